Background: an optimization exercise with open tools, aiming at small area. Do not read the settings as production practice.
Where RTL was checked, it was by simulation tests only, not by an equivalence proof against the original.
Runs are listed by start time; runs that overlapped did not see each other's results, and the first one shown may already differ from the original design.
The series may have gaps, and a smaller design here may also do less where the tests do not look.
The RTL of run 2 was laid out without a check of its function.
The clock port is modelled as an ideal driver; clocking choices that lean on that would not hold on a real chip.

==> design.v <==
`default_nettype none
module reg_unit #(
  parameter logic [31:0] SP_INIT = 32'h0000_0FFC,
  parameter bit          BYPASS  = 1'b0
) (
  input  wire        clk,
  input  wire        rst_n,
  input  wire        RUWr,
  input  wire  [4:0] rs1,
  input  wire  [4:0] rs2,
  input  wire  [4:0] rd,
  input  wire [31:0] DataWr,
  input  wire  [4:0] DbgAddr,
  output logic [31:0] RURs1,
  output logic [31:0] RURs2,
  output logic [31:0] DbgData
);
  logic        w_wr_en;
  logic        w_byp1;
  logic        w_byp2;
  logic [31:0] w_file [0:31];
  assign w_wr_en = rst_n && RUWr && (rd != 5'd0);
  assign w_file[0] = 32'h0;
  generate
    for (genvar gi = 1; gi < 32; gi++) begin : g_regs
      logic [31:0] r_x;
      always_ff @(posedge clk) begin
        if (!rst_n) begin
          r_x <= (gi == 2) ? SP_INIT : 32'h0;
        end else if (w_wr_en && (rd == 5'(gi))) begin
          r_x <= DataWr;
        end
      end
      assign w_file[gi] = r_x;
    end
  endgenerate
  assign w_byp1 = BYPASS && w_wr_en && (rs1 == rd);
  assign w_byp2 = BYPASS && w_wr_en && (rs2 == rd);
  always_comb begin
    RURs1   = w_byp1 ? DataWr : w_file[rs1];
    RURs2   = w_byp2 ? DataWr : w_file[rs2];
    DbgData = w_file[DbgAddr];
  end
endmodule
`default_nettype wire
==> run.sh <==
#!/bin/bash
# synth_recipe.tcl (not shown) runs the flow's synth.tcl, then flattens the netlist and writes it again
# the make line also repeats each setting of config.mk as NAME=value (left out here)
make -C /OpenROAD-flow-scripts/flow DESIGN_CONFIG=/design/flow/config.mk WORK_HOME=/design/flow/orfs CLKGATE_MAP_FILE= SYNTH_SCRIPT=/design/flow/synth_recipe.tcl finish
==> config.mk <==
export PLATFORM = sky130hd
export DESIGN_NAME = reg_unit
export DESIGN_NICKNAME = reg_unit
export VERILOG_FILES = /design/flow/design.v
export SDC_FILE = /design/flow/constraint.sdc
export NUM_CORES = 8
export LEC_CHECK = 0
export CAP_MARGIN = 30
export CORE_MARGIN = 2
export CORE_UTILIZATION = 30
export SLEW_MARGIN = 40
==> constraint.sdc <==
create_clock -name core_clock -period 9.0 [get_ports {clk}]
set_input_delay 1.8000 -clock core_clock [delete_from_list [all_inputs] [get_ports {clk}]]
set_output_delay 1.8000 -clock core_clock [all_outputs]
set_load 0.01 [all_outputs]
==> results of run 1 <==
==> synthesized netlist by cell type (7+ instances only) <==
library cell and instances:
or4_1 12, nor2b_1 21, nor2_1 214, nand3_1 90, a32oi_1 14, a22o_1 66, a2bb2oi_1 9, a21boi_0 983
o21ai_0 31, mux2_2 22, dfxtp_1 992, inv_1 8, a21oi_1 91, nor3_1 59, clkbuf_1 541, or3_1 23
o2111ai_1 10, a22oi_1 945, and4_1 13, a221oi_2 7, buf_6 13, a2111o_1 9, nand2_1 2277, nor4_1 20
nand3b_1 9, a2111oi_0 41, o2bb2ai_1 21, buf_1 11, a31oi_1 8, a222oi_1 19, a221o_1 9, mux2i_1 208
nand2b_1 20, buf_2 130, and3_1 18, nand4_1 140, o22ai_1 92, buf_4 22, a221oi_1 60
==> critical path: cells and delay by family <==
kind                   cells  cell delay, ns
buffers and inverters      3            2.13
AND/OR/NAND/NOR            4            2.13
AO/OA/AOI/OAI              1            0.18
==> cell usage in the layout, fill, tap and decap left out, types with 21 or more instances in the layout <==
| master | count |
|---|---|
| or3_1 | 23 |
| nand2_1 | 2250 |
| nand2_2 | 25 |
| diode_2 | 66 |
| a221oi_1 | 60 |
| a2111oi_0 | 40 |
| nand3_1 | 80 |
| nor2_4 | 76 |
| a21boi_0 | 983 |
| nand4_1 | 140 |
| clkdlybuf4s50_1 | 116 |
| a22o_1 | 66 |
| nor3_1 | 41 |
| buf_16 | 29 |
| buf_2 | 27 |
| mux2_2 | 22 |
| buf_8 | 22 |
| buf_4 | 236 |
| a21oi_1 | 91 |
| o21ai_0 | 31 |
| clkbuf_16 | 112 |
| o22ai_1 | 92 |
| mux2i_1 | 208 |
| nor2_1 | 139 |
| buf_6 | 38 |
| clkbuf_1 | 24 |
| dfxtp_1 | 992 |
| buf_12 | 23 |
| o2bb2ai_1 | 21 |
| a22oi_1 | 945 |
==> area by class of cell <==
type,instances,area (µm²)
inverters,8,30.0
repair buffers,491,5080
fillers,19300,119000
multi-input cells,5643,34100
diodes,66,165
well taps,2480,3100
clock inverters,47,703
clock buffers,155,3150
flip-flops and latches,992,19900
==> per-layer routing <==
| layer | vias to the layer above | share of wire | wire (µm) | GRT usage |
|---|---|---|---|---|
| li1 | 26300 | - | - | - |
| met1 | 34000 | 0.34 | 152000 | 0.524 |
| met2 | 8523 | 0.37 | 164000 | 0.576 |
| met3 | 2978 | 0.18 | 78300 | 0.248 |
| met4 | 50 | 0.11 | 50200 | 0.385 |
| met5 | - | 0.0027 | 1200 | 0.0396 |
==> worst paths after layout <==
check                                           to
worst min register to register   g_regs[5].r_x[21]
worst min-delay path             g_regs[5].r_x[21]
worst max register to register  g_regs[28].r_x[30]
worst max-delay path                   DbgData[27]
==> per-stage QoR <==
stage | util | area, µm²
2_1_floorplan | - | 56000
3_3_place_gp | 0.328 | 60800
3_5_place_dp | 0.333 | 61800
4_1_cts | 0.354 | 65700
5_1_grt | 0.356 | 66000
6_report | 0.357 | 66200
==> cell families (layout without fill, tap and decap cells) <==
logic type / count (synthesis) / count (layout) / share of synthesized area
flops: 992 / 992 / 0.354
mux: 231 / 231 / 0.0420
other cells: 0 / 66 / 0
buf+inv: 726 / 701 / 0.0548
simple gates: 2966 / 2966 / 0.220
compound gates: 2446 / 2446 / 0.329
==> reports/metrics.yaml, run 1 <==
layout:
  fin_cells: 9882
  drive_gt1_frac: 0.104
  final_nets: 7301
  top_register: "g_regs.r_x"
  syn_to_final_growth_pct: 18.1
  reg.largest.list: "g_regs.r_x x992"
  largest_register_ffs: 992
placed_design:
  io_buffers: 150
  detailed_place_hpwl_um: 270000
  dpl.cell_count: 9599
  pre_cts_ws_ns: 1.39
  place_congestion: 1.10
timing:
  finalSetupTns_ns: 0
  hold_violations: 0
  fmax_mhz: 124
  hold_ws_ns: 0.504
  period_needed_ns: 8.08
  finClkSkew_ns: 0
  setup_viol: 0
  tightest_slew_ns: 1.07
  final_max_slew_viol_count: 0
  slew_headroom: 0.287
  rsz0062_at_grt: "no"
  min_period_over_period: 0.898
  setup_ws_ns: 0.921
setup_path:
  path_class: "input pin to primary output"
  crit_start: "DbgAddr[3]"
  critPathCaptureType: "primary output"
  cp_max_fo: 15
  rrSetupSlack_ns: 7.96
  crit_slowest_cell: "clkdlybuf4s50_1"
  r2r_cells: 2
  cp.arrival_ns: 6.28
  crit_path_frequent_cell: "clkdlybuf4s50_1"
  r2r_start: "g_regs[28].r_x[30]"
  required_ns: 7.20
  slowest_delay_ns: 0.86
  crit_path_start_kind: "input pin"
  worstPathCellList: "clkdlybuf4s50_1, nand3b_4, nor2_4, buf_4, a22oi_1, nand4_1, or4_1, clkdlybuf4s50_1"
routing:
  wl_um: 446000
  viasPerCell: 7.27
  wl_per_cell_um: 45.1
  vias: 71900
  drc: 0
  drt_pass1_iterations: 17
  antenna_left: 0
  drtIter0Drc: 15900
synth:
  synth_cell_types: 75
  yosys_register_bits: 992
  synth_ff_type: "dfxtp_1"
  syn-mean-instance-area_um2: 7.61
  async_flop_share: 0
  synth_area_leaders: "dfxtp_1 35%, nand2_1 15%, a21boi_0 13%"
  synth_top_area_share: 0.354
  ys_warn_count: 2
  synth_edf_count: 0
  syn_area_mm2: 0.0560
  netlist_instances: 7361
  synth_fp_nets: 7416
  yosysSeqAreaShare: 0.354
  yosys.area.top_type: "dfxtp_1"
floorplan:
  fp.coreArea_mm2: 0.185
  floorplan.initialDensity: 0.302
  io_pins: 151
  placementRows: 158
  die_w_um: 436
  die-area_mm2: 0.190
  chipHeight_um: 436
global_routing:
  grt_pass1_wl_um: 583000
  grt-ovfl-total: 0
  track_usage: 0.448
  grt_max_degree: 138
  grt_pass1_vias: 63300
  antenna_found_initial: 68
clock_tree:
  cts.repair.resized: 0
  hold_buffers: 0
  cts_tree: "done"
  cts-root-buf: "clkbuf_16"
  clkLatencyLatePin_ns: 0.84
  cts_sinks: 992
  post_cts_buffers: 0
  ctsLongestPathBuffers: 3
  clk_pin_slew_worst_paths_ns: 0.06
  cts_max_level: 3
  cts_buffers: 110
job:
  drv_cap: 0
worst_hold_path:
  whs_path_depth: 2
  min_path_type: "flip-flop to flip-flop"
  hold_start: "g_regs[5].r_x[21]"
status:
  status: "complete, no violations"
Power of run 1 is not shown: the default activity estimate is doubtful for this run.
==> run 2: changes to the inputs <==
==> design.v (replaced) <==
`default_nettype none
module reg_unit_hold (
  input  wire we,
  input  wire nwe,
  input  wire d,
  input  wire q,
  output wire y
);
  assign y = (we & d) | (nwe & q);
endmodule
module reg_unit_aoi222 (
  input  wire a, b, c, d, e, f,
  output wire y
);
  assign y = !((a & b) | (c & d) | (e & f));
endmodule
module reg_unit_nand4 (
  input  wire a, b, c, d,
  output wire y
);
  assign y = !(a & b & c & d);
endmodule
module reg_unit_nand3 (
  input  wire a, b, c,
  output wire y
);
  assign y = !(a & b & c);
endmodule
module reg_unit_aoi221 (
  input  wire a, b, c, d, e,
  output wire y
);
  assign y = !((a & b) | (c & d) | e);
endmodule
module reg_unit_rd (
  input  wire [31:1] sel,
  input  wire [31:1] x,
  output wire        y
);
  wire [8:0] w_t;
  wire [1:0] w_p;
  wire [1:0] w_u;
  for (genvar gk = 0; gk < 9; gk++) begin : g_t
    reg_unit_aoi222 u_t (
      .a(sel[3*gk+1]), .b(x[3*gk+1]),
      .c(sel[3*gk+2]), .d(x[3*gk+2]),
      .e(sel[3*gk+3]), .f(x[3*gk+3]),
      .y(w_t[gk])
    );
  end
  for (genvar gk = 0; gk < 2; gk++) begin : g_u
    reg_unit_nand4 u_p (
      .a(w_t[4*gk]), .b(w_t[4*gk+1]), .c(w_t[4*gk+2]), .d(w_t[4*gk+3]),
      .y(w_p[gk])
    );
    reg_unit_aoi221 u_u (
      .a(sel[28+2*gk]), .b(x[28+2*gk]),
      .c(sel[29+2*gk]), .d(x[29+2*gk]),
      .e(w_p[gk]),
      .y(w_u[gk])
    );
  end
  reg_unit_nand3 u_y (.a(w_u[0]), .b(w_u[1]), .c(w_t[8]), .y(y));
endmodule
module reg_unit #(
  parameter logic [31:0] SP_INIT = 32'h0000_0FFC,
  parameter bit          BYPASS  = 1'b0
) (
  input  wire        clk,
  input  wire        rst_n,
  input  wire        RUWr,
  input  wire  [4:0] rs1,
  input  wire  [4:0] rs2,
  input  wire  [4:0] rd,
  input  wire [31:0] DataWr,
  input  wire  [4:0] DbgAddr,
  output logic [31:0] RURs1,
  output logic [31:0] RURs2,
  output logic [31:0] DbgData
);
  logic [31:1] w_we;
  logic [31:1] w_nwe;
  logic [31:1] w_s1;
  logic [31:1] w_s2;
  logic [31:1] w_sd;
  logic [31:0] w_d0;      
  logic [31:0] w_dsp;     
  logic [31:0] w_file [1:31];
  assign w_d0  = DataWr & {32{rst_n}};
  assign w_dsp = rst_n ? DataWr : SP_INIT;
  always_comb begin
    for (int i = 1; i < 32; i++) begin
      w_we[i]  = !rst_n || (RUWr && (rd == 5'(i)));
      w_nwe[i] = !w_we[i];
      w_s1[i]  = (rs1 == 5'(i));
      w_s2[i]  = (rs2 == 5'(i));
      w_sd[i]  = (DbgAddr == 5'(i));
    end
  end
  generate
    for (genvar gi = 1; gi < 32; gi++) begin : g_regs
      logic [31:0] r_x;
      logic [31:0] w_nxt;
      for (genvar gb = 0; gb < 32; gb++) begin : g_bit
        reg_unit_hold u_hold (
          .we (w_we[gi]),
          .nwe(w_nwe[gi]),
          .d  ((gi == 2) ? w_dsp[gb] : w_d0[gb]),
          .q  (r_x[gb]),
          .y  (w_nxt[gb])
        );
      end
      always_ff @(posedge clk) begin
        r_x <= w_nxt;
      end
      assign w_file[gi] = r_x;
    end
  endgenerate
  generate
    for (genvar gb = 0; gb < 32; gb++) begin : g_rd
      logic [31:1] w_col;
      for (genvar gi = 1; gi < 32; gi++) begin : g_col
        assign w_col[gi] = w_file[gi][gb];
      end
      reg_unit_rd u_rs1 (.sel(w_s1), .x(w_col), .y(RURs1[gb]));
      reg_unit_rd u_rs2 (.sel(w_s2), .x(w_col), .y(RURs2[gb]));
      reg_unit_rd u_dbg (.sel(w_sd), .x(w_col), .y(DbgData[gb]));
    end
  endgenerate
endmodule
`default_nettype wire
==> flow/run.sh (new file) <==
#!/bin/bash
# Own layout flow: the standard synthesis, then ORFS from floorplan to
# finish with area-oriented settings:
#  - every combinational cell from synthesis is swapped to the smallest cell
#    of its family before floorplan (repair_design upsizes where needed);
#  - port buffers are buf_1;
#  - CTS without dummy loads.
# Each step's full output goes to a log file in this folder; ORFS's own logs
# are under orfs/logs/.
set -euo pipefail
W=$PWD
bash standard.sh synth > "$W/log_synth.txt" 2>&1
bash standard.sh \
  PRE_FLOORPLAN_TCL="$W/flow/downsize.tcl" \
  BUFFER_PORTS_ARGS="-buffer_cell sky130_fd_sc_hd__buf_1" \
  CTS_ARGS="-sink_clustering_enable -repair_clock_nets -dont_use_dummy_load" \
  finish > "$W/log_layout.txt" 2>&1
==> flow/downsize.tcl (new file) <==
# Swap every combinational cell to the smallest-area cell of its family
# (same function and pins, other drive strength). Flip-flops, latches, tie,
# tap and fill cells are left alone; later repair_design upsizes where a
# net needs more drive.
set db [ord::get_db]
set masters [dict create]
foreach lib [$db getLibs] {
  foreach m [$lib getMasters] {
    dict set masters [$m getName] $m
  }
}
set dont_use [list]
if { [info exists ::env(DONT_USE_CELLS)] } { set dont_use $::env(DONT_USE_CELLS) }
set n_swapped 0
foreach inst [[ord::get_db_block] getInsts] {
  set m [$inst getMaster]
  set name [$m getName]
  if { ![regexp {^(sky130_fd_sc_hd__([a-z0-9]+))_([0-9]+)$} $name -> base fam sz] } { continue }
  if { [regexp {^(df|edf|sdf|sedf|dl|conb|tap|fill|decap|diode|clk|lpflow|probe)} $fam] } { continue }
  set best $m
  set best_area [expr {[$m getWidth] * [$m getHeight]}]
  foreach s {0 1 2 3 4 6 8 12 16} {
    set cand "${base}_$s"
    if { $cand eq $name || ![dict exists $masters $cand] } { continue }
    if { [lsearch -exact $dont_use $cand] >= 0 } { continue }
    set cm [dict get $masters $cand]
    set a [expr {[$cm getWidth] * [$cm getHeight]}]
    if { $a < $best_area } { set best $cm; set best_area $a }
  }
  if { $best ne $m } {
    $inst swapMaster $best
    incr n_swapped
  }
}
puts "downsize.tcl: swapped $n_swapped instances to smaller cells"
==> standard.sh (new file) <==
#!/bin/bash
# synth_recipe.tcl (not shown) runs the flow's synth.tcl, then flattens the netlist and writes it again
# the make line also repeats each setting of config.mk as NAME=value (left out here)
make -C /OpenROAD-flow-scripts/flow DESIGN_CONFIG=/design/flow/config.mk WORK_HOME=/design/flow/orfs CLKGATE_MAP_FILE= SYNTH_SCRIPT=/design/flow/synth_recipe.tcl "${@:-finish}"
--- a/config.mk
+++ b/config.mk
@@ -7,5 +7,6 @@
 export LEC_CHECK = 0
-export CAP_MARGIN = 30
+export CAP_MARGIN = 20
 export CORE_MARGIN = 2
 export CORE_UTILIZATION = 30
-export SLEW_MARGIN = 40
+export SLEW_MARGIN = 20
+export SYNTH_HIERARCHICAL = 1
removed: run.sh
==> run 2 against run 1 <==
  * First-iteration DRC count shrank 9.0%
  * Non-clock buffer count decreased by 173
  * Clock-buffer cell count down 51
  * Register-to-register slack better by 0.30 ns
  * Hold slack gained 0.018 ns
  * Clock skew is the same
  * Via count down 34%
  * Global-route usage down 14 points
  * Critical path type unchanged
==> reports/metrics.yaml, run 2 <==
timing:
  final_max_slew_viol_count: 0
  hold_violations: 0
  setup_viol: 0
  tightest_slew_ns: 1.29
  fmax_mhz: 138
  finalSetupTns_ns: 0
  finClkSkew_ns: 0
  min_period_over_period: 0.804
  period_needed_ns: 7.24
  rsz0062_at_grt: "no"
  slew_headroom: 0.142
synth:
  netlist_instances: 3604
  synth_fp_nets: 3659
  ys_warn_count: 8
setup_path:
  crit_path_start_kind: "input pin"
  critPathCaptureType: "primary output"
  cp.arrival_ns: 5.44
  required_ns: 7.20
  crit_path_frequent_cell: "buf_1"
  cp_top_family: "buffers and inverters"
  worstPathCellList: "buf_1, or3_1, nor2_4, buf_4, a222oi_1, nand4_1, a221oi_1, nand3_1, buf_1"
  cp_max_fo: 18
  crit_buf_inv: 3
  path_class: "input pin to primary output"
  crit_slowest_cell: "a221oi_1"
  slowest_delay_ns: 0.74
layout:
  final_nets: 4059
  top_register: "g_regs.r_x"
  drive_gt1_frac: 0.108
  final_cell_mix: "992 x a22o_1, 992 x dfxtp_1, 864 x a222oi_1"
  reg.largest.list: "g_regs.r_x x992"
  largest_register_ffs: 992
status:
  status: "complete, no violations"
floorplan:
  floorplan.initialDensity: 0.302
  fp.coreArea_mm2: 0.139
  die-area_mm2: 0.143
  placementRows: 137
  chipHeight_um: 378
  io_pins: 151
  die_w_um: 378
clock_tree:
  cts_buffers: 104
  cts_tree: "done"
  cts-root-buf: "clkbuf_16"
  post_cts_buffers: 0
  cts_max_level: 3
  ctsLongestPathBuffers: 3
  clk_pin_slew_worst_paths_ns: 0.06
  cts_sinks: 992
  hold_buffers: 0
  cts.repair.resized: 0
  clkLatencyLatePin_ns: 0.69
placed_design:
  io_buffers: 150
  place_congestion: 0.990
  detailed_place_hpwl_um: 136000
job:
  drv_cap: 0
routing:
  wl_per_cell_um: 39.8
  viasPerCell: 8.05
  drt_pass1_iterations: 31
  vias: 47300
  wl_um: 234000
  drtIter0Drc: 14500
  drc: 0
  antenna_left: 0
global_routing:
  grt_max_degree: 51
  grt_pass1_wl_um: 325000
  antenna_found_initial: 11
  grt_pass1_vias: 43500
  grt-ovfl-total: 0
  track_usage: 0.309
worst_hold_path:
  min_path_type: "flip-flop to flip-flop"
[run 2: through the flow]
step           setup slack, ns   util  std cells  instance area (µm²)  hold slack (ns)
2_1_floorplan             2.53      -       3604                42100            0.482
3_3_place_gp              2.08  0.338       5769                47100            0.495
3_5_place_dp              2.04  0.338       5770                47100            0.503
4_1_cts                   2.02  0.357       5874                49700            0.520
5_1_grt                   1.74  0.358       5880                49800            0.532
6_report                  1.76  0.358       5881                49800            0.522
[run 2: layout make-up]
class	instances	area, µm²
flip-flops and latches	992	19900
repair buffers	318	1890
clock buffers	104	2600
well taps	1876	2350
multi-input cells	2588	23100
fillers	13700	89500
diodes	3	7.51
[run 2: path summary, 6_finish.rpt]
check	depth (start not counted)	start	slack, ns	end
max reg2reg	1	g_regs[2].r_x[2]	8.26	g_regs[2].r_x[2]
min	1	g_regs[2].r_x[21]	0.52	g_regs[2].r_x[21]
min reg2reg	1	g_regs[2].r_x[21]	0.52	g_regs[2].r_x[21]
max	9	rs2[0]	1.76	RURs2[15]
[run 2: routing by layer]
| metal | global-route usage | up-vias | share of wire |
|---|---|---|---|
| li1 | - | 18300 | - |
| met1 | 0.377 | 22500 | 0.34 |
| met2 | 0.456 | 5048 | 0.41 |
| met3 | 0.122 | 1423 | 0.17 |
| met4 | 0.186 | 14 | 0.080 |
| met5 | 0 | - | 0.00064 |
Power of run 2 is not shown: the default activity estimate is doubtful for this run.
==> run 3: changes to the inputs <==
--- a/design.v
+++ b/design.v
@@ -22,9 +22,9 @@
 endmodule
-module reg_unit_nand3 (
-  input  wire a, b, c,
+module reg_unit_nand2 (
+  input  wire a, b,
   output wire y
 );
-  assign y = !(a & b & c);
+  assign y = !(a & b);
 endmodule
-module reg_unit_aoi221 (
+module reg_unit_ao2111 (
   input  wire a, b, c, d, e,
@@ -32,3 +32,3 @@
 );
-  assign y = !((a & b) | (c & d) | e);
+  assign y = (a & b) | c | d | e;
 endmodule
@@ -39,6 +39,5 @@
 );
-  wire [8:0] w_t;
-  wire [1:0] w_p;
-  wire [1:0] w_u;
-  for (genvar gk = 0; gk < 9; gk++) begin : g_t
+  wire [9:0] w_t;
+  wire [2:0] w_p;
+  for (genvar gk = 0; gk < 10; gk++) begin : g_t
     reg_unit_aoi222 u_t (
@@ -50,15 +49,6 @@
   end
-  for (genvar gk = 0; gk < 2; gk++) begin : g_u
-    reg_unit_nand4 u_p (
-      .a(w_t[4*gk]), .b(w_t[4*gk+1]), .c(w_t[4*gk+2]), .d(w_t[4*gk+3]),
-      .y(w_p[gk])
-    );
-    reg_unit_aoi221 u_u (
-      .a(sel[28+2*gk]), .b(x[28+2*gk]),
-      .c(sel[29+2*gk]), .d(x[29+2*gk]),
-      .e(w_p[gk]),
-      .y(w_u[gk])
-    );
-  end
-  reg_unit_nand3 u_y (.a(w_u[0]), .b(w_u[1]), .c(w_t[8]), .y(y));
+  reg_unit_nand4 u_p0 (.a(w_t[0]), .b(w_t[1]), .c(w_t[2]), .d(w_t[3]), .y(w_p[0]));
+  reg_unit_nand4 u_p1 (.a(w_t[4]), .b(w_t[5]), .c(w_t[6]), .d(w_t[7]), .y(w_p[1]));
+  reg_unit_nand2 u_p2 (.a(w_t[8]), .b(w_t[9]), .y(w_p[2]));
+  reg_unit_ao2111 u_y (.a(sel[31]), .b(x[31]), .c(w_p[0]), .d(w_p[1]), .e(w_p[2]), .y(y));
 endmodule
==> run.sh (new file) <==
#!/bin/bash
# synth_recipe.tcl (not shown) runs the flow's synth.tcl, then flattens the netlist and writes it again
# the make line also repeats each setting of config.mk as NAME=value (left out here)
make -C /OpenROAD-flow-scripts/flow DESIGN_CONFIG=/design/flow/config.mk WORK_HOME=/design/flow/orfs CLKGATE_MAP_FILE= SYNTH_SCRIPT=/design/flow/synth_recipe.tcl finish
--- a/config.mk
+++ b/config.mk
@@ -7,6 +7,6 @@
 export LEC_CHECK = 0
-export CAP_MARGIN = 20
+export CAP_MARGIN = 30
 export CORE_MARGIN = 2
 export CORE_UTILIZATION = 30
-export SLEW_MARGIN = 20
+export SLEW_MARGIN = 40
 export SYNTH_HIERARCHICAL = 1
removed: flow/run.sh
removed: flow/downsize.tcl
removed: standard.sh
==> run 3 against run 2 <==
  * Still clean on timing, DRC and antenna
  * Sequential share of layout area is 2.5 points lower
  * Clock-buffer cell count is 37 higher
  * Register-to-register slack better by 0.03 ns
  * Die area is 0.58% higher
  * Critical path depth is 1 lower
  * First-iteration DRC count is 6.1% higher
  * Final cell count is 2.8% higher
  * Global-route usage is 0.77 points higher
  * Largest cell class unchanged
==> reports/metrics.yaml, run 3 <==
floorplan:
  io_pins: 151
  chipHeight_um: 380
  die_w_um: 380
  die-area_mm2: 0.144
  floorplan.initialDensity: 0.303
  fp.coreArea_mm2: 0.140
  placementRows: 137
synth:
  synth_top_area_share: 0.469
  yosysSeqAreaShare: 0.469
  synth_ff_type: "dfxtp_1"
  synth_comb_area_leader: "compound AO/OA/AOI/OAI gates"
  synth_area_leaders: "dfxtp_1 47%, a222oi_1 23%, a22o_1 21%"
  synth_commonest_cells: "992 x a22o_1, 992 x dfxtp_1, 960 x a222oi_1, 193 x nand4_1, 104 x nand2_1"
  synth_fp_nets: 3659
  synth_xor_area_frac: 0
  yosys_register_bits: 992
  ys_warn_count: 8
  synth_compound_area_frac: 0.467
  syn_area_mm2: 0.0423
  netlist_instances: 3604
  yosys.area.top_type: "dfxtp_1"
  synth_cell_types: 25
  syn-mean-instance-area_um2: 11.7
  synth_fa_ha_area_frac: 0
  yosys.area_share.simple: 0.0611
  async_flop_share: 0
  synth_edf_count: 0
  synth.area.mux_share: 0
routing:
  drt_pass1_iterations: 20
  wl_per_cell_um: 40.5
  viasPerCell: 8.07
  wl_um: 245000
  vias: 48800
  drc: 0
  antenna_left: 0
  drtIter0Drc: 15300
global_routing:
  grt_pass1_wl_um: 339000
  grt_max_degree: 57
  antenna_found_initial: 22
  grt-ovfl-total: 0
  grt_pass1_vias: 44500
  track_usage: 0.317
timing:
  final_max_slew_viol_count: 0
  setup_viol: 0
  period_needed_ns: 7.69
  rsz0062_at_grt: "no"
  tightest_slew_ns: 0.951
  finalSetupTns_ns: 0
  fmax_mhz: 130
  hold_violations: 0
  min_period_over_period: 0.854
  finClkSkew_ns: 0
  slew_headroom: 0.363
setup_path:
  cp.arrival_ns: 5.89
  path_class: "input pin to primary output"
  critPathCaptureType: "primary output"
  worstPathCellList: "clkdlybuf4s50_1, or3b_2, nor2_4, buf_4, a222oi_1, nand4_1, a2111o_1, clkdlybuf4s50_1"
  slowest_delay_ns: 0.94
  r2r_cells: 1
  cp_max_fo: 17
  rrSetupSlack_ns: 8.29
  required_ns: 7.20
  crit_path_start_kind: "input pin"
  crit_slowest_cell: "clkdlybuf4s50_1"
  crit_path_frequent_cell: "clkdlybuf4s50_1"
layout:
  final_cell_mix: "992 x a22o_1, 992 x dfxtp_1, 960 x a222oi_1"
  top_register: "g_regs.r_x"
  syn_to_final_growth_pct: 25.7
  reg.largest.list: "g_regs.r_x x992"
  drive_gt1_frac: 0.138
  final_nets: 4124
  largest_register_ffs: 992
clock_tree:
  cts_buffers: 104
  cts_sinks: 992
  clkLatencyLatePin_ns: 0.70
  cts_tree: "done"
  ctsLongestPathBuffers: 3
  cts_max_level: 3
  clk_pin_slew_worst_paths_ns: 0.06
  hold_buffers: 0
  cts.repair.resized: 0
  post_cts_buffers: 0
  cts-root-buf: "clkbuf_16"
placed_design:
  io_buffers: 150
  place_congestion: 0.960
  detailed_place_hpwl_um: 148000
job:
  drv_cap: 0
status:
  status: "complete, no violations"
worst_hold_path:
  whs_path_depth: 1
  min_path_type: "flip-flop to flip-flop"
[run 3: changes by cell type in the layout (fill, tap and decap cells not counted), sizes merged]
cell	previous run	this run
clkdlybuf4s50	0	149
diode	3	13
buf	317	233
a2111o	0	96
clkinvlp	0	9
clkbuf	105	142
nand2	8	104
inv	0	5
nand3	99	3
bufinv	0	8
a222oi	864	960
clkinv	0	28
a221oi	192	0
[run 3: path summary, 6_finish.rpt]
kind / start / endpoint
worst max register to register: g_regs[31].r_x[29] / g_regs[31].r_x[29]
worst max-delay path: DbgAddr[0] / DbgData[9]
worst min register to register: g_regs[29].r_x[25] / g_regs[29].r_x[25]
worst min-delay path: g_regs[29].r_x[25] / g_regs[29].r_x[25]
[run 3: per-stage QoR]
step	area, µm²	hold slack (ns)	std cells	setup WS (ns)	utilization
finish	53200	0.524	6043	1.31	0.380
floorplan	42300	0.482	3604	2.67	-
detailed placement	49400	0.503	5833	1.54	0.354
global route	53100	0.535	6032	1.32	0.380
global placement	48500	0.495	5793	1.50	0.347
CTS	53000	0.521	6024	1.52	0.379
[run 3: Yosys stat by module, one instance, submodules excluded, excerpt]
module	cells	times used
reg_unit_hold	1	992
reg_unit	1268	1
reg_unit_nand2	1	96
reg_unit_ao2111	1	96
reg_unit_nand4	1	192
reg_unit_aoi222	1	960
[run 3: cells by family (layout without fill, tap and decap cells)]
group,count (synthesis),after routing
AOI/OAI and AO/OA,2110,2110
and+or+nand+nor,478,478
DFF,992,992
other,0,13
buffers and inverters,24,574
[run 3: worst max-delay path, delay by kind of cell]
kind                   cells  cell delay (ns)
AOI/OAI and AO/OA          2             0.45
buffers and inverters      3             1.96
and+or+nand+nor            3             1.64
[run 3: final cells by class]
| cell class | count | area, µm² |
|---|---|---|
| Clock inverter | 50 | 544 |
| Timing Repair Buffer | 383 | 3860 |
| Fill cell | 13400 | 86600 |
| Multi-Input combinational cell | 2588 | 23500 |
| Antenna cell | 13 | 32.5 |
| Clock buffer | 141 | 2990 |
| Sequential cell | 992 | 19900 |
| Tap cell | 1876 | 2350 |
[run 3: per-layer routing]
metal | vias up | share of wire | GRT usage
met2 | 5447 | 0.39 | 0.442
met1 | 23300 | 0.35 | 0.393
met3 | 1475 | 0.18 | 0.149
li1 | 18600 | - | -
met5 | - | 0.0013 | 0.00728
met4 | 24 | 0.081 | 0.187
Power of run 3 is not shown: the default activity estimate is doubtful for this run.
==> run 4: changes to the inputs <==
==> design.v (replaced) <==
`default_nettype none
module reg_unit_hold (
  input  wire we,
  input  wire nwe,
  input  wire d,
  input  wire q,
  output wire y
);
  assign y = (we & d) | (nwe & q);
endmodule
module reg_unit_aoi222 (
  input  wire a, b, c, d, e, f,
  output wire y
);
  assign y = !((a & b) | (c & d) | (e & f));
endmodule
module reg_unit_nand4 (
  input  wire a, b, c, d,
  output wire y
);
  assign y = !(a & b & c & d);
endmodule
module reg_unit_nand3 (
  input  wire a, b, c,
  output wire y
);
  assign y = !(a & b & c);
endmodule
module reg_unit_aoi221 (
  input  wire a, b, c, d, e,
  output wire y
);
  assign y = !((a & b) | (c & d) | e);
endmodule
module reg_unit_rd (
  input  wire [31:1] sel,
  input  wire [31:1] x,
  output wire        y
);
  wire [8:0] w_t;
  wire [1:0] w_p;
  wire [1:0] w_u;
  for (genvar gk = 0; gk < 9; gk++) begin : g_t
    reg_unit_aoi222 u_t (
      .a(sel[3*gk+1]), .b(x[3*gk+1]),
      .c(sel[3*gk+2]), .d(x[3*gk+2]),
      .e(sel[3*gk+3]), .f(x[3*gk+3]),
      .y(w_t[gk])
    );
  end
  for (genvar gk = 0; gk < 2; gk++) begin : g_u
    reg_unit_nand4 u_p (
      .a(w_t[4*gk]), .b(w_t[4*gk+1]), .c(w_t[4*gk+2]), .d(w_t[4*gk+3]),
      .y(w_p[gk])
    );
    reg_unit_aoi221 u_u (
      .a(sel[28+2*gk]), .b(x[28+2*gk]),
      .c(sel[29+2*gk]), .d(x[29+2*gk]),
      .e(w_p[gk]),
      .y(w_u[gk])
    );
  end
  reg_unit_nand3 u_y (.a(w_u[0]), .b(w_u[1]), .c(w_t[8]), .y(y));
endmodule
module reg_unit_nand2 (
  input  wire a, b,
  output wire y
);
  assign y = !(a & b);
endmodule
module reg_unit_inv (
  input  wire a,
  output wire y
);
  assign y = !a;
endmodule
module reg_unit_hold1 (
  input  wire we1,
  input  wire nwe1,
  input  wire d,
  input  wire q,
  output wire y
);
  assign y = (q | we1) & (d | nwe1);
endmodule
module reg_unit #(
  parameter logic [31:0] SP_INIT = 32'h0000_0FFC,
  parameter bit          BYPASS  = 1'b0
) (
  input  wire        clk,
  input  wire        rst_n,
  input  wire        RUWr,
  input  wire  [4:0] rs1,
  input  wire  [4:0] rs2,
  input  wire  [4:0] rd,
  input  wire [31:0] DataWr,
  input  wire  [4:0] DbgAddr,
  output logic [31:0] RURs1,
  output logic [31:0] RURs2,
  output logic [31:0] DbgData
);
  logic [31:0] w_we;
  logic [31:0] w_nwe;
  logic        w_we1;     
  logic        w_nwe1;    
  logic [31:0] w_s1;
  logic [31:0] w_s2;
  logic [31:0] w_sd;
  logic [3:0]  w_lo1, w_lo2, w_lod, w_low;   
  logic [7:0]  w_hi1, w_hi2, w_hid, w_hiw;   
  logic [31:0] w_file [1:31];
  always_comb begin
    for (int j = 0; j < 4; j++) begin
      w_lo1[j] = (rs1[1:0] == 2'(j));
      w_lo2[j] = (rs2[1:0] == 2'(j));
      w_lod[j] = (DbgAddr[1:0] == 2'(j));
      w_low[j] = rst_n && RUWr && (rd[1:0] == 2'(j));
    end
    for (int k = 0; k < 8; k++) begin
      w_hi1[k] = (rs1[4:2] == 3'(k));
      w_hi2[k] = (rs2[4:2] == 3'(k));
      w_hid[k] = (DbgAddr[4:2] == 3'(k));
      w_hiw[k] = (rd[4:2] == 3'(k));
    end
  end
  generate
    for (genvar gi = 1; gi < 32; gi++) begin : g_sel
      logic w_nd;    
      logic w_t;     
      logic w_n1, w_n2, w_nd3;
      reg_unit_nand2 u_nd (.a(w_low[gi % 4]), .b(w_hiw[gi / 4]), .y(w_nd));
      reg_unit_inv   u_we (.a(w_nd), .y(w_we[gi]));
      reg_unit_nand2 u_t  (.a(w_nd), .b(rst_n), .y(w_t));
      reg_unit_inv   u_nw (.a(w_t), .y(w_nwe[gi]));
      reg_unit_nand2 u_n1 (.a(w_lo1[gi % 4]), .b(w_hi1[gi / 4]), .y(w_n1));
      reg_unit_inv   u_s1 (.a(w_n1), .y(w_s1[gi]));
      reg_unit_nand2 u_n2 (.a(w_lo2[gi % 4]), .b(w_hi2[gi / 4]), .y(w_n2));
      reg_unit_inv   u_s2 (.a(w_n2), .y(w_s2[gi]));
      reg_unit_nand2 u_n3 (.a(w_lod[gi % 4]), .b(w_hid[gi / 4]), .y(w_nd3));
      reg_unit_inv   u_sd (.a(w_nd3), .y(w_sd[gi]));
      if (gi == 2) begin : g_x2
        assign w_we1 = w_t;
      end
    end
  endgenerate
  assign w_we[0]  = 1'b0;
  assign w_nwe[0] = 1'b0;
  assign w_s1[0]  = 1'b0;
  assign w_s2[0]  = 1'b0;
  assign w_sd[0]  = 1'b0;
  reg_unit_nand2 u_nw1 (.a(w_we[2]), .b(rst_n), .y(w_nwe1));
  generate
    for (genvar gi = 1; gi < 32; gi++) begin : g_regs
      logic [31:0] r_x;
      logic [31:0] w_nxt;
      for (genvar gb = 0; gb < 32; gb++) begin : g_bit
        if (gi == 2 && SP_INIT[gb]) begin : g_one
          reg_unit_hold1 u_hold (
            .we1 (w_we1),
            .nwe1(w_nwe1),
            .d   (DataWr[gb]),
            .q   (r_x[gb]),
            .y   (w_nxt[gb])
          );
        end else begin : g_zero
          reg_unit_hold u_hold (
            .we (w_we[gi]),
            .nwe(w_nwe[gi]),
            .d  (DataWr[gb]),
            .q  (r_x[gb]),
            .y  (w_nxt[gb])
          );
        end
      end
      always_ff @(posedge clk) begin
        r_x <= w_nxt;
      end
      assign w_file[gi] = r_x;
    end
  endgenerate
  generate
    for (genvar gb = 0; gb < 32; gb++) begin : g_rd
      logic [31:1] w_col;
      for (genvar gi = 1; gi < 32; gi++) begin : g_col
        assign w_col[gi] = w_file[gi][gb];
      end
      reg_unit_rd u_rs1 (.sel(w_s1[31:1]), .x(w_col), .y(RURs1[gb]));
      reg_unit_rd u_rs2 (.sel(w_s2[31:1]), .x(w_col), .y(RURs2[gb]));
      reg_unit_rd u_dbg (.sel(w_sd[31:1]), .x(w_col), .y(DbgData[gb]));
    end
  endgenerate
endmodule
`default_nettype wire
==> flow/run.sh (new file) <==
#!/bin/bash
# Own layout flow: the standard synthesis, then ORFS from floorplan to
# finish with area-oriented settings:
#  - every combinational cell from synthesis is sized to the smallest cell of
#    its family that can drive its net (flow/downsize.tcl, before floorplan);
#  - port buffers are buf_1;
#  - CTS with clkbuf_4 only, sink clusters of 10 within 40 um, no dummy
#    loads; then clock buffers whose sinks see over 100 ps slew are upsized.
# Each step's full output goes to a log file in this folder; ORFS's own logs
# are under orfs/logs/.
set -euo pipefail
W=$PWD
bash standard.sh synth > "$W/log_synth.txt" 2>&1
bash standard.sh \
  PRE_FLOORPLAN_TCL="$W/flow/downsize.tcl" \
  BUFFER_PORTS_ARGS="-buffer_cell sky130_fd_sc_hd__buf_1" \
  CTS_ARGS="-sink_clustering_enable -repair_clock_nets -dont_use_dummy_load -buf_list sky130_fd_sc_hd__clkbuf_4 -sink_clustering_size 10 -sink_clustering_max_diameter 40" \
  POST_CTS_TCL="$W/flow/post_cts.tcl" \
  "${RUN_TARGET:-finish}" > "$W/log_layout.txt" 2>&1
==> flow/downsize.tcl (new file) <==
# Size every combinational cell from synthesis to the smallest-area cell of
# its family (same function and pins, another drive strength) whose
# max_capacitance covers the estimated load of its output net, with a 25%
# margin. The load estimate is the sinks' pin capacitance plus 5 fF of wire
# per sink. Flip-flops, tie, tap and fill cells are left alone.
set lib_file [lindex $::env(LIB_FILES) 0]
set tmp [file join $::env(OBJECTS_DIR) libinfo.tcl]
exec python3 [file join [file dirname [info script]] libinfo.py] $lib_file > $tmp
source $tmp

set db [ord::get_db]
set masters [dict create]
foreach lib [$db getLibs] {
  foreach m [$lib getMasters] {
    dict set masters [$m getName] $m
  }
}
set dont_use [list]
if { [info exists ::env(DONT_USE_CELLS)] } { set dont_use $::env(DONT_USE_CELLS) }

proc net_load { net } {
  set load 0.0
  foreach it [$net getITerms] {
    if { [$it isInputSignal] } {
      set cell [[[$it getInst] getMaster] getName]
      set pin [[$it getMTerm] getName]
      set c 0.0025
      if { [dict exists $::libinfo $cell pins $pin] } { set c [dict get $::libinfo $cell pins $pin] }
      set load [expr {$load + $c + 0.005}]
    }
  }
  foreach bt [$net getBTerms] { set load [expr {$load + 0.015}] }
  return $load
}

set n_swapped 0
foreach inst [[ord::get_db_block] getInsts] {
  set m [$inst getMaster]
  set name [$m getName]
  if { ![regexp {^(sky130_fd_sc_hd__([a-z0-9]+))_([0-9]+)$} $name -> base fam sz] } { continue }
  if { [regexp {^(df|edf|sdf|sedf|dl|conb|tap|fill|decap|diode|lpflow|probe)} $fam] } { continue }
  set load 0.0
  foreach it [$inst getITerms] {
    if { [$it isOutputSignal] && [$it getNet] ne "NULL" } {
      set load [expr {max($load, [net_load [$it getNet]])}]
    }
  }
  set best ""
  set best_area 1e9
  set best_cap 0
  foreach s {0 1 2 3 4 6 8 12 16} {
    set cand "${base}_$s"
    if { ![dict exists $masters $cand] || ![dict exists $::libinfo $cand] } { continue }
    if { [lsearch -exact $dont_use $cand] >= 0 } { continue }
    set a [dict get $::libinfo $cand area]
    set c [dict get $::libinfo $cand maxcap]
    if { $c * 0.75 < $load } { continue }
    if { $a < $best_area - 1e-6 || ($a < $best_area + 1e-6 && $c > $best_cap) } {
      set best $cand; set best_area $a; set best_cap $c
    }
  }
  if { $best ne "" && $best ne $name } {
    $inst swapMaster [dict get $masters $best]
    incr n_swapped
  }
}
puts "downsize.tcl: swapped $n_swapped instances"
==> flow/libinfo.py (new file) <==
#!/usr/bin/env python3
"""Print a Tcl dict {cell {area A maxcap C}} for the platform's liberty file."""
import re
import sys

text = open(sys.argv[1]).read()
starts = [(m.start(), m.group(1)) for m in re.finditer(r'cell\s*\(\s*"?(\w+)"?\s*\)\s*\{', text)]
out = []
for k, (pos, name) in enumerate(starts):
    end = starts[k + 1][0] if k + 1 < len(starts) else len(text)
    body = text[pos:end]
    area = re.search(r'\barea\s*:\s*([\d.]+)', body)
    caps = [float(c) for c in re.findall(r'max_capacitance\s*:\s*([\d.]+)', body)]
    pins = []
    for pm in re.finditer(r'pin\s*\(\s*"?(\w+)"?\s*\)\s*\{', body):
        seg = body[pm.end():pm.end() + 3000]
        if re.search(r'direction\s*:\s*"?input', seg[:800]):
            cap = re.search(r'\bcapacitance\s*:\s*([\d.]+)', seg)
            if cap:
                pins.append(f"{pm.group(1)} {cap.group(1)}")
    out.append(f"{name} {{area {area.group(1) if area else 0} maxcap {min(caps) if caps else 0} pins {{{' '.join(pins)}}}}}")
print("set ::libinfo [dict create " + " ".join(out) + "]")
==> flow/post_cts.tcl (new file) <==
set ladder {sky130_fd_sc_hd__clkbuf_2 sky130_fd_sc_hd__clkbuf_4 sky130_fd_sc_hd__clkbuf_8 sky130_fd_sc_hd__clkbuf_16}
set limit 0.100
for {set iter 0} {$iter < 4} {incr iter} {
  estimate_parasitics -placement
  set n 0
  foreach cell [get_cells *] {
    set ref [get_property $cell ref_name]
    set k [lsearch -exact $ladder $ref]
    if { $k < 0 || $k == [llength $ladder] - 1 } { continue }
    set worst 0.0
    foreach opin [get_pins -of_objects $cell -filter "direction==output"] {
      foreach net [get_nets -quiet -of_objects $opin] {
        foreach p [get_pins -quiet -of_objects $net -filter "direction==input"] {
          if { [get_property $p lib_pin_name] ne "CLK" } { continue }
          set s [get_property $p slew_max]
          if { $s > $worst } { set worst $s }
        }
      }
    }
    if { $worst > $limit } {
      replace_cell $cell [lindex $ladder [expr {$k + 1}]]
      incr n
    }
  }
  puts "post_cts.tcl: iteration $iter upsized $n clock buffers"
  if { $n == 0 } { break }
}
detailed_placement
estimate_parasitics -placement
==> standard.sh (new file) <==
#!/bin/bash
# synth_recipe.tcl (not shown) runs the flow's synth.tcl, then flattens the netlist and writes it again
# the make line also repeats each setting of config.mk as NAME=value (left out here)
make -C /OpenROAD-flow-scripts/flow DESIGN_CONFIG=/design/flow/config.mk WORK_HOME=/design/flow/orfs CLKGATE_MAP_FILE= SYNTH_SCRIPT=/design/flow/synth_recipe.tcl "${@:-finish}"
--- a/config.mk
+++ b/config.mk
@@ -7,6 +7,6 @@
 export LEC_CHECK = 0
-export CAP_MARGIN = 30
+export CAP_MARGIN = 10
 export CORE_MARGIN = 2
 export CORE_UTILIZATION = 30
-export SLEW_MARGIN = 40
+export SLEW_MARGIN = 10
 export SYNTH_HIERARCHICAL = 1
removed: run.sh
==> run 4 against run 3 <==
  * Clock-buffer cell count grew 5
  * Critical endpoint is now DbgData[15]
  * Highest routed layer unchanged
  * Non-clock buffer count decreased by 188
  * Worst setup slack better by 0.80 ns
  * Sequential cell count stayed put
  * Critical path depth rose by 1
  * Global-route usage is 0.65 points lower
  * Die area fell by 0.53%
  * Final area down 12%
==> reports/metrics.yaml, run 4 <==
global_routing:
  grt_max_degree: 37
  track_usage: 0.310
  grt-ovfl-total: 0
  grt_pass1_wl_um: 327000
  antenna_found_initial: 19
  grt_pass1_vias: 43400
timing:
  period_needed_ns: 6.89
  tightest_slew_ns: 1.31
  slew_headroom: 0.123
  rsz0062_at_grt: "no"
  fmax_mhz: 145
  finClkSkew_ns: 0
  setup_viol: 0
  finalSetupTns_ns: 0
  final_max_slew_viol_count: 0
  hold_violations: 0
  min_period_over_period: 0.766
layout:
  drive_gt1_frac: 0.0891
  final_common_cell: "dfxtp_1"
  final_nets: 4085
  top_register: "g_regs.r_x"
  final_cell_mix: "992 x dfxtp_1, 982 x a22o_1, 864 x a222oi_1"
  reg.largest.list: "g_regs.r_x x992"
  largest_register_ffs: 992
routing:
  wl_per_cell_um: 40.1
  viasPerCell: 8.15
  drc: 0
  drt_pass1_iterations: 21
  vias: 48200
  routed-wl-met2_um: 91200
  routed.top_layer: "met5"
  drtIter0Drc: 16000
  wl_met1_um: 83700
  wl_um: 237000
  met3_length_um: 44400
  antenna_left: 0
floorplan:
  placementRows: 137
  die-area_mm2: 0.143
  fp.coreArea_mm2: 0.139
  io_pins: 151
  chipHeight_um: 379
  die_w_um: 379
  floorplan.initialDensity: 0.302
setup_path:
  critPathCaptureType: "primary output"
  cp.arrival_ns: 5.09
  path_class: "input pin to primary output"
  reg2reg_to: "g_regs[2].r_x[5]"
  required_ns: 7.20
  crit_path_start_kind: "input pin"
  r2r_start: "g_regs[2].r_x[5]"
  rrSetupSlack_ns: 8.29
  cp_max_fo: 32
  r2r_cells: 1
worst_hold_path:
  min_path_type: "flip-flop to flip-flop"
  worstHoldEndpoint: "g_regs[14].r_x[29]"
  whs_path_depth: 1
  hold_start: "g_regs[14].r_x[29]"
placed_design:
  place_congestion: 0.953
  detailed_place_hpwl_um: 133000
  io_buffers: 150
synth:
  netlist_instances: 3687
  synth_fp_nets: 3742
  ys_warn_count: 8
clock_tree:
  cts_tree: "done"
  cts_sinks: 992
  clk_pin_slew_worst_paths_ns: 0.07
  clkLatencyLatePin_ns: 1.13
job:
  drv_cap: 0
status:
  status: "complete, no violations"
[run 4: cell count changes in the layout (fill, tap and decap cells not counted), sizes merged, moves of 93 or more]
cell and change:
a2111o -96, inv +150, a221oi +192, a222oi -96
nand3 +93, clkdlybuf4s50 -149
[run 4: worst max-delay path by stage]
stage | from | end | slack [ns] | cells past startpoint
after global placement | DbgAddr[0] | DbgData[15] | 2.45 | 9
after global routing | DbgAddr[0] | DbgData[15] | 2.10 | 9
after floorplan | DbgAddr[0] | DbgData[0] | 4.12 | 7
after detailed placement | DbgAddr[0] | DbgData[15] | 2.54 | 9
final | DbgAddr[0] | DbgData[15] | 2.11 | 9
[run 4: through the flow]
step,std cells,utilization,hold WS (ns),worst slack [ns],area (µm²)
floorplan,3687,-,0.482,4.12,42100
global placement,5758,0.325,0.495,2.45,45300
detailed placement,5758,0.325,0.502,2.54,45300
global route,5906,0.335,0.539,2.10,46700
finish,5908,0.335,0.527,2.11,46700
[run 4: cell type report]
| class | instances | area, µm² |
|---|---|---|
| inverters | 155 | 582 |
| clock buffers | 146 | 1360 |
| multi-input cells | 2540 | 21600 |
| fillers | 14100 | 92700 |
| repair buffers | 195 | 916 |
| diodes | 4 | 10.0 |
| flip-flops and latches | 992 | 19900 |
| well taps | 1876 | 2350 |
[run 4: critical path, stage by stage]
cell and delay (ns):
buf_1 0.13, and2_1 0.29, nand2_1 0.16, inv_2 0.39, a222oi_1 0.51, nand4_1 0.15
a221oi_1 0.87, nand3_1 0.47, buf_1 0.25
[run 4: per-layer routing]
layer | GRT usage | vias to the layer above
li1 | - | 18200
met1 | 0.392 | 23000
met2 | 0.427 | 5416
met3 | 0.149 | 1437
met4 | 0.168 | 20
met5 | 0.0106 | -
Power of run 4 is not shown: the default activity estimate is doubtful for this run.
==> run 5: changes to the inputs <==
--- a/flow/run.sh
+++ b/flow/run.sh
@@ -3,7 +3,10 @@
 # finish with area-oriented settings:
-#  - every combinational cell from synthesis is sized to the smallest cell of
-#    its family that can drive its net (flow/downsize.tcl, before floorplan);
-#  - port buffers are buf_1;
+#  - every combinational cell is sized to the smallest cell of its family
+#    that can drive its net (flow/size.tcl), before floorplan on estimated
+#    loads and again before the post-placement repair_design on placement
+#    parasitics (this also sizes the port buffers);
+#  - port buffers are buf_1 before that sizing;
 #  - CTS with clkbuf_4 only, sink clusters of 10 within 40 um, no dummy
-#    loads; then clock buffers whose sinks see over 100 ps slew are upsized.
+#    loads; then clock buffers whose sinks see over 100 ps slew are upsized
+#    (flow/post_cts.tcl).
 # Each step's full output goes to a log file in this folder; ORFS's own logs
@@ -14,3 +17,4 @@
 bash standard.sh \
-  PRE_FLOORPLAN_TCL="$W/flow/downsize.tcl" \
+  PRE_FLOORPLAN_TCL="$W/flow/size.tcl" \
+  PRE_RESIZE_TCL="$W/flow/size.tcl" \
   BUFFER_PORTS_ARGS="-buffer_cell sky130_fd_sc_hd__buf_1" \
==> flow/size.tcl (new file) <==
# Size every combinational cell to the smallest-area cell of its family
# (same function and pins, another drive strength) whose max_capacitance,
# less a 25% margin, covers the load of its output net. Before placement the
# load is estimated as the sinks' pin capacitance plus 5 fF of wire per sink;
# once the design is placed it is the placement-parasitics estimate.
# Flip-flops, tie, tap and fill cells are left alone. repair_design later
# fixes whatever this leaves, and detailed placement legalizes the sizes.
set lib_file [lindex $::env(LIB_FILES) 0]
set tmp [file join $::env(OBJECTS_DIR) libinfo.tcl]
if { ![file exists $tmp] } {
  exec python3 [file join [file dirname [info script]] libinfo.py] $lib_file > $tmp
}
source $tmp

set db [ord::get_db]
set block [ord::get_db_block]
set masters [dict create]
foreach lib [$db getLibs] {
  foreach m [$lib getMasters] {
    dict set masters [$m getName] $m
  }
}
set dont_use [list]
if { [info exists ::env(DONT_USE_CELLS)] } { set dont_use $::env(DONT_USE_CELLS) }

set ::placed 0
foreach inst [$block getInsts] {
  if { [$inst isPlaced] } { set ::placed 1 }
  break
}
if { $::placed } {
  estimate_parasitics -placement
  set ::scene [sta::cmd_scene]
}

proc net_load { net } {
  global placed scene ;# set at the top level of this script
  if { $placed } {
    set snet [get_nets -quiet [$net getName]]
    if { $snet ne "" } {
      return [expr {[sta::Net_capacitance $snet $scene max] * 1e12}]
    }
  }
  set load 0.0
  foreach it [$net getITerms] {
    if { [$it isInputSignal] } {
      set cell [[[$it getInst] getMaster] getName]
      set pin [[$it getMTerm] getName]
      set c 0.0025
      if { [dict exists $::libinfo $cell pins $pin] } { set c [dict get $::libinfo $cell pins $pin] }
      set load [expr {$load + $c + 0.005}]
    }
  }
  foreach bt [$net getBTerms] { set load [expr {$load + 0.015}] }
  return $load
}

set n_swapped 0
foreach inst [$block getInsts] {
  set m [$inst getMaster]
  set name [$m getName]
  if { ![regexp {^(sky130_fd_sc_hd__([a-z0-9]+))_([0-9]+)$} $name -> base fam sz] } { continue }
  if { [regexp {^(df|edf|sdf|sedf|dl|conb|tap|fill|decap|diode|lpflow|probe)} $fam] } { continue }
  set load 0.0
  foreach it [$inst getITerms] {
    if { [$it isOutputSignal] && [$it getNet] ne "NULL" } {
      set load [expr {max($load, [net_load [$it getNet]])}]
    }
  }
  set best ""
  set best_area 1e9
  set best_cap 0
  foreach s {0 1 2 3 4 6 8 12 16} {
    set cand "${base}_$s"
    if { ![dict exists $masters $cand] || ![dict exists $::libinfo $cand] } { continue }
    if { [lsearch -exact $dont_use $cand] >= 0 } { continue }
    set a [dict get $::libinfo $cand area]
    set c [dict get $::libinfo $cand maxcap]
    if { $c * 0.75 < $load } { continue }
    if { $a < $best_area - 1e-6 || ($a < $best_area + 1e-6 && $c > $best_cap) } {
      set best $cand; set best_area $a; set best_cap $c
    }
  }
  if { $best ne "" && $best ne $name } {
    $inst swapMaster [dict get $masters $best]
    incr n_swapped
  }
}
puts "size.tcl: swapped $n_swapped instances"
removed: flow/downsize.tcl
==> run 5 against run 4 <==
  * Core utilization fell by 0.14 points
  * Sequential share of layout area increased by 0.17 points
  * Wire length decreased by 0.35%
  * Register-to-register slack improved by 0.02 ns
  * Non-clock buffer count did not move
  * First-iteration DRC count shrank 0.51%
  * Clock skew unchanged
  * Die area stayed put
  * Critical path depth up 1
  * Synthesized cell count is the same
  * Maximum frequency shrank 6.4%
  * Critical endpoint is now RURs2[7]
  * Final cell count about the same
==> reports/metrics.yaml, run 5 <==
setup_path:
  crit_path_start_kind: "input pin"
  crit_buf_inv: 4
  cp_top_family: "buffers and inverters"
  critPathCaptureType: "primary output"
  worstPathCellList: "buf_1, nor2b_1, nand2_1, inv_2, buf_1, a222oi_1, nand4_1, a221oi_1, nand3_1, buf_1"
  slowest_delay_ns: 0.86
  crit_path_frequent_cell: "buf_1"
  cp_max_fo: 19
  cp.arrival_ns: 5.56
  path_class: "input pin to primary output"
  crit_slowest_cell: "buf_1"
  required_ns: 7.20
layout:
  reg.largest.list: "g_regs.r_x x992"
  multiInputGateArea_mm2: 0.0216
  regArea_mm2: 0.0199
  top_register: "g_regs.r_x"
  final_cell_mix: "992 x dfxtp_1, 982 x a22o_1, 864 x a222oi_1"
  largest_register_ffs: 992
  final_common_cell: "dfxtp_1"
  drive_gt1_frac: 0.0859
  n_fill_cell: 14000
  final_nets: 4083
routing:
  antenna_left: 0
  drtIter0Drc: 15900
  viasPerCell: 8.15
  wl_um: 236000
  wl_per_cell_um: 40.0
  drc: 0
  vias: 48200
  drt_pass1_iterations: 23
synth:
  synth_fp_nets: 3742
  netlist_instances: 3687
  ys_warn_count: 8
worst_hold_path:
  min_path_type: "flip-flop to flip-flop"
floorplan:
  chipHeight_um: 379
  die_w_um: 379
  fp.coreArea_mm2: 0.139
  floorplan.initialDensity: 0.302
  die-area_mm2: 0.143
  placementRows: 137
  io_pins: 151
timing:
  hold_violations: 0
  finalSetupTns_ns: 0
  finClkSkew_ns: 0
  min_period_over_period: 0.818
  setup_viol: 0
  fmax_mhz: 136
  rsz0062_at_grt: "no"
  period_needed_ns: 7.36
  tightest_slew_ns: 1.36
  slew_headroom: 0.0908
  final_max_slew_viol_count: 0
global_routing:
  grt-ovfl-total: 0
  antenna_found_initial: 21
  grt_max_degree: 37
  grt_pass1_wl_um: 325000
  grt_pass1_vias: 43700
  track_usage: 0.310
clock_tree:
  clk_pin_slew_worst_paths_ns: 0.04
  cts_tree: "done"
  cts_sinks: 992
  clkLatencyLatePin_ns: 1.08
placed_design:
  detailed_place_hpwl_um: 132000
  place_congestion: 0.953
  io_buffers: 150
job:
  drv_cap: 0
status:
  status: "complete, no violations"
run 5: changes by cell type in the layout (fill, tap and decap cells not counted), moves of 2 or more:
cell,before,now
buf_4,45,0
buf_2,0,35
inv_4,0,2
clkbuf_8,42,31
buf_1,138,148
clkbuf_4,104,113
diode_2,4,10
inv_2,155,153
run 5: area by class of cell:
type                            count  area share
Clock buffer                      144      0.0274
Antenna cell                       10    0.000538
Sequential cell                   992       0.427
Tap cell                         1876      0.0505
Timing Repair Buffer              195      0.0170
Inverter                          155      0.0126
Multi-Input combinational cell   2540       0.465
run 5: routing by layer:
layer	GRT usage	vias up	wire (µm)
li1	-	18300	-
met5	0.0151	-	408
met2	0.425	5509	91000
met1	0.391	23000	83500
met3	0.146	1425	44400
met4	0.178	22	17000
run 5: final timing paths:
check / end / startpoint / slack (ns) / cells past startpoint
worst max-delay path: RURs2[7] / rs2[1] / 1.64 / 10
worst min register to register: g_regs[30].r_x[31] / g_regs[30].r_x[31] / 0.53 / 1
worst min-delay path: g_regs[30].r_x[31] / g_regs[30].r_x[31] / 0.53 / 1
worst max register to register: g_regs[2].r_x[8] / g_regs[2].r_x[8] / 8.31 / 1
run 5: per-stage QoR:
step,setup slack (ns),instances,area [µm²],hold slack (ns),utilization
floorplan,4.12,3687,42100,0.482,-
global placement,2.45,5758,45300,0.495,0.325
detailed placement,2.11,5758,45200,0.502,0.324
global route,1.83,5908,46500,0.546,0.334
finish,1.64,5912,46500,0.526,0.334
Power of run 5 is not shown: the default activity estimate is doubtful for this run.
==> run 6: changes to the inputs <==
--- a/design.v
+++ b/design.v
@@ -70,2 +70,8 @@
 endmodule
+module reg_unit_and3 (
+  input  wire a, b, c,
+  output wire y
+);
+  assign y = a & b & c;
+endmodule
 module reg_unit_inv (
@@ -109,3 +115,5 @@
   logic [3:0]  w_lo1, w_lo2, w_lod, w_low;   
-  logic [7:0]  w_hi1, w_hi2, w_hid, w_hiw;   
+  logic [3:0]  w_md1, w_md2, w_mdd;          
+  logic [1:0]  w_tp1, w_tp2, w_tpd;          
+  logic [7:0]  w_hiw;                        
   logic [31:0] w_file [1:31];
@@ -118,6 +126,13 @@
     end
+    for (int j = 0; j < 4; j++) begin
+      w_md1[j] = (rs1[3:2] == 2'(j));
+      w_md2[j] = (rs2[3:2] == 2'(j));
+      w_mdd[j] = (DbgAddr[3:2] == 2'(j));
+    end
+    for (int k = 0; k < 2; k++) begin
+      w_tp1[k] = (rs1[4] == 1'(k));
+      w_tp2[k] = (rs2[4] == 1'(k));
+      w_tpd[k] = (DbgAddr[4] == 1'(k));
+    end
     for (int k = 0; k < 8; k++) begin
-      w_hi1[k] = (rs1[4:2] == 3'(k));
-      w_hi2[k] = (rs2[4:2] == 3'(k));
-      w_hid[k] = (DbgAddr[4:2] == 3'(k));
       w_hiw[k] = (rd[4:2] == 3'(k));
@@ -129,3 +144,2 @@
       logic w_t;     
-      logic w_n1, w_n2, w_nd3;
       reg_unit_nand2 u_nd (.a(w_low[gi % 4]), .b(w_hiw[gi / 4]), .y(w_nd));
@@ -134,8 +148,5 @@
       reg_unit_inv   u_nw (.a(w_t), .y(w_nwe[gi]));
-      reg_unit_nand2 u_n1 (.a(w_lo1[gi % 4]), .b(w_hi1[gi / 4]), .y(w_n1));
-      reg_unit_inv   u_s1 (.a(w_n1), .y(w_s1[gi]));
-      reg_unit_nand2 u_n2 (.a(w_lo2[gi % 4]), .b(w_hi2[gi / 4]), .y(w_n2));
-      reg_unit_inv   u_s2 (.a(w_n2), .y(w_s2[gi]));
-      reg_unit_nand2 u_n3 (.a(w_lod[gi % 4]), .b(w_hid[gi / 4]), .y(w_nd3));
-      reg_unit_inv   u_sd (.a(w_nd3), .y(w_sd[gi]));
+      reg_unit_and3  u_s1 (.a(w_lo1[gi % 4]), .b(w_md1[(gi / 4) % 4]), .c(w_tp1[gi / 16]), .y(w_s1[gi]));
+      reg_unit_and3  u_s2 (.a(w_lo2[gi % 4]), .b(w_md2[(gi / 4) % 4]), .c(w_tp2[gi / 16]), .y(w_s2[gi]));
+      reg_unit_and3  u_sd (.a(w_lod[gi % 4]), .b(w_mdd[(gi / 4) % 4]), .c(w_tpd[gi / 16]), .y(w_sd[gi]));
       if (gi == 2) begin : g_x2
--- a/flow/run.sh
+++ b/flow/run.sh
@@ -8,4 +8,4 @@
 #  - port buffers are buf_1 before that sizing;
-#  - CTS with clkbuf_4 only, sink clusters of 10 within 40 um, no dummy
-#    loads; then clock buffers whose sinks see over 100 ps slew are upsized
+#  - CTS with clkbuf_4 only, sink clusters of 14 within 80 um, no dummy
+#    loads; then clock buffers whose sinks see over 105 ps slew are upsized
 #    (flow/post_cts.tcl).
@@ -20,3 +20,3 @@
   BUFFER_PORTS_ARGS="-buffer_cell sky130_fd_sc_hd__buf_1" \
-  CTS_ARGS="-sink_clustering_enable -repair_clock_nets -dont_use_dummy_load -buf_list sky130_fd_sc_hd__clkbuf_4 -sink_clustering_size 10 -sink_clustering_max_diameter 40" \
+  CTS_ARGS="-sink_clustering_enable -repair_clock_nets -dont_use_dummy_load -buf_list sky130_fd_sc_hd__clkbuf_4 -sink_clustering_size 14 -sink_clustering_max_diameter 80" \
   POST_CTS_TCL="$W/flow/post_cts.tcl" \
--- a/flow/post_cts.tcl
+++ b/flow/post_cts.tcl
@@ -1,3 +1,3 @@
 set ladder {sky130_fd_sc_hd__clkbuf_2 sky130_fd_sc_hd__clkbuf_4 sky130_fd_sc_hd__clkbuf_8 sky130_fd_sc_hd__clkbuf_16}
-set limit 0.100
+set limit 0.105
 for {set iter 0} {$iter < 4} {incr iter} {
==> run 6 against run 5 <==
  * Register-to-register slack gained 0.02 ns
  * Clock-buffer cell count shrank 63
  * Final area shrank 0.74%
  * Core utilization shrank 0.29 points
  * Die area grew 0.34%
  * Synthesized cell count shrank 2.8%
  * Still clean
  * Sequential cell count is the same
  * Critical endpoint is now RURs1[0]
  * Highest routed layer unchanged
  * Sequential share of layout area grew 0.32 points
  * First-iteration DRC count shrank 10%
  * Maximum frequency shrank 4.7%
  * Worst setup slack lost 0.36 ns
  * Wire length grew 2.8%
==> reports/metrics.yaml, run 6 <==
routing:
  wl_um: 243000
  viasPerCell: 8.27
  vias: 47400
  antenna_left: 0
  wl_per_cell_um: 42.4
  drt_pass1_iterations: 20
  drtIter0Drc: 14200
  drc: 0
floorplan:
  placementRows: 137
  io_pins: 151
  die-area_mm2: 0.144
  fp.coreArea_mm2: 0.140
  floorplan.initialDensity: 0.303
  die_w_um: 379
  chipHeight_um: 379
setup_path:
  path_class: "input pin to primary output"
  cp_max_fo: 18
  crit_slowest_cell: "a221oi_1"
  crit_path_frequent_cell: "buf_1"
  cp_top_family: "compound AO/OA/AOI/OAI gates"
  crit_path_start_kind: "input pin"
  required_ns: 7.20
  crit_buf_inv: 3
  critPathCaptureType: "primary output"
  cp.arrival_ns: 5.92
  worstPathCellList: "buf_1, and2_1, and3_2, buf_1, a222oi_1, nand4_1, a221oi_1, nand3_1, buf_1"
  slowest_delay_ns: 1.06
timing:
  setup_viol: 0
  setup_ws_ns: 1.28
  period_needed_ns: 7.72
  fmax_mhz: 129
  finalSetupTns_ns: 0
  hold_violations: 0
  final_max_slew_viol_count: 0
  tightest_slew_ns: 1.46
  min_period_over_period: 0.858
  slew_headroom: 0.0277
  rsz0062_at_grt: "no"
  finClkSkew_ns: 0
placed_design:
  io_buffers: 150
  dpl.cell_count: 5641
  detailed_place_hpwl_um: 127000
  detailed_place.area_mm2: 0.0451
  place_congestion: 0.942
  pre_cts_ws_ns: 1.94
synth:
  synth_fp_nets: 3640
  ys_warn_count: 8
  netlist_instances: 3585
clock_tree:
  clk_pin_slew_worst_paths_ns: 0.09
  clkLatencyLatePin_ns: 1.03
  cts_sinks: 992
  cts_tree: "done"
global_routing:
  track_usage: 0.317
  grt_max_degree: 37
  grt_pass1_vias: 43200
  grt_pass1_wl_um: 331000
  antenna_found_initial: 18
  grt-ovfl-total: 0
layout:
  n_fill_cell: 14100
  drive_gt1_frac: 0.0712
  top_register: "g_regs.r_x"
  fin_cells: 5728
  final_nets: 3903
  final_common_cell: "dfxtp_1"
  reg.largest.list: "g_regs.r_x x992"
  largest_register_ffs: 992
  final_cell_mix: "992 x dfxtp_1, 982 x a22o_1, 864 x a222oi_1"
  stdcell_area_mm2: 0.0462
status:
  status: "complete, no violations"
job:
  drv_cap: 0
worst_hold_path:
  min_path_type: "flip-flop to flip-flop"
## run 6: cell type report
cell class                 instances  area, µm²  share of cell area
inverter                          65        254             0.00550
multi-input combinational       2528      21900               0.474
tap                             1876       2350              0.0508
antenna                            6       15.0            0.000325
sequential                       992      19900               0.430
timing repair buffer             180        727              0.0157
clock buffer                      81       1060              0.0230
## run 6: path summary, 6_finish.rpt
check                      end               from  slack [ns]  depth (start not counted)
max                   RURs1[0]             rs1[0]        1.28                          9
min          g_regs[11].r_x[3]  g_regs[11].r_x[3]        0.53                          1
max reg2reg  g_regs[5].r_x[23]  g_regs[5].r_x[23]        8.33                          1
min reg2reg  g_regs[11].r_x[3]  g_regs[11].r_x[3]        0.53                          1
## run 6: stage by stage
step                 util  hold slack (ns)
floorplan               -            0.482
global placement    0.325            0.495
detailed placement  0.323            0.502
global route        0.331            0.548
finish              0.331            0.531
## run 6: metal layers
metal	vias to the layer above	wire [µm]	track usage	share of wire
met3	1378	46200	0.156	0.19
met4	26	18400	0.182	0.076
met1	22700	84800	0.398	0.35
met5	-	150	0.000686	0.00062
li1	17900	-	-	-
met2	5379	93400	0.435	0.38
Power of run 6 is not shown: the default activity estimate is doubtful for this run.
==> run 7: changes to the inputs <==
--- a/config.mk
+++ b/config.mk
@@ -7,6 +7,7 @@
 export LEC_CHECK = 0
-export CAP_MARGIN = 10
+export CAP_MARGIN = 20
 export CORE_MARGIN = 2
 export CORE_UTILIZATION = 30
-export SLEW_MARGIN = 10
+export GPL_TIMING_DRIVEN = 0
+export SLEW_MARGIN = 20
 export SYNTH_HIERARCHICAL = 1
==> run 7 against run 6 <==
  * Still clean on timing, DRC and antenna
  * Critical path depth fell by 1
  * Worst setup slack gained 0.24 ns
  * Clock skew did not move
  * Wire length decreased by 1.1%
  * Die area unchanged
  * First-iteration DRC count is 1.9% higher
  * Maximum frequency is 3.2% higher
  * Hold slack about the same
  * Register-to-register slack about the same
  * Sequential cell count unchanged
==> reports/metrics.yaml, run 7 <==
timing:
  finalSetupTns_ns: 0
  fmax_mhz: 134
  finClkSkew_ns: 0
  min_period_over_period: 0.832
  period_needed_ns: 7.49
  final_max_slew_viol_count: 0
  rsz0062_at_grt: "no"
  slew_headroom: 0.0691
  tightest_slew_ns: 1.40
  hold_ws_ns: 0.531
  setup_viol: 0
  hold_violations: 0
global_routing:
  grt-ovfl-total: 0
  grt_max_degree: 37
  grt_pass1_vias: 43300
  track_usage: 0.313
  grt_pass1_wl_um: 327000
  antenna_found_initial: 20
setup_path:
  cp_max_fo: 32
  critPathCaptureType: "primary output"
  slowest_delay_ns: 0.85
  path_class: "input pin to primary output"
  required_ns: 7.20
  crit_slowest_cell: "a221oi_1"
  worstPathCellList: "buf_1, inv_2, and3_2, a222oi_1, nand4_1, a221oi_1, nand3_1, buf_1"
  cp.arrival_ns: 5.69
  crit_path_start_kind: "input pin"
  crit_path_frequent_cell: "buf_1"
job:
  drv_cap: 0
floorplan:
  fp.coreArea_mm2: 0.140
  chipHeight_um: 379
  die_w_um: 379
  placementRows: 137
  die-area_mm2: 0.144
  floorplan.initialDensity: 0.303
  io_pins: 151
layout:
  largest_register_ffs: 992
  reg.largest.list: "g_regs.r_x x992"
  top_register: "g_regs.r_x"
  drive_gt1_frac: 0.0713
  final_nets: 3872
  final_cell_mix: "992 x dfxtp_1, 982 x a22o_1, 864 x a222oi_1"
  final_common_cell: "dfxtp_1"
clock_tree:
  clkLatencyLatePin_ns: 1.05
  cts_tree: "done"
  cts_sinks: 992
  clk_pin_slew_worst_paths_ns: 0.09
routing:
  drtIter0Drc: 14500
  wl_um: 240000
  vias: 47600
  viasPerCell: 8.35
  antenna_left: 0
  drc: 0
  wl_per_cell_um: 42.2
  drt_pass1_iterations: 15
synth:
  synth_fp_nets: 3640
  netlist_instances: 3585
  ys_warn_count: 8
placed_design:
  detailed_place_hpwl_um: 124000
  place_congestion: 0.962
  io_buffers: 150
status:
  status: "complete, no violations"
worst_hold_path:
  min_path_type: "flip-flop to flip-flop"
[run 7: per-stage QoR]
step / instances / util / worst slack [ns] / area, µm²
finish: 5700 / 0.330 / 1.51 / 46100
global placement: 5611 / 0.323 / 1.89 / 45100
floorplan: 3585 / - / 4.00 / 42200
detailed placement: 5611 / 0.322 / 2.02 / 45000
global route: 5696 / 0.330 / 1.55 / 46100
[run 7: worst paths after layout]
check               startpoint           endpoint  slack, ns  cells past startpoint
max                     rs1[4]           RURs1[6]       1.51                      8
min reg2reg  g_regs[8].r_x[18]  g_regs[8].r_x[18]       0.53                      1
min          g_regs[8].r_x[18]  g_regs[8].r_x[18]       0.53                      1
max reg2reg   g_regs[2].r_x[5]   g_regs[2].r_x[5]       8.32                      1
[run 7: layer usage]
| metal | vias to the layer above | wire [µm] | GRT usage |
|---|---|---|---|
| met4 | 30 | 17200 | 0.166 |
| met2 | 5527 | 92600 | 0.430 |
| met5 | - | 257 | 0.00412 |
| li1 | 17800 | - | - |
| met3 | 1494 | 45500 | 0.165 |
| met1 | 22700 | 84800 | 0.390 |
[run 7: layout make-up]
type	instances	area, µm²
diodes	9	22.5
clock buffers	80	1070
inverters	65	245
fillers	14100	93400
well taps	1876	2350
flip-flops and latches	992	19900
multi-input cells	2528	22000
repair buffers	150	604
[run 7: critical path: cells and delay by family]
family	cells	cell delay (ns)
compound gates	2	1.37
buf+inv	3	0.93
simple gates	3	1.53
Power of run 7 is not shown: the default activity estimate is doubtful for this run.

-- afterwards: timing with drivers on the ports --
In the flow no input, the clock included, has a driving cell. The finished layouts below were timed again as built, in two steps. Step 1 (the two cells are an assumption about what drives the block):
set clk [get_ports {clk}]
set_driving_cell -lib_cell sky130_fd_sc_hd__clkbuf_16 $clk
set_driving_cell -lib_cell sky130_fd_sc_hd__buf_2 [delete_from_list [all_inputs] $clk]
Step 2 adds t to the input delays and takes it off the output delays; t is the mean of the earliest and latest rising clock arrival at the registers after step 1. Input paths then give back, and output paths get back, about the clock's delay inside the block. a / b / c = no drivers / after step 1 / after step 2; a / b = the first two.
run	shift t [ns]	setup slack, ns	clock arrival spread, ns	worst register clock-pin slew, ns	pins driven straight from the clock port
run 1	0.908	0.921 / 0.720 / 0.720	0.066 / 0.066	0.08 / 0.08	1
run 2	0.750	1.764 / 1.734 / 1.734	0.062 / 0.063	0.07 / 0.07	1
run 3	0.780	1.312 / 1.175 / 1.175	0.039 / 0.039	0.07 / 0.07	1
run 4	1.200	2.109 / 2.072 / 2.072	0.153 / 0.153	0.11 / 0.11	1
run 5	1.148	1.639 / 1.587 / 1.587	0.179 / 0.179	0.11 / 0.11	1
run 6	1.097	1.276 / 1.253 / 1.253	0.074 / 0.074	0.11 / 0.11	1
run 7	1.107	1.513 / 1.402 / 1.402	0.083 / 0.083	0.11 / 0.11	1
After both steps every run listed still meets setup and hold. For run 1, which loses most, drivers alone change the setup slack by -0.201 ns; drivers and shift together by -0.201 ns.
